From an optimization exercise on the open Yosys and OpenROAD flow, aimed at small area; shortcuts taken in it are not production practice. In this exercise RTL edits were held to simulation tests only and were not proved equivalent to the original. Order is by start time. A run may have started before the one above it ended, and the first run may already hold edits. Some runs may be left out. An edit can pass the tests and still lose a function that they never use. Power is estimated from default activity; no workload was simulated.

## flow/design.v

```verilog
package rv_isa_pkg;
  typedef logic [31:0] rv_inst_t;
  typedef logic [4:0]  rv_reg_idx_t;
  typedef enum logic [6:0] {
    RV_OPCODE_LUI    = 7'b0110111,
    RV_OPCODE_AUIPC  = 7'b0010111,
    RV_OPCODE_JAL    = 7'b1101111,
    RV_OPCODE_JALR   = 7'b1100111,
    RV_OPCODE_BRANCH = 7'b1100011,
    RV_OPCODE_LOAD   = 7'b0000011,
    RV_OPCODE_STORE  = 7'b0100011,
    RV_OPCODE_OP_IMM = 7'b0010011,
    RV_OPCODE_OP     = 7'b0110011
  } rv_opcode_e;
  typedef enum logic [2:0] {
    RV_FMT_R,
    RV_FMT_I,
    RV_FMT_S,
    RV_FMT_B,
    RV_FMT_U,
    RV_FMT_J
  } rv_format_e;
  typedef struct packed {
    logic [6:0]  funct7;
    rv_reg_idx_t rs2;
    rv_reg_idx_t rs1;
    logic [2:0]  funct3;
    rv_reg_idx_t rd;
    rv_opcode_e  opcode;
  } rv_inst_r_t;
  typedef struct packed {
    logic [11:0] imm_11_0;
    rv_reg_idx_t rs1;
    logic [2:0]  funct3;
    rv_reg_idx_t rd;
    rv_opcode_e  opcode;
  } rv_inst_i_t;
  typedef struct packed {
    logic [6:0]  imm_11_5;
    rv_reg_idx_t rs2;
    rv_reg_idx_t rs1;
    logic [2:0]  funct3;
    logic [4:0]  imm_4_0;
    rv_opcode_e  opcode;
  } rv_inst_s_t;
  typedef struct packed {
    logic        imm_12;
    logic [5:0]  imm_10_5;
    rv_reg_idx_t rs2;
    rv_reg_idx_t rs1;
    logic [2:0]  funct3;
    logic [3:0]  imm_4_1;
    logic        imm_11;
    rv_opcode_e  opcode;
  } rv_inst_b_t;
  typedef struct packed {
    logic [19:0] imm_31_12;
    rv_reg_idx_t rd;
    rv_opcode_e  opcode;
  } rv_inst_u_t;
  typedef struct packed {
    logic        imm_20;
    logic [9:0]  imm_10_1;
    logic        imm_11;
    logic [7:0]  imm_19_12;
    rv_reg_idx_t rd;
    rv_opcode_e  opcode;
  } rv_inst_j_t;
endpackage
package rv_core_pkg;
  typedef logic [32-1:0] rv_word_t;
  typedef enum logic [3:0] {
    RV_ALU_NONE,
    RV_ALU_ADD,
    RV_ALU_SUB,
    RV_ALU_SLL,
    RV_ALU_SLT,
    RV_ALU_SLTU,
    RV_ALU_XOR,
    RV_ALU_SRL,
    RV_ALU_SRA,
    RV_ALU_OR,
    RV_ALU_AND
  } rv_alu_cmd_e;
  typedef enum logic [1:0] {
    RV_ALU_SRC_RS,
    RV_ALU_SRC_IMM,
    RV_ALU_SRC_PC,
    RV_ALU_SRC_ZERO
  } rv_alu_src_e;
  typedef enum logic [1:0] {
    RV_MEM_NONE,
    RV_MEM_LOAD,
    RV_MEM_STORE
  } rv_mem_access_e;
  typedef struct packed {
    logic           valid;
    rv_word_t       pc;
    logic [4:0]     rs1;
    logic [4:0]     rs2;
    logic [4:0]     rd;
    rv_word_t       rs1_value;
    rv_word_t       rs2_value;
    rv_word_t       imm;
    rv_alu_cmd_e    alu_cmd;
    rv_alu_src_e    alu_src1;
    rv_alu_src_e    alu_src2;
    rv_mem_access_e mem_access;
    logic [2:0]     mem_width;
    logic           illegal;
  } rv_decode_rec_t;
endpackage
`timescale 1ns/1ns
module rv_inst_decoder
(
  input  logic         i_inst_valid,
  input  rv_isa_pkg::rv_inst_t     i_inst,
  input  rv_core_pkg::rv_word_t     i_pc,
  output logic           dec_valid,
  output rv_core_pkg::rv_word_t       dec_pc,
  output rv_isa_pkg::rv_reg_idx_t    dec_rs1,
  output rv_isa_pkg::rv_reg_idx_t    dec_rs2,
  output rv_isa_pkg::rv_reg_idx_t    dec_rd,
  output rv_core_pkg::rv_word_t       dec_imm,
  output rv_core_pkg::rv_alu_cmd_e    dec_alu_cmd,
  output rv_core_pkg::rv_alu_src_e    dec_alu_src1,
  output rv_core_pkg::rv_alu_src_e    dec_alu_src2,
  output rv_core_pkg::rv_mem_access_e dec_mem_access,
  output logic [2:0]     dec_mem_width,
  output logic           dec_illegal
);
  rv_isa_pkg::rv_inst_r_t     inst_r;
  rv_isa_pkg::rv_inst_i_t     inst_i;
  rv_isa_pkg::rv_inst_s_t     inst_s;
  rv_isa_pkg::rv_inst_b_t     inst_b;
  rv_isa_pkg::rv_inst_u_t     inst_u;
  rv_isa_pkg::rv_inst_j_t     inst_j;
  rv_isa_pkg::rv_format_e     fmt;
  rv_core_pkg::rv_alu_cmd_e    cmd;
  rv_core_pkg::rv_alu_src_e    src1;
  rv_core_pkg::rv_alu_src_e    src2;
  rv_core_pkg::rv_mem_access_e mem;
  logic           illegal;
  assign inst_r = rv_isa_pkg::rv_inst_r_t'(i_inst);
  assign inst_i = rv_isa_pkg::rv_inst_i_t'(i_inst);
  assign inst_s = rv_isa_pkg::rv_inst_s_t'(i_inst);
  assign inst_b = rv_isa_pkg::rv_inst_b_t'(i_inst);
  assign inst_u = rv_isa_pkg::rv_inst_u_t'(i_inst);
  assign inst_j = rv_isa_pkg::rv_inst_j_t'(i_inst);
  always_comb begin
    case (inst_r.opcode)
      rv_isa_pkg::RV_OPCODE_OP_IMM, rv_isa_pkg::RV_OPCODE_LOAD, rv_isa_pkg::RV_OPCODE_JALR: fmt = rv_isa_pkg::RV_FMT_I;
      rv_isa_pkg::RV_OPCODE_STORE:                                  fmt = rv_isa_pkg::RV_FMT_S;
      rv_isa_pkg::RV_OPCODE_BRANCH:                                 fmt = rv_isa_pkg::RV_FMT_B;
      rv_isa_pkg::RV_OPCODE_LUI, rv_isa_pkg::RV_OPCODE_AUIPC:                   fmt = rv_isa_pkg::RV_FMT_U;
      rv_isa_pkg::RV_OPCODE_JAL:                                    fmt = rv_isa_pkg::RV_FMT_J;
      default:                                          fmt = rv_isa_pkg::RV_FMT_R;   
    endcase
  end
  always_comb begin
    case (fmt)
      rv_isa_pkg::RV_FMT_I: dec_imm = {{20{inst_i.imm_11_0[11]}}, inst_i.imm_11_0};
      rv_isa_pkg::RV_FMT_S: dec_imm = {{20{inst_s.imm_11_5[6]}}, inst_s.imm_11_5, inst_s.imm_4_0};
      rv_isa_pkg::RV_FMT_B: dec_imm = {{20{inst_b.imm_12}}, inst_b.imm_11, inst_b.imm_10_5,
                           inst_b.imm_4_1, 1'b0};
      rv_isa_pkg::RV_FMT_U: dec_imm = {inst_u.imm_31_12, 12'h000};
      rv_isa_pkg::RV_FMT_J: dec_imm = {{12{inst_j.imm_20}}, inst_j.imm_19_12, inst_j.imm_11,
                           inst_j.imm_10_1, 1'b0};
      default:  dec_imm = '0;
    endcase
  end
  always_comb begin
    cmd     = rv_core_pkg::RV_ALU_ADD;
    src1    = rv_core_pkg::RV_ALU_SRC_RS;
    src2    = rv_core_pkg::RV_ALU_SRC_IMM;
    mem     = rv_core_pkg::RV_MEM_NONE;
    illegal = 1'b0;
    case (inst_r.opcode)
      rv_isa_pkg::RV_OPCODE_LUI:   src1 = rv_core_pkg::RV_ALU_SRC_ZERO;
      rv_isa_pkg::RV_OPCODE_AUIPC,
      rv_isa_pkg::RV_OPCODE_JAL:   src1 = rv_core_pkg::RV_ALU_SRC_PC;
      rv_isa_pkg::RV_OPCODE_JALR: begin
        src1    = rv_core_pkg::RV_ALU_SRC_PC;
        illegal = (inst_r.funct3 != 3'b000);
      end
      rv_isa_pkg::RV_OPCODE_BRANCH: begin
        src2 = rv_core_pkg::RV_ALU_SRC_RS;
        case (inst_r.funct3)
          3'b000, 3'b001: cmd = rv_core_pkg::RV_ALU_XOR;    
          3'b100, 3'b101: cmd = rv_core_pkg::RV_ALU_SLT;    
          3'b110, 3'b111: cmd = rv_core_pkg::RV_ALU_SLTU;   
          default:        illegal = 1'b1;
        endcase
      end
      rv_isa_pkg::RV_OPCODE_LOAD: begin
        mem     = rv_core_pkg::RV_MEM_LOAD;
        illegal = !((inst_r.funct3 == 3'b000) || (inst_r.funct3 == 3'b001) ||
                    (inst_r.funct3 == 3'b010) || (inst_r.funct3 == 3'b100) ||
                    (inst_r.funct3 == 3'b101));
      end
      rv_isa_pkg::RV_OPCODE_STORE: begin
        mem     = rv_core_pkg::RV_MEM_STORE;
        illegal = !((inst_r.funct3 == 3'b000) || (inst_r.funct3 == 3'b001) ||
                    (inst_r.funct3 == 3'b010));
      end
      rv_isa_pkg::RV_OPCODE_OP_IMM: begin
        case (inst_r.funct3)
          3'b000: cmd = rv_core_pkg::RV_ALU_ADD;
          3'b010: cmd = rv_core_pkg::RV_ALU_SLT;
          3'b011: cmd = rv_core_pkg::RV_ALU_SLTU;
          3'b100: cmd = rv_core_pkg::RV_ALU_XOR;
          3'b110: cmd = rv_core_pkg::RV_ALU_OR;
          3'b111: cmd = rv_core_pkg::RV_ALU_AND;
          3'b001: begin
            cmd     = rv_core_pkg::RV_ALU_SLL;
            illegal = (inst_r.funct7 != 7'b0000000);
          end
          default: begin
            cmd     = inst_r.funct7[5] ? rv_core_pkg::RV_ALU_SRA : rv_core_pkg::RV_ALU_SRL;
            illegal = (inst_r.funct7 & 7'b1011111) != 7'b0000000;
          end
        endcase
      end
      rv_isa_pkg::RV_OPCODE_OP: begin
        src2 = rv_core_pkg::RV_ALU_SRC_RS;
        case ({inst_r.funct7, inst_r.funct3})
          {7'b0000000, 3'b000}: cmd = rv_core_pkg::RV_ALU_ADD;
          {7'b0100000, 3'b000}: cmd = rv_core_pkg::RV_ALU_SUB;
          {7'b0000000, 3'b001}: cmd = rv_core_pkg::RV_ALU_SLL;
          {7'b0000000, 3'b010}: cmd = rv_core_pkg::RV_ALU_SLT;
          {7'b0000000, 3'b011}: cmd = rv_core_pkg::RV_ALU_SLTU;
          {7'b0000000, 3'b100}: cmd = rv_core_pkg::RV_ALU_XOR;
          {7'b0000000, 3'b101}: cmd = rv_core_pkg::RV_ALU_SRL;
          {7'b0100000, 3'b101}: cmd = rv_core_pkg::RV_ALU_SRA;
          {7'b0000000, 3'b110}: cmd = rv_core_pkg::RV_ALU_OR;
          {7'b0000000, 3'b111}: cmd = rv_core_pkg::RV_ALU_AND;
          default:              illegal = 1'b1;
        endcase
      end
      default: illegal = 1'b1;
    endcase
    if (illegal) begin
      cmd  = rv_core_pkg::RV_ALU_NONE;
      src1 = rv_core_pkg::RV_ALU_SRC_ZERO;
      src2 = rv_core_pkg::RV_ALU_SRC_ZERO;
      mem  = rv_core_pkg::RV_MEM_NONE;
    end
  end
  assign dec_valid      = i_inst_valid;
  assign dec_pc         = i_pc;
  assign dec_rs1        = ((fmt == rv_isa_pkg::RV_FMT_U) || (fmt == rv_isa_pkg::RV_FMT_J)) ? '0 : inst_r.rs1;
  assign dec_rs2        = ((fmt == rv_isa_pkg::RV_FMT_I) || (fmt == rv_isa_pkg::RV_FMT_U) ||
                           (fmt == rv_isa_pkg::RV_FMT_J)) ? '0 : inst_r.rs2;
  assign dec_rd         = ((fmt == rv_isa_pkg::RV_FMT_S) || (fmt == rv_isa_pkg::RV_FMT_B)) ? '0 : inst_r.rd;
  assign dec_alu_cmd    = cmd;
  assign dec_alu_src1   = src1;
  assign dec_alu_src2   = src2;
  assign dec_mem_access = mem;
  assign dec_mem_width  = inst_r.funct3;
  assign dec_illegal    = illegal;
endmodule
`timescale 1ns/1ns
module rv_regfile
(
  input  logic        i_clk,
  input  logic        i_rst_n,
  input  logic        i_wb_valid,
  input  rv_isa_pkg::rv_reg_idx_t i_wb_rd,
  input  rv_core_pkg::rv_word_t    i_wb_data,
  input  rv_isa_pkg::rv_reg_idx_t i_rs1_idx,
  input  rv_isa_pkg::rv_reg_idx_t i_rs2_idx,
  input  logic        i_rs1_rd,
  input  logic        i_rs2_rd,
  input  logic        i_rs1_ovr,
  input  logic        i_rs2_ovr,
  input  rv_core_pkg::rv_word_t    i_ovr_data,
  output rv_core_pkg::rv_word_t    o_rs1_value,
  output rv_core_pkg::rv_word_t    o_rs2_value
);
  localparam int N = 32;
  logic [N-1:1][32-1:0] regs;
  logic [N-1:1]               written;
  logic [N-1:1]               we;
  always_comb begin
    for (int i = 1; i < N; i++) begin
      we[i] = i_wb_valid && (i_wb_rd == 5'(i));
    end
  end
  always_ff @(posedge i_clk) begin
    for (int i = 1; i < N; i++) begin
      if (we[i]) regs[i] <= i_wb_data;
    end
  end
  always_ff @(posedge i_clk or negedge i_rst_n) begin
    if (!i_rst_n) begin
      written <= '0;
    end else begin
      written <= written | we;
    end
  end
  logic [N-1:1] sel1, sel2;
  always_comb begin
    for (int i = 1; i < N; i++) begin
      sel1[i] = i_rs1_rd && written[i] && (i_rs1_idx == 5'(i));
      sel2[i] = i_rs2_rd && written[i] && (i_rs2_idx == 5'(i));
    end
  end
  rv_rf_read u_read1 (.i_regs(regs), .i_sel(sel1), .i_ovr(i_rs1_ovr), .i_ovr_data(i_ovr_data), .o_value(o_rs1_value));
  rv_rf_read u_read2 (.i_regs(regs), .i_sel(sel2), .i_ovr(i_rs2_ovr), .i_ovr_data(i_ovr_data), .o_value(o_rs2_value));
endmodule
module rv_rf_read
(
  input  logic [32-1:1][32-1:0] i_regs,
  input  logic [32-1:1]               i_sel,
  input  logic                                   i_ovr,
  input  rv_core_pkg::rv_word_t                  i_ovr_data,
  output rv_core_pkg::rv_word_t                  o_value
);
  logic [31:0] sel;
  assign sel = {i_sel, i_ovr};
  for (genvar b = 0; b < 32; b++) begin : g_bit
    logic [31:0] d;
    logic [10:0] g;   
    logic [2:0]  n;
    assign d[0] = i_ovr_data[b];
    for (genvar k = 1; k < 32; k++) begin : g_d
      assign d[k] = i_regs[k][b];
    end
    for (genvar j = 0; j < 10; j++) begin : g_aoi
      rv_aoi222 u_aoi (.a1(sel[3*j]), .a2(d[3*j]), .b1(sel[3*j+1]), .b2(d[3*j+1]),
                       .c1(sel[3*j+2]), .c2(d[3*j+2]), .y(g[j]));
    end
    rv_aoi22 u_aoi_last (.a1(sel[30]), .a2(d[30]), .b1(sel[31]), .b2(d[31]), .y(g[10]));
    rv_nand4 u_n0 (.a(g[0]), .b(g[1]), .c(g[2]), .d(g[3]), .y(n[0]));
    rv_nand4 u_n1 (.a(g[4]), .b(g[5]), .c(g[6]), .d(g[7]), .y(n[1]));
    rv_nand3 u_n2 (.a(g[8]), .b(g[9]), .c(g[10]), .y(n[2]));
    rv_or3   u_o  (.a(n[0]), .b(n[1]), .c(n[2]), .y(o_value[b]));
  end
endmodule
module rv_aoi222 (input logic a1, a2, b1, b2, c1, c2, output logic y);
  assign y = !((a1 && a2) || (b1 && b2) || (c1 && c2));
endmodule
module rv_aoi22 (input logic a1, a2, b1, b2, output logic y);
  assign y = !((a1 && a2) || (b1 && b2));
endmodule
module rv_nand4 (input logic a, b, c, d, output logic y);
  assign y = !(a && b && c && d);
endmodule
module rv_nand3 (input logic a, b, c, output logic y);
  assign y = !(a && b && c);
endmodule
module rv_or3 (input logic a, b, c, output logic y);
  assign y = a || b || c;
endmodule
`timescale 1ns/1ns
module rv_id_stage
(
  input  logic           i_clk,
  input  logic           i_rst_n,
  input  logic           i_inst_valid,
  input  logic           i_flush,
  input  rv_isa_pkg::rv_inst_t     i_inst,
  input  rv_core_pkg::rv_word_t    i_pc,
  input  logic           i_ex_valid,
  input  rv_isa_pkg::rv_reg_idx_t  i_ex_rd,
  input  rv_core_pkg::rv_word_t    i_ex_data,
  output logic           o_valid,
  output rv_isa_pkg::rv_inst_t     o_inst,
  output rv_core_pkg::rv_word_t    o_pc,
  output logic           o_rs1_fwd,
  output logic           o_rs2_fwd,
  output logic           o_rs1_rf,
  output logic           o_rs2_rf,
  output rv_core_pkg::rv_word_t    o_ex_data
);
  logic [6:0] opc;
  logic       no_rs1, no_rs2;
  logic [4:0] rs1, rs2;
  logic       fwd1, fwd2;
  assign opc    = i_inst[6:0];
  assign no_rs1 = (opc == rv_isa_pkg::RV_OPCODE_LUI) || (opc == rv_isa_pkg::RV_OPCODE_AUIPC) ||
                  (opc == rv_isa_pkg::RV_OPCODE_JAL);
  assign no_rs2 = no_rs1 || (opc == rv_isa_pkg::RV_OPCODE_OP_IMM) ||
                  (opc == rv_isa_pkg::RV_OPCODE_LOAD) || (opc == rv_isa_pkg::RV_OPCODE_JALR);
  assign rs1    = no_rs1 ? 5'd0 : i_inst[19:15];
  assign rs2    = no_rs2 ? 5'd0 : i_inst[24:20];
  assign fwd1   = i_ex_valid && (i_ex_rd == rs1) && (rs1 != 5'd0);
  assign fwd2   = i_ex_valid && (i_ex_rd == rs2) && (rs2 != 5'd0);
  always_ff @(posedge i_clk or negedge i_rst_n) begin
    if (!i_rst_n) begin
      o_valid <= 1'b0;
    end else begin
      o_valid <= i_inst_valid && !i_flush;
    end
  end
  always_ff @(posedge i_clk) begin
    o_inst    <= i_inst;
    o_pc      <= i_pc;
    o_ex_data <= i_ex_data;
    o_rs1_fwd <= fwd1;
    o_rs2_fwd <= fwd2;
    o_rs1_rf  <= !no_rs1 && !fwd1;
    o_rs2_rf  <= !no_rs2 && !fwd2;
  end
endmodule
`timescale 1ns/1ns
module rv_decode_top
(
  input  logic           i_clk,
  input  logic           i_rst_n,
  input  logic           i_inst_valid,
  input  rv_isa_pkg::rv_inst_t       i_inst,
  input  rv_core_pkg::rv_word_t       i_pc,
  input  logic           i_flush,
  input  logic           i_wb_valid,
  input  rv_isa_pkg::rv_reg_idx_t    i_wb_rd,
  input  rv_core_pkg::rv_word_t       i_wb_data,
  input  logic           i_ex_valid,
  input  rv_isa_pkg::rv_reg_idx_t    i_ex_rd,
  input  rv_core_pkg::rv_word_t       i_ex_data,
  output logic           o_id_valid,
  output rv_core_pkg::rv_word_t       o_id_pc,
  output rv_isa_pkg::rv_reg_idx_t    o_id_rs1,
  output rv_isa_pkg::rv_reg_idx_t    o_id_rs2,
  output rv_isa_pkg::rv_reg_idx_t    o_id_rd,
  output rv_core_pkg::rv_word_t       o_id_rs1_value,
  output rv_core_pkg::rv_word_t       o_id_rs2_value,
  output rv_core_pkg::rv_word_t       o_id_imm,
  output rv_core_pkg::rv_alu_cmd_e    o_id_alu_cmd,
  output rv_core_pkg::rv_alu_src_e    o_id_alu_src1,
  output rv_core_pkg::rv_alu_src_e    o_id_alu_src2,
  output rv_core_pkg::rv_mem_access_e o_id_mem_access,
  output logic [2:0]     o_id_mem_width,
  output logic           o_id_illegal
);
  logic                  id_valid;
  rv_isa_pkg::rv_inst_t  id_inst;
  rv_core_pkg::rv_word_t id_pc;
  logic                  id_rs1_fwd;
  logic                  id_rs2_fwd;
  logic                  id_rs1_rf;
  logic                  id_rs2_rf;
  rv_core_pkg::rv_word_t id_ex_data;
  logic                  dec_valid;
  rv_id_stage u_id_stage (
    .i_clk        (i_clk),
    .i_rst_n      (i_rst_n),
    .i_inst_valid (i_inst_valid),
    .i_flush      (i_flush),
    .i_inst       (i_inst),
    .i_pc         (i_pc),
    .i_ex_valid   (i_ex_valid),
    .i_ex_rd      (i_ex_rd),
    .i_ex_data    (i_ex_data),
    .o_valid      (id_valid),
    .o_inst       (id_inst),
    .o_pc         (id_pc),
    .o_rs1_fwd    (id_rs1_fwd),
    .o_rs2_fwd    (id_rs2_fwd),
    .o_rs1_rf     (id_rs1_rf),
    .o_rs2_rf     (id_rs2_rf),
    .o_ex_data    (id_ex_data)
  );
  rv_inst_decoder u_decoder (
    .i_inst_valid   (id_valid),
    .i_inst         (id_inst),
    .i_pc           (id_pc),
    .dec_valid      (dec_valid),
    .dec_pc         (o_id_pc),
    .dec_rs1        (o_id_rs1),
    .dec_rs2        (o_id_rs2),
    .dec_rd         (o_id_rd),
    .dec_imm        (o_id_imm),
    .dec_alu_cmd    (o_id_alu_cmd),
    .dec_alu_src1   (o_id_alu_src1),
    .dec_alu_src2   (o_id_alu_src2),
    .dec_mem_access (o_id_mem_access),
    .dec_mem_width  (o_id_mem_width),
    .dec_illegal    (o_id_illegal)
  );
  rv_regfile u_regfile (
    .i_clk       (i_clk),
    .i_rst_n     (i_rst_n),
    .i_wb_valid  (i_wb_valid),
    .i_wb_rd     (i_wb_rd),
    .i_wb_data   (i_wb_data),
    .i_rs1_idx   (id_inst[19:15]),
    .i_rs2_idx   (id_inst[24:20]),
    .i_rs1_rd    (id_rs1_rf),
    .i_rs2_rd    (id_rs2_rf),
    .i_rs1_ovr   (id_rs1_fwd),
    .i_rs2_ovr   (id_rs2_fwd),
    .i_ovr_data  (id_ex_data),
    .o_rs1_value (o_id_rs1_value),
    .o_rs2_value (o_id_rs2_value)
  );
  assign o_id_valid = dec_valid;
endmodule
```

## flow/flow/run.sh

```bash
#!/bin/bash
# The standard layout (standard.sh, its synthesis unchanged) with two changes:
# the port buffers are buf_1 instead of the default delay buffer, and clock tree
# synthesis uses clkbuf_8 in clusters of at most 18 sinks, without dummy loads.
set -euo pipefail
cat >> config.mk <<'EOT'
export BUFFER_PORTS_ARGS = -buffer_cell sky130_fd_sc_hd__buf_1
export CTS_ARGS = -sink_clustering_enable -repair_clock_nets -dont_use_dummy_load -buf_list {sky130_fd_sc_hd__clkbuf_8} -sink_clustering_size 18 -sink_clustering_max_diameter 50
EOT
bash standard.sh > standard.log 2>&1
```

## flow/standard.sh

```bash
#!/bin/bash
# synth_recipe.tcl (not shown) runs the flow's synth.tcl, then flattens the netlist and writes it again
# the make line also repeats each setting of config.mk as NAME=value (left out here)
make -C /OpenROAD-flow-scripts/flow DESIGN_CONFIG=/design/flow/config.mk WORK_HOME=/design/flow/orfs CLKGATE_MAP_FILE= SYNTH_SCRIPT=/design/flow/synth_recipe.tcl "${@:-finish}"
```

## flow/config.mk

```make
export PLATFORM = sky130hd
export DESIGN_NAME = rv_decode_top
export DESIGN_NICKNAME = rv_decode_top
export VERILOG_FILES = /design/flow/design.v
export SDC_FILE = /design/flow/constraint.sdc
export NUM_CORES = 4
export LEC_CHECK = 0
export CAP_MARGIN = 20
export CORE_MARGIN = 2
export CORE_UTILIZATION = 65
export SLEW_MARGIN = 20
export SYNTH_HIERARCHICAL = 1
export BUFFER_PORTS_ARGS = -buffer_cell sky130_fd_sc_hd__buf_1
export CTS_ARGS = -sink_clustering_enable -repair_clock_nets -dont_use_dummy_load -buf_list {sky130_fd_sc_hd__clkbuf_8} -sink_clustering_size 18 -sink_clustering_max_diameter 50
```

## flow/constraint.sdc

```tcl
create_clock -name core_clock -period 5.0 [get_ports {i_clk}]
set_input_delay 1.0000 -clock core_clock [delete_from_list [all_inputs] [get_ports {i_clk}]]
set_output_delay 1.0000 -clock core_clock [all_outputs]
set_load 0.01 [all_outputs]
```

==> run notes, run 1 <==
# TYPE chip_impl_metric gauge
chip_impl_metric{name="final_antenna_net_count",unit=""} 0
chip_impl_metric{name="finalSetupTns",unit="ns"} -0.05303
chip_impl_metric{name="synth_async_sr_flop_share",unit="%"} 2.847
chip_impl_metric{name="number_of_global_route_vias_before_repair",unit=""} 33310
chip_impl_metric{name="grt_pass1_wl",unit="µm"} 230700
chip_impl_metric{name="met3_usage",unit="%"} 18.70
chip_impl_metric{name="maximum_root_to_sink_buffer_count",unit=""} 3
chip_impl_metric{name="grt_max_degree",unit=""} 33
chip_impl_metric{name="worstPathRequired",unit="ns"} 4.00
chip_impl_metric{name="final_min_period_over_clock_period",unit="%"} 100.8
chip_impl_info{name="startpoint_type",value="flip-flop"} 1
chip_impl_info{name="status",value="failed layout checks"} 1
chip_impl_metric{name="place_congestion",unit=""} 0.9456
chip_impl_metric{name="layout_min_cycle_time",unit="ns"} 5.038
chip_impl_metric{name="die_h",unit="µm"} 264.2
chip_impl_info{name="netlist_top_cells_area",value="edfxtp_1 68%, a222oi_1 15%, dfxtp_1 4.5%, nand4_1 1.9%, a22oi_2 1.8%"} 1
chip_impl_info{name="synth_top_cell_by_area",value="edfxtp_1"} 1
chip_impl_info{name="clockRootBuffer",value="clkbuf_8"} 1
chip_impl_metric{name="tritoncts.num_buffers",unit=""} 95
chip_impl_metric{name="whs_path_depth",unit=""} 1
chip_impl_metric{name="route.final.wire_length",unit="µm"} 166400
chip_impl_metric{name="grt.met2_usage",unit="%"} 67.67
chip_impl_metric{name="yosys.area.top_type_share",unit="%"} 67.70
chip_impl_metric{name="vias_per_cell",unit=""} 8.976
chip_impl_metric{name="synth_cells",unit=""} 2490
chip_impl_metric{name="synth.net_count",unit=""} 2634
chip_impl_metric{name="top_level_ports",unit=""} 302
chip_impl_metric{name="synthesis.yosys.warnings",unit=""} 9
chip_impl_info{name="hold_path_startpoint",value="i_ex_data[16]"} 1
chip_impl_metric{name="cts_setup_buffers",unit=""} 0
chip_impl_metric{name="layout-drive-gt1-share",unit="%"} 13.00
chip_impl_metric{name="finalNonFillerCells",unit=""} 3825
chip_impl_metric{name="fp.dieArea",unit="µm²"} 69790
chip_impl_info{name="timing.critical_path.to_type",value="output pin"} 1
chip_impl_metric{name="clock-sinks",unit=""} 1124
chip_impl_info{name="synth_commonest_cells",value="992 x edfxtp_1, 640 x a222oi_1, 131 x nand4_1, 100 x dfxtp_1, 70 x nand3_1"} 1
chip_impl_metric{name="synthMuxAreaShare",unit="%"} 0
chip_impl_metric{name="relative_slew_slack",unit="%"} 12.68
chip_impl_metric{name="detail_route.iter0.violations",unit=""} 10350
chip_impl_metric{name="core_rows",unit=""} 95
chip_impl_info{name="worst_r2r_startpoint",value="u_regfile.written[10]"} 1
chip_impl_metric{name="die_width",unit="µm"} 264.2
chip_impl_metric{name="setup_violations",unit=""} 3
chip_impl_metric{name="synth-adder-area-share",unit="%"} 0
chip_impl_metric{name="post_dp_hpwl",unit="µm"} 96920
chip_impl_metric{name="drv_cap",unit=""} 0
chip_impl_metric{name="nNetsFinal",unit=""} 3092
chip_impl_info{name="timing.setup.critical_path_class",value="flip-flop to output pin"} 1
chip_impl_metric{name="synth.ff_latch_count",unit=""} 1124
chip_impl_metric{name="clock.fmax",unit="GHz"} 0.1985
chip_impl_metric{name="count_of_tritonroute_iterations_in_the_first_routing_pass",unit=""} 13
chip_impl_metric{name="floorplan.initialDensity",unit="%"} 65.64
chip_impl_metric{name="placement.cell_area",unit="µm²"} 47250
chip_impl_metric{name="worst-r2r-cell-count",unit=""} 1
chip_impl_info{name="synth_comb_area_leader",value="compound AO/OA/AOI/OAI gates"} 1
chip_impl_metric{name="synth_compound_gate_area_share",unit="%"} 18.05
chip_impl_metric{name="final.setup_skew",unit="ns"} 0
chip_impl_metric{name="core_region_area",unit="µm²"} 67040
chip_impl_metric{name="hold-worst-slack",unit="ns"} 0.3159
chip_impl_metric{name="mapped_avg_cell_area",unit="µm²"} 17.67
chip_impl_metric{name="power_density",unit="nW/µm²"} 333.4
chip_impl_metric{name="cts.clk_slew.worst_paths",unit="ns"} 0.08
chip_impl_info{name="worst_setup_path_startpoint",value="u_id_stage.o_inst[23]"} 1
chip_impl_metric{name="post_synth_xor_area_fraction",unit="%"} 0.1990
chip_impl_metric{name="part_of_the_yosys_area_used_for_sequential_elements",unit="%"} 74.07
chip_impl_metric{name="syn_to_final_growth",unit="%"} 10.51
chip_impl_metric{name="synth.lib_cells_used.distinct",unit=""} 71
chip_impl_metric{name="detail_route.wl_per_cell",unit="µm"} 43.49
chip_impl_metric{name="tightestPinTransition",unit="ns"} 1.310
chip_impl_info{name="top_usage_layer",value="met2"} 1
chip_impl_metric{name="hold_violations",unit=""} 0
chip_impl_metric{name="route.detailed.drc",unit=""} 0
chip_impl_metric{name="static-leakage-power",unit="nW"} 15.35
chip_impl_metric{name="drv_slew",unit=""} 0
chip_impl_metric{name="grt_overflow_total",unit=""} 0
chip_impl_metric{name="htreeDepth",unit=""} 3
chip_impl_metric{name="antenna_violations_before_repair",unit=""} 8
chip_impl_metric{name="clk_latency",unit="ns"} 0.72
chip_impl_info{name="cts_tree",value="done"} 1
chip_impl_metric{name="final_design_area_excluding_fillers",unit="µm²"} 48630
chip_impl_metric{name="vdd_drop_max",unit="µV"} 289.2
chip_impl_metric{name="total_power",unit="mW"} 16.21
chip_impl_metric{name="synth-edff-count",unit=""} 992
chip_impl_metric{name="routed-via-count",unit=""} 34330
chip_impl_metric{name="synth_simple_gate_area_share",unit="%"} 6.736
chip_impl_info{name="rsz0062_at_grt",value="no"} 1
chip_impl_metric{name="worstPathArrival",unit="ns"} 4.04
chip_impl_info{name="tightest_hold_check_type",value="input port to flip-flop"} 1
chip_impl_metric{name="layout.core_utilization",unit="%"} 72.54
chip_impl_info{name="synthMostInstantiatedCell",value="edfxtp_1"} 1
chip_impl_info{name="synth_flop_cell",value="edfxtp_1"} 1
chip_impl_metric{name="grt_util_all_layers",unit="%"} 46.68
chip_impl_metric{name="crit_fanout",unit=""} 17
chip_impl_info{name="violatedChecks",value="negative setup slack"} 1
chip_impl_metric{name="groute.layer.met1.usage",unit="%"} 60.50
chip_impl_metric{name="place_ws",unit="ns"} 0.9148
chip_impl_metric{name="syn-cell-area",unit="µm²"} 44000
chip_impl_metric{name="number_of_port_buffers",unit=""} 301
chip_impl_metric{name="final_critical_path_setup_slack",unit="ns"} -0.03827
chip_impl_metric{name="dp.cells",unit=""} 3723
cell usage in the layout (no fill, tap or decap), types with 3 or more instances in the layout:
| master | count |
|---|---|
| diode_2 | 6 |
| a21oi_1 | 15 |
| nor3_1 | 7 |
| o21a_1 | 3 |
| buf_6 | 4 |
| buf_1 | 276 |
| dfrtp_1 | 32 |
| nand4_1 | 131 |
| clkbuf_8 | 95 |
| nor2_1 | 20 |
| nor3b_1 | 3 |
| buf_12 | 19 |
| and4bb_2 | 4 |
| or3_1 | 68 |
| a222oi_1 | 640 |
| and2_1 | 11 |
| buf_2 | 3 |
| nand2b_1 | 5 |
| inv_1 | 3 |
| o21bai_1 | 29 |
| a22o_1 | 4 |
| nor2b_1 | 20 |
| o21ai_0 | 5 |
| a21o_1 | 12 |
| xnor2_1 | 8 |
| edfxtp_1 | 992 |
| clkbuf_2 | 22 |
| buf_4 | 102 |
| nand4b_1 | 5 |
| and3_2 | 19 |
| nor2_4 | 31 |
| and3_1 | 42 |
| and4b_1 | 7 |
| nand4bb_1 | 3 |
| dfxtp_1 | 98 |
| nand2_1 | 19 |
| a22oi_2 | 64 |
| nand3_1 | 70 |
layout make-up:
type	count	area (µm²)
antenna	6	15.01
clock buffer	95	1308
fill	4282	18410
inverter	3	11.26
multi-input combinational	1298	11250
sequential	1124	32600
tap	873	1092
timing repair buffer	426	2352
timing repair:
item | 4_1_cts | 5_1_grt
hold buffers | 0 | 0
resized for setup | 0 | 1
setup endpoints to repair | 0 | 1
state kept, by name (all words and copies together) (netlist names):
register and count:
u_id_stage.o_ex_data 32, u_regfile.regs 992, u_regfile.written 31, u_id_stage.o_rs1_fwd 1, u_id_stage.o_rs1_rf 1, u_id_stage.o_inst 32
u_id_stage.o_pc 32, u_id_stage.o_rs2_fwd 1, u_id_stage.o_rs2_rf 1, u_id_stage.o_valid 1
where the power goes:
part	total (mW)	internal (mW)	switching [mW]
combinational	1.17	0.357	0.812
clock	4.51	1.69	2.82
sequential	10.5	10.4	0.141
per-layer routing:
| metal | vias up | wire length, µm |
|---|---|---|
| met4 | 6 | 11740 |
| li1 | 12730 | - |
| met3 | 880 | 31880 |
| met5 | - | 40 |
| met1 | 16650 | 51810 |
| met2 | 4065 | 70890 |
per-module statistics from Yosys, one instance, submodules excluded, a selection:
module	area [µm²]	cells
rv_aoi222	10.01	1
rv_nand4	6.256	1
rv_nand3	5.005	1
rv_inst_decoder	1311	196
rv_regfile	31720	1198
rv_aoi22	12.51	1
rv_id_stage	2247	136
rv_or3	6.256	1
critical path, stage by stage (launching register included):
cell,delay [ns]
dfxtp_1,0.45
nor2b_1,0.55
and3_1,1.09
buf_4,0.47
a222oi_1,0.17
nand4_1,0.13
or3_1,0.22
buf_1,0.20
final timing paths:
| path | slack [ns] | to |
|---|---|---|
| min in group asynchronous | 0.38 | u_id_stage.o_valid |
| max | -0.04 | o_id_rs2_value[26] |
| min reg2reg | 0.49 | u_regfile.written[31] |
| min | 0.32 | u_id_stage.o_ex_data[16] |
| max in group asynchronous | 3.97 | u_regfile.written[4] |
| max reg2reg | 4.26 | u_regfile.written[10] |
kinds of logic after synthesis:
group,count (synthesis)
AOI/OAI and AO/OA,797
xor gates and xnor gates,10
buffers and inverters,68
DFF,1124
and+or+nand+nor,491
==> run 2, diff against run 1 <==
--- a/flow/design.v
+++ b/flow/design.v
@@ -332,3 +332,4 @@
     end
-    rv_aoi22 u_aoi_last (.a1(sel[30]), .a2(d[30]), .b1(sel[31]), .b2(d[31]), .y(g[10]));
+    rv_aoi222 u_aoi_last (.a1(sel[30]), .a2(d[30]), .b1(sel[31]), .b2(d[31]),
+                          .c1(sel[31]), .c2(d[31]), .y(g[10]));
     rv_nand4 u_n0 (.a(g[0]), .b(g[1]), .c(g[2]), .d(g[3]), .y(n[0]));
@@ -342,5 +343,2 @@
 endmodule
-module rv_aoi22 (input logic a1, a2, b1, b2, output logic y);
-  assign y = !((a1 && a2) || (b1 && b2));
-endmodule
 module rv_nand4 (input logic a, b, c, d, output logic y);
--- a/flow/config.mk
+++ b/flow/config.mk
@@ -9,3 +9,4 @@
 export CORE_MARGIN = 2
-export CORE_UTILIZATION = 65
+export CORE_UTILIZATION = 50
+export SETUP_SLACK_MARGIN = 0.1
 export SLEW_MARGIN = 20
==> run 2 against run 1 <==
Effect of this change: synthesized cell count stayed put; highest routed layer is now met4; critical path depth stayed put; the run now finishes clean; largest cell class unchanged; design area is 0.74% higher; maximum frequency is 4.0% higher; critical endpoint is now o_id_rs2_value[10].
==> run notes, run 2 <==
# TYPE chip_impl_metric gauge
chip_impl_metric{name="crit_fanout",unit=""} 19
chip_impl_metric{name="final_antenna_net_count",unit=""} 0
chip_impl_metric{name="number_of_port_buffers",unit=""} 301
chip_impl_info{name="startpoint_type",value="flip-flop"} 1
chip_impl_metric{name="layout-drive-gt1-share",unit="%"} 10.89
chip_impl_info{name="synth_commonest_cells",value="992 x edfxtp_1, 704 x a222oi_1, 131 x nand4_1, 100 x dfxtp_1, 70 x nand3_1"} 1
chip_impl_metric{name="fp.dieArea",unit="µm²"} 90070
chip_impl_info{name="timing.setup.critical_path_class",value="flip-flop to output pin"} 1
chip_impl_metric{name="tightestPinTransition",unit="ns"} 1.164
chip_impl_metric{name="max_reg_flops",unit=""} 992
chip_impl_metric{name="finalSetupTns",unit="ns"} 0
chip_impl_metric{name="synth.lib_cells_used.distinct",unit=""} 70
chip_impl_info{name="rsz0062_at_grt",value="no"} 1
chip_impl_metric{name="core_rows",unit=""} 108
chip_impl_info{name="synth_flop_cell",value="edfxtp_1"} 1
chip_impl_metric{name="layout_min_cycle_time",unit="ns"} 4.842
chip_impl_metric{name="synthesis.yosys.warnings",unit=""} 9
chip_impl_metric{name="synth_cells",unit=""} 2490
chip_impl_metric{name="synth.net_count",unit=""} 2634
chip_impl_metric{name="number_of_global_route_vias_before_repair",unit=""} 31360
chip_impl_info{name="layout_commonest_cell",value="edfxtp_1"} 1
chip_impl_metric{name="dp.cells",unit=""} 4022
chip_impl_metric{name="relative_slew_slack",unit="%"} 22.40
chip_impl_metric{name="setup_violations",unit=""} 0
chip_impl_metric{name="grt_max_degree",unit=""} 65
chip_impl_metric{name="synth_async_sr_flop_share",unit="%"} 2.847
chip_impl_metric{name="finalNonFillerCells",unit=""} 4149
chip_impl_metric{name="part_of_the_yosys_area_used_for_sequential_elements",unit="%"} 74.34
chip_impl_metric{name="cts_hold_buffers",unit=""} 0
chip_impl_info{name="tightest_hold_check_type",value="input port to flip-flop"} 1
chip_impl_metric{name="final_min_period_over_clock_period",unit="%"} 96.85
chip_impl_metric{name="grt_overflow_total",unit=""} 0
chip_impl_info{name="netlist_top_cells_area",value="edfxtp_1 68%, a222oi_1 16%, dfxtp_1 4.6%, nand4_1 1.9%, dfrtp_1 1.8%"} 1
chip_impl_info{name="cts_tree",value="done"} 1
chip_impl_metric{name="syn_to_final_growth",unit="%"} 11.73
chip_impl_metric{name="worstPathRequired",unit="ns"} 4.00
chip_impl_metric{name="die_width",unit="µm"} 300.1
chip_impl_info{name="critical_path.slowest_cell",value="dfxtp_1"} 1
chip_impl_metric{name="antenna_violations_before_repair",unit=""} 3
chip_impl_metric{name="drv_cap",unit=""} 0
chip_impl_info{name="clockRootBuffer",value="clkbuf_8"} 1
chip_impl_info{name="timing.critical_path.to_type",value="output pin"} 1
chip_impl_metric{name="route.final.wire_length",unit="µm"} 156000
chip_impl_metric{name="tritoncts.num_buffers",unit=""} 117
chip_impl_metric{name="top_level_ports",unit=""} 302
chip_impl_metric{name="vias_per_cell",unit=""} 7.805
chip_impl_metric{name="grt_util_all_layers",unit="%"} 33.45
chip_impl_metric{name="grt_pass1_wl",unit="µm"} 216400
chip_impl_metric{name="final_design_area_excluding_fillers",unit="µm²"} 48990
chip_impl_metric{name="vdd_drop_max",unit="µV"} 230.0
chip_impl_metric{name="synth-edff-count",unit=""} 992
chip_impl_info{name="synth_top_cell_by_area",value="edfxtp_1"} 1
chip_impl_info{name="synthMostInstantiatedCell",value="edfxtp_1"} 1
chip_impl_metric{name="routed-via-count",unit=""} 32380
chip_impl_metric{name="post_dp_hpwl",unit="µm"} 89800
chip_impl_metric{name="htreeDepth",unit=""} 3
chip_impl_metric{name="clk_latency",unit="ns"} 0.74
chip_impl_metric{name="synth.ff_latch_count",unit=""} 1124
chip_impl_info{name="final_cell_mix",value="992 x edfxtp_1, 704 x a222oi_1, 293 x buf_1, 138 x buf_4, 131 x nand4_1"} 1
chip_impl_info{name="largest-register",value="u_regfile.regs"} 1
chip_impl_metric{name="nFillCells",unit=""} 6833
chip_impl_metric{name="maximum_root_to_sink_buffer_count",unit=""} 3
chip_impl_metric{name="static-leakage-power",unit="nW"} 15.50
chip_impl_metric{name="clock.fmax",unit="GHz"} 0.2065
chip_impl_metric{name="power_density",unit="nW/µm²"} 341.5
chip_impl_metric{name="floorplan.initialDensity",unit="%"} 50.46
chip_impl_metric{name="drv_slew",unit=""} 0
chip_impl_metric{name="count_of_tritonroute_iterations_in_the_first_routing_pass",unit=""} 14
chip_impl_metric{name="place_congestion",unit=""} 0.9617
chip_impl_metric{name="placement.cell_area",unit="µm²"} 47340
chip_impl_metric{name="die_h",unit="µm"} 300.1
chip_impl_metric{name="core_region_area",unit="µm²"} 86890
chip_impl_metric{name="syn-cell-area",unit="µm²"} 43840
chip_impl_metric{name="cts_setup_buffers",unit=""} 0
chip_impl_metric{name="final.setup_skew",unit="ns"} 0
chip_impl_metric{name="detail_route.wl_per_cell",unit="µm"} 37.59
chip_impl_metric{name="clock-sinks",unit=""} 1124
chip_impl_metric{name="mapped_avg_cell_area",unit="µm²"} 17.61
chip_impl_metric{name="detail_route.iter0.violations",unit=""} 8758
chip_impl_metric{name="route.detailed.drc",unit=""} 0
chip_impl_metric{name="cts-resized-gates",unit=""} 0
chip_impl_info{name="status",value="no timing/DRC/antenna violations"} 1
chip_impl_metric{name="cts.clk_slew.worst_paths",unit="ns"} 0.09
chip_impl_metric{name="total_power",unit="mW"} 16.73
chip_impl_metric{name="nNetsFinal",unit=""} 3130
chip_impl_metric{name="yosys.area.top_type_share",unit="%"} 67.94
chip_impl_metric{name="worstPathArrival",unit="ns"} 3.84
chip_impl_metric{name="critical-path-max-stage-delay",unit="ns"} 0.54
chip_impl_metric{name="hold_violations",unit=""} 0
chip_impl_info{name="path_cells",value="and4bb_2 > and3_2 > buf_4 > a222oi_1 > nand4_1 > or3_1 > buf_1"} 1
[run 2: cell count changes after synthesis, sizes merged]
cell	delta
a222oi	+64
a22oi	-64
[run 2: cell families after synthesis]
kind of cell | synth area share (%)
flip-flops | 74.34
AO/OA/AOI/OAI | 17.75
AND/OR/NAND/NOR | 6.761
buffers and inverters | 0.9503
XOR/XNOR | 0.1998
[run 2: modules after synthesis (local to each module, per instance), excerpt]
module / times used / flops+latches
rv_or3: 64 / 0
rv_nand3: 64 / 0
rv_inst_decoder: 1 / 0
rv_nand4: 128 / 0
rv_aoi222: 704 / 0
rv_regfile: 1 / 1023
rv_id_stage: 1 / 101
[run 2: per-layer routing]
layer  vias to the layer above  global-route usage (%)  wire (µm)
met4                         0                   19.70      10520
met3                       466                   8.129      22310
li1                      12920                       -          -
met5                         -                       0          0
met2                      2994                   51.06      69660
met1                     16000                   43.83      53470
[run 2: area by class of cell]
cell class	count	area [µm²]	area share, %
sequential	1124	32590	66.53
multi-input combinational	1298	11080	22.61
timing repair buffer	442	2227	4.546
clock buffer	117	1610	3.287
tap	1155	1445	2.950
antenna	10	25.02	0.05108
inverter	3	11.26	0.02299
[run 2: path summary, 6_finish.rpt]
path / slack (ns) / to / start / cells after the start
max in group asynchronous: 4.04 / u_regfile.written[22] / i_rst_n / 1
hold reg to reg: 0.50 / u_regfile.written[9] / u_regfile.written[9] / 1
hold / removal: 0.30 / u_id_stage.o_pc[27] / i_pc[27] / 1
setup / recovery: 0.16 / o_id_rs2_value[10] / u_id_stage.o_inst[24] / 7
setup reg to reg: 4.27 / u_regfile.written[31] / u_regfile.written[31] / 1
min in group asynchronous: 0.35 / u_regfile.written[7] / i_rst_n / 1
[run 2: report_power, final]
group	switching (mW)	leakage (nW)	internal, mW
Clock	2.92	0.841	2.06
Combinational	0.853	4.51	0.362
Sequential	0.133	10.1	10.4
[run 2: worst max-delay path, delay by kind of cell, from the launching register on]
kind / cells / cell delay (ns)
buffers and inverters: 2 / 0.52
and+or+nand+nor: 4 / 1.57
DFF: 1 / 0.54
AOI/OAI and AO/OA: 1 / 0.43
[run 2: through the flow]
step	utilization (%)	worst slack, ns	hold WS [ns]
6_report	56.38	0.1577	0.2954
5_1_grt	56.35	0.1217	0.2553
4_1_cts	56.33	0.1797	0.2610
3_5_place_dp	54.48	0.9895	0.4724
3_3_place_gp	54.46	1.069	0.4679
2_1_floorplan	-	1.407	0.4484
==> run 3, diff against run 2 <==
--- a/flow/config.mk
+++ b/flow/config.mk
@@ -10,3 +10,3 @@
 export CORE_UTILIZATION = 50
-export SETUP_SLACK_MARGIN = 0.1
+export SETUP_SLACK_MARGIN = 0.3
 export SLEW_MARGIN = 20
==> run 3 against run 2 <==
Effect of this change: still clean; first-iteration DRC count down 2.2%; cell count about the same; combinational power about the same; area after synthesis unchanged; register-to-register slack about the same; clock power about the same; critical endpoint unchanged; largest cell class unchanged.
==> run notes, run 3 <==
# TYPE chip_impl_metric gauge
chip_impl_metric{name="grt_util_all_layers",unit="%"} 33.45
chip_impl_metric{name="maximum_root_to_sink_buffer_count",unit=""} 3
chip_impl_info{name="layout_commonest_cell",value="edfxtp_1"} 1
chip_impl_info{name="synth_flop_cell",value="edfxtp_1"} 1
chip_impl_metric{name="hold-worst-slack",unit="ns"} 0.2975
chip_impl_metric{name="fp.dieArea",unit="µm²"} 90070
chip_impl_metric{name="synth.lib_cells_used.distinct",unit=""} 70
chip_impl_metric{name="vias_per_cell",unit=""} 7.807
chip_impl_metric{name="power_density",unit="nW/µm²"} 341.7
chip_impl_metric{name="drv_slew",unit=""} 0
chip_impl_info{name="worst_r2r_startpoint",value="u_regfile.written[31]"} 1
chip_impl_info{name="synthMostInstantiatedCell",value="edfxtp_1"} 1
chip_impl_metric{name="clock-sinks",unit=""} 1124
chip_impl_metric{name="max_reg_flops",unit=""} 992
chip_impl_metric{name="post_dp_hpwl",unit="µm"} 89800
chip_impl_metric{name="placement.cell_area",unit="µm²"} 47340
chip_impl_metric{name="cts.clk_slew.worst_paths",unit="ns"} 0.09
chip_impl_metric{name="worstPathArrival",unit="ns"} 3.72
chip_impl_metric{name="tritoncts.num_buffers",unit=""} 117
chip_impl_metric{name="synth.ff_latch_count",unit=""} 1124
chip_impl_metric{name="detail_route.wl_per_cell",unit="µm"} 37.66
chip_impl_info{name="timing.setup.critical_path_class",value="flip-flop to output pin"} 1
chip_impl_metric{name="detail_route.iter0.violations",unit=""} 8568
chip_impl_metric{name="dp.cells",unit=""} 4022
chip_impl_metric{name="die_h",unit="µm"} 300.1
chip_impl_metric{name="regToRegSetupSlack",unit="ns"} 4.26
chip_impl_metric{name="final_min_period_over_clock_period",unit="%"} 94.31
chip_impl_metric{name="hold_violations",unit=""} 0
chip_impl_metric{name="cts_hold_buffers",unit=""} 0
chip_impl_metric{name="relative_slew_slack",unit="%"} 24.21
chip_impl_metric{name="yosys.area.top_type_share",unit="%"} 67.94
chip_impl_metric{name="total_power",unit="mW"} 16.74
chip_impl_metric{name="top_level_ports",unit=""} 302
chip_impl_metric{name="setup_violations",unit=""} 0
chip_impl_metric{name="route.detailed.drc",unit=""} 0
chip_impl_info{name="rsz0062_at_grt",value="no"} 1
chip_impl_metric{name="clk_latency",unit="ns"} 0.74
chip_impl_metric{name="part_of_the_yosys_area_used_for_sequential_elements",unit="%"} 74.34
chip_impl_metric{name="whs_path_depth",unit=""} 1
chip_impl_metric{name="synthMuxAreaShare",unit="%"} 0
chip_impl_metric{name="worst-r2r-cell-count",unit=""} 1
chip_impl_info{name="critical_path.slowest_cell",value="or3_1"} 1
chip_impl_metric{name="synthesis.yosys.warnings",unit=""} 9
chip_impl_info{name="status",value="no timing/DRC/antenna violations"} 1
chip_impl_info{name="clockRootBuffer",value="clkbuf_8"} 1
chip_impl_metric{name="nNetsFinal",unit=""} 3130
chip_impl_metric{name="place_congestion",unit=""} 0.9617
chip_impl_metric{name="vdd_drop_max",unit="µV"} 230.8
chip_impl_metric{name="cts_setup_buffers",unit=""} 0
chip_impl_metric{name="synth_simple_gate_area_share",unit="%"} 6.761
chip_impl_metric{name="crit_fanout",unit=""} 19
chip_impl_metric{name="die_width",unit="µm"} 300.1
chip_impl_metric{name="clock.fmax",unit="GHz"} 0.2121
chip_impl_metric{name="number_of_global_route_vias_before_repair",unit=""} 31390
chip_impl_metric{name="synth-adder-area-share",unit="%"} 0
chip_impl_metric{name="static-leakage-power",unit="nW"} 15.50
chip_impl_metric{name="final_design_area_excluding_fillers",unit="µm²"} 49000
chip_impl_info{name="tightest_hold_check_type",value="input port to flip-flop"} 1
chip_impl_metric{name="route.final.wire_length",unit="µm"} 156200
chip_impl_metric{name="mapped_avg_cell_area",unit="µm²"} 17.61
chip_impl_metric{name="syn-cell-area",unit="µm²"} 43840
chip_impl_metric{name="routed-via-count",unit=""} 32380
chip_impl_metric{name="layout_min_cycle_time",unit="ns"} 4.716
chip_impl_info{name="cts_tree",value="done"} 1
chip_impl_metric{name="htreeDepth",unit=""} 3
chip_impl_metric{name="syn_to_final_growth",unit="%"} 11.76
chip_impl_info{name="timing.critical_path.to_type",value="output pin"} 1
chip_impl_metric{name="floorplan.initialDensity",unit="%"} 50.46
chip_impl_info{name="netlist_top_cells_area",value="edfxtp_1 68%, a222oi_1 16%, dfxtp_1 4.6%, nand4_1 1.9%, dfrtp_1 1.8%"} 1
chip_impl_metric{name="synth_compound_gate_area_share",unit="%"} 17.75
chip_impl_metric{name="core_region_area",unit="µm²"} 86890
chip_impl_metric{name="layout-drive-gt1-share",unit="%"} 11.13
chip_impl_metric{name="grt_max_degree",unit=""} 65
chip_impl_metric{name="synth-edff-count",unit=""} 992
chip_impl_metric{name="grt_overflow_total",unit=""} 0
chip_impl_metric{name="final.setup_skew",unit="ns"} 0
chip_impl_metric{name="finalNonFillerCells",unit=""} 4147
chip_impl_info{name="worst_setup_path_startpoint",value="u_id_stage.o_inst[24]"} 1
chip_impl_metric{name="nFillCells",unit=""} 6830
chip_impl_metric{name="worstPathRequired",unit="ns"} 4.00
chip_impl_metric{name="synth_async_sr_flop_share",unit="%"} 2.847
chip_impl_metric{name="synth_cells",unit=""} 2490
chip_impl_metric{name="antenna_violations_before_repair",unit=""} 3
chip_impl_metric{name="core_rows",unit=""} 108
chip_impl_info{name="synth_commonest_cells",value="992 x edfxtp_1, 704 x a222oi_1, 131 x nand4_1, 100 x dfxtp_1, 70 x nand3_1"} 1
chip_impl_info{name="largest-register",value="u_regfile.regs"} 1
chip_impl_metric{name="drv_cap",unit=""} 0
chip_impl_metric{name="finalSetupTns",unit="ns"} 0
chip_impl_info{name="startpoint_type",value="flip-flop"} 1
chip_impl_metric{name="post_synth_xor_area_fraction",unit="%"} 0.1998
chip_impl_metric{name="critical-path-max-stage-delay",unit="ns"} 0.52
chip_impl_info{name="synth_comb_area_leader",value="compound AO/OA/AOI/OAI gates"} 1
chip_impl_info{name="crit-reg2reg-capture",value="u_regfile.written[31]"} 1
chip_impl_info{name="final_cell_mix",value="992 x edfxtp_1, 704 x a222oi_1, 293 x buf_1, 138 x buf_4, 131 x nand4_1"} 1
chip_impl_metric{name="synth.net_count",unit=""} 2634
chip_impl_metric{name="register_cell_area_after_layout",unit="µm²"} 32600
chip_impl_metric{name="multi_input_gate_area_in_the_final_layout",unit="µm²"} 11090
chip_impl_metric{name="number_of_port_buffers",unit=""} 301
chip_impl_metric{name="grt_pass1_wl",unit="µm"} 216400
chip_impl_metric{name="final_antenna_net_count",unit=""} 0
chip_impl_info{name="path_cells",value="and4bb_2 > and3_2 > buf_4 > a222oi_1 > nand4_1 > or3_1 > buf_1"} 1
chip_impl_info{name="synth_top_cell_by_area",value="edfxtp_1"} 1
chip_impl_metric{name="tightestPinTransition",unit="ns"} 1.134
chip_impl_metric{name="count_of_tritonroute_iterations_in_the_first_routing_pass",unit=""} 11
chip_impl_info{name="crit_end",value="o_id_rs2_value[10]"} 1
## run 3: cell counts after synthesis
No cell type changed its count.
## run 3: cells by family (layout without fill, tap and decap cells)
| kind of cell | after synthesis | in the layout |
|---|---|---|
| buf+inv | 68 | 562 |
| xor+xnor | 10 | 10 |
| compound gates | 797 | 797 |
| simple gates | 491 | 491 |
| flops | 1124 | 1124 |
| other cells | 0 | 8 |
## run 3: worst max-delay path, delay by kind of cell (launching register included)
family | cells | cell delay [ns]
DFF | 1 | 0.44
and+or+nand+nor | 4 | 1.55
buffers and inverters | 2 | 0.53
AOI/OAI and AO/OA | 1 | 0.41
## run 3: power breakdown
part	total [mW]	switching [mW]	leakage, nW	internal [mW]
logic	1.22	0.854	4.51	0.363
clock network	4.99	2.93	0.841	2.06
registers	10.5	0.135	10.1	10.4
total	16.7	3.92	15.5	12.8
## run 3: metrics by stage
stage,worst slack (ns),utilization (%)
after floorplan,1.407,-
after global routing,0.3051,56.37
final,0.2843,56.40
after global placement,1.069,54.46
after detailed placement,0.9895,54.48
after CTS,0.2902,56.34
## run 3: area by class of cell
cell class | instances | area share [%]
flip-flops and latches | 1124 | 66.52
multi-input cells | 1298 | 22.64
repair buffers | 442 | 4.545
clock buffers | 117 | 3.286
well taps | 1155 | 2.949
diodes | 8 | 0.04085
inverters | 3 | 0.02298
## run 3: what timing repair did
action,in CTS,in global routing
pin swaps,0,1
setup endpoints to repair,19,40
resized for setup,5,6
## run 3: how the worst min path moves through the flow
stage / slack [ns] / startpoint / to
2_1_floorplan: 0.45 / u_regfile.written[4] / u_regfile.written[4]
3_3_place_gp: 0.47 / u_regfile.written[17] / u_regfile.written[17]
3_5_place_dp: 0.47 / u_regfile.written[6] / u_regfile.written[6]
4_1_cts: 0.26 / i_pc[6] / u_id_stage.o_pc[6]
5_1_grt: 0.26 / i_pc[27] / u_id_stage.o_pc[27]
6_report: 0.30 / i_pc[27] / u_id_stage.o_pc[27]
## run 3: routing by layer
| layer | vias up | global-route usage (%) | share of wire [%] | wire length [µm] |
|---|---|---|---|---|
| met3 | 482 | 8.144 | 14 | 22310 |
| met1 | 16000 | 44.00 | 34 | 53650 |
| met5 | - | 0 | 0 | 0 |
| met2 | 2983 | 50.87 | 44 | 69420 |
| met4 | 0 | 19.65 | 6.9 | 10810 |
| li1 | 12920 | - | - | - |
## run 3: Yosys stat by module (local to each module, per instance), excerpt
module	flip-flops and latches	copies in the design	cells	area, µm²
rv_nand4	0	128	1	6.256
rv_nand3	0	64	1	5.005
rv_regfile	1023	1	1198	31720
rv_aoi222	0	704	1	10.01
rv_id_stage	101	1	136	2247
rv_or3	0	64	1	6.256
rv_inst_decoder	0	1	196	1311
==> run 4, diff against run 3 <==
==> flow/flow/run.sh (replaced) <==
#!/bin/bash
# The standard layout (standard.sh, its synthesis unchanged) with two changes:
# the port buffers are buf_1 instead of the default delay buffer, and clock tree
# synthesis has no dummy loads and uses clkbuf_4 at the leaves (clusters of at
# most 10 sinks), clkbuf_8 inside the tree and clkbuf_16 at the root.
set -euo pipefail
cat >> config.mk <<'EOT'
export BUFFER_PORTS_ARGS = -buffer_cell sky130_fd_sc_hd__buf_1
export CTS_ARGS = -sink_clustering_enable -repair_clock_nets -dont_use_dummy_load -buf_list {sky130_fd_sc_hd__clkbuf_4} -root_buf sky130_fd_sc_hd__clkbuf_16 -tree_buf sky130_fd_sc_hd__clkbuf_8 -sink_clustering_size 10 -sink_clustering_max_diameter 35
EOT
bash standard.sh > standard.log 2>&1
--- a/flow/config.mk
+++ b/flow/config.mk
@@ -14,2 +14,2 @@
 export BUFFER_PORTS_ARGS = -buffer_cell sky130_fd_sc_hd__buf_1
-export CTS_ARGS = -sink_clustering_enable -repair_clock_nets -dont_use_dummy_load -buf_list {sky130_fd_sc_hd__clkbuf_8} -sink_clustering_size 18 -sink_clustering_max_diameter 50
+export CTS_ARGS = -sink_clustering_enable -repair_clock_nets -dont_use_dummy_load -buf_list {sky130_fd_sc_hd__clkbuf_4} -root_buf sky130_fd_sc_hd__clkbuf_16 -tree_buf sky130_fd_sc_hd__clkbuf_8 -sink_clustering_size 10 -sink_clustering_max_diameter 35
==> run 4 against run 3 <==
Effect of this change: die area unchanged; total power decreased by 1.7%; count of clock-buffer cells in the layout rose by 56; sequential share of layout area rose by 0.28 points; sequential power hardly changed; flip-flop and latch count stayed put; register-to-register slack is essentially flat; cell count grew 1.4%; combinational power hardly changed; worst hold slack better by 0.077 ns; critical endpoint unchanged; largest power group unchanged.
==> run notes, run 4 <==
# TYPE chip_impl_metric gauge
chip_impl_info{name="status",value="no timing/DRC/antenna violations"} 1
chip_impl_metric{name="drv_slew",unit=""} 0
chip_impl_info{name="netlist_top_cells_area",value="edfxtp_1 68%, a222oi_1 16%, dfxtp_1 4.6%, nand4_1 1.9%, dfrtp_1 1.8%"} 1
chip_impl_metric{name="timing.critical_path.buf_inv",unit=""} 2
chip_impl_metric{name="synth.lib_cells_used.distinct",unit=""} 70
chip_impl_metric{name="clock.fmax",unit="GHz"} 0.2117
chip_impl_metric{name="place_congestion",unit=""} 0.9617
chip_impl_metric{name="die_width",unit="µm"} 300.1
chip_impl_metric{name="hold-worst-slack",unit="ns"} 0.3742
chip_impl_info{name="timing.critical_path.to_type",value="output pin"} 1
chip_impl_metric{name="vdd_drop_max",unit="µV"} 298.1
chip_impl_info{name="timing.setup.critical_path_class",value="flip-flop to output pin"} 1
chip_impl_metric{name="power_density",unit="nW/µm²"} 337.3
chip_impl_metric{name="floorplan.initialDensity",unit="%"} 50.46
chip_impl_info{name="cts_tree",value="done"} 1
chip_impl_metric{name="worstPathRequired",unit="ns"} 4.00
chip_impl_info{name="critical_path.slowest_cell",value="dfxtp_1"} 1
chip_impl_metric{name="critical-path-max-stage-delay",unit="ns"} 0.53
chip_impl_metric{name="final_min_period_over_clock_period",unit="%"} 94.49
chip_impl_metric{name="nNetsFinal",unit=""} 3186
chip_impl_metric{name="clk_latency",unit="ns"} 0.65
chip_impl_metric{name="post_dp_hpwl",unit="µm"} 89800
chip_impl_metric{name="finalSetupTns",unit="ns"} 0
chip_impl_metric{name="fp.dieArea",unit="µm²"} 90070
chip_impl_metric{name="nFillCells",unit=""} 6897
chip_impl_metric{name="top_level_ports",unit=""} 302
chip_impl_metric{name="route.detailed.drc",unit=""} 0
chip_impl_info{name="synth_top_cell_by_area",value="edfxtp_1"} 1
chip_impl_info{name="clockRootBuffer",value="clkbuf_16"} 1
chip_impl_metric{name="layout-drive-gt1-share",unit="%"} 12.60
chip_impl_metric{name="synth-edff-count",unit=""} 992
chip_impl_info{name="startpoint_type",value="flip-flop"} 1
chip_impl_metric{name="core_region_area",unit="µm²"} 86890
chip_impl_metric{name="grt_util_all_layers",unit="%"} 33.71
chip_impl_info{name="worst_r2r_startpoint",value="u_regfile.written[19]"} 1
chip_impl_metric{name="grt_max_degree",unit=""} 65
chip_impl_metric{name="crit_fanout",unit=""} 19
chip_impl_metric{name="count_of_tritonroute_iterations_in_the_first_routing_pass",unit=""} 13
chip_impl_metric{name="relative_slew_slack",unit="%"} 24.00
chip_impl_metric{name="layout_min_cycle_time",unit="ns"} 4.725
chip_impl_metric{name="synth.net_count",unit=""} 2634
chip_impl_metric{name="grt_overflow_total",unit=""} 0
chip_impl_metric{name="number_of_global_route_vias_before_repair",unit=""} 31790
chip_impl_info{name="rsz0062_at_grt",value="no"} 1
chip_impl_metric{name="mapped_avg_cell_area",unit="µm²"} 17.61
chip_impl_info{name="crit-reg2reg-capture",value="u_regfile.written[19]"} 1
chip_impl_metric{name="cts_setup_buffers",unit=""} 0
chip_impl_metric{name="detail_route.wl_per_cell",unit="µm"} 37.18
chip_impl_info{name="min_delay_worst_endpoint",value="u_id_stage.o_pc[6]"} 1
chip_impl_info{name="synthMostInstantiatedCell",value="edfxtp_1"} 1
chip_impl_metric{name="route.final.wire_length",unit="µm"} 156300
chip_impl_metric{name="die_h",unit="µm"} 300.1
chip_impl_metric{name="vias_per_cell",unit=""} 7.763
chip_impl_metric{name="worstPathArrival",unit="ns"} 3.72
chip_impl_metric{name="yosys.area.top_type_share",unit="%"} 67.94
chip_impl_info{name="final_cell_mix",value="992 x edfxtp_1, 704 x a222oi_1, 293 x buf_1, 156 x clkbuf_4, 138 x buf_4"} 1
chip_impl_metric{name="routed-via-count",unit=""} 32630
chip_impl_metric{name="worst-r2r-cell-count",unit=""} 1
chip_impl_metric{name="hold_violations",unit=""} 0
chip_impl_metric{name="layout.core_utilization",unit="%"} 56.15
chip_impl_metric{name="static-leakage-power",unit="nW"} 15.50
chip_impl_info{name="largest-register",value="u_regfile.regs"} 1
chip_impl_metric{name="cts.clk_slew.worst_paths",unit="ns"} 0.10
chip_impl_metric{name="whs_path_depth",unit=""} 1
chip_impl_info{name="path_cells",value="and4bb_2 > and3_2 > buf_4 > a222oi_1 > nand4_1 > or3_1 > buf_1"} 1
chip_impl_metric{name="antenna_violations_before_repair",unit=""} 1
chip_impl_metric{name="synthesis.yosys.warnings",unit=""} 9
chip_impl_info{name="hold_path_startpoint",value="i_pc[6]"} 1
chip_impl_info{name="synth_commonest_cells",value="992 x edfxtp_1, 704 x a222oi_1, 131 x nand4_1, 100 x dfxtp_1, 70 x nand3_1"} 1
chip_impl_metric{name="total_power",unit="mW"} 16.46
chip_impl_metric{name="syn-cell-area",unit="µm²"} 43840
chip_impl_metric{name="number_of_port_buffers",unit=""} 301
chip_impl_metric{name="max_reg_flops",unit=""} 992
chip_impl_metric{name="htreeDepth",unit=""} 4
chip_impl_info{name="path_delay_family",value="simple AND/OR/NAND/NOR gates"} 1
chip_impl_metric{name="tritoncts.num_buffers",unit=""} 173
chip_impl_info{name="tightest_hold_check_type",value="input port to flip-flop"} 1
chip_impl_metric{name="drv_cap",unit=""} 0
chip_impl_metric{name="synth.ff_latch_count",unit=""} 1124
chip_impl_metric{name="core_rows",unit=""} 108
chip_impl_metric{name="tightestPinTransition",unit="ns"} 1.137
chip_impl_metric{name="final.setup_skew",unit="ns"} 0
chip_impl_info{name="layout_commonest_cell",value="edfxtp_1"} 1
chip_impl_metric{name="detail_route.iter0.violations",unit=""} 8181
chip_impl_metric{name="clock-sinks",unit=""} 1124
chip_impl_metric{name="grt_pass1_wl",unit="µm"} 217400
chip_impl_metric{name="regToRegSetupSlack",unit="ns"} 4.27
chip_impl_metric{name="part_of_the_yosys_area_used_for_sequential_elements",unit="%"} 74.34
chip_impl_metric{name="synth_async_sr_flop_share",unit="%"} 2.847
chip_impl_metric{name="final_antenna_net_count",unit=""} 0
chip_impl_info{name="synth_flop_cell",value="edfxtp_1"} 1
chip_impl_metric{name="syn_to_final_growth",unit="%"} 11.28
chip_impl_metric{name="maximum_root_to_sink_buffer_count",unit=""} 3
chip_impl_metric{name="setup_violations",unit=""} 0
chip_impl_metric{name="synth_cells",unit=""} 2490
run 4: modules after synthesis, one instance, submodules excluded, excerpt:
| module | flip-flops and latches | cells inside |
|---|---|---|
| rv_regfile | 1023 | 1198 |
| rv_aoi222 | 0 | 1 |
| rv_id_stage | 101 | 136 |
| rv_or3 | 0 | 1 |
| rv_inst_decoder | 0 | 196 |
| rv_nand4 | 0 | 1 |
| rv_nand3 | 0 | 1 |
run 4: area by class of cell:
| cell class | count | area (µm²) | share of cell area [%] |
|---|---|---|---|
| antenna | 8 | 20.02 | 0.04103 |
| clock buffer | 173 | 1416 | 2.903 |
| inverter | 3 | 11.26 | 0.02308 |
| multi-input combinational | 1298 | 11080 | 22.71 |
| sequential | 1124 | 32590 | 66.80 |
| tap | 1155 | 1445 | 2.962 |
| timing repair buffer | 442 | 2227 | 4.565 |
run 4: how the worst max path moves through the flow:
stage | start | to | slack [ns] | depth (start not counted)
2_1_floorplan | i_wb_rd[1] | u_regfile.regs[100] | 1.41 | 4
3_3_place_gp | u_id_stage.o_inst[24] | o_id_rs2_value[2] | 1.07 | 7
3_5_place_dp | u_id_stage.o_inst[19] | o_id_rs1_value[7] | 0.99 | 6
4_1_cts | u_id_stage.o_inst[16] | o_id_rs1_value[7] | 0.31 | 7
5_1_grt | u_id_stage.o_inst[24] | o_id_rs2_value[2] | 0.30 | 7
6_report | u_id_stage.o_inst[24] | o_id_rs2_value[10] | 0.28 | 7
run 4: timing repair:
item / in CTS / in global routing
hold endpoints to repair: 0 / 0
resized for setup: 4 / 2
setup endpoints to repair: 13 / 26
pin swaps: 0 / 1
cloned: 0 / 0
hold buffers: 0 / 0
run 4: power breakdown:
part	leakage (nW)	internal (mW)	switching, mW
registers	10.1	10.4	0.133
logic	4.51	0.362	0.849
clock network	0.845	1.76	2.95
total	15.5	12.5	3.94
run 4: layer usage:
metal  GRT usage [%]  up-vias  part of all wire, %
met5               0        -                    0
met4           20.19        0                  6.5
met3           9.090      483                   15
met2           50.82     3043                   45
met1           43.98    15990                   34
li1                -    13110                    -
run 4: cell families (layout without fill, tap and decap cells):
| logic type | after synthesis | in the layout | synth area share [%] |
|---|---|---|---|
| flip-flops | 1124 | 1124 | 74.34 |
| AO/OA/AOI/OAI | 797 | 797 | 17.75 |
| AND/OR/NAND/NOR | 491 | 491 | 6.761 |
| buffers and inverters | 68 | 618 | 0.9503 |
| XOR/XNOR | 10 | 10 | 0.1998 |
| other | 0 | 8 | 0 |
run 4: metrics by stage:
step / setup WS (ns) / area, µm² / cells
2_1_floorplan: 1.407 / 43840 / 2490
3_3_place_gp: 1.069 / 47320 / 4021
3_5_place_dp: 0.9895 / 47340 / 4022
4_1_cts: 0.3088 / 48760 / 4195
5_1_grt: 0.3005 / 48770 / 4195
6_report: 0.2754 / 48790 / 4203
==> run 5, diff against run 4 <==
--- a/flow/design.v
+++ b/flow/design.v
@@ -332,4 +332,3 @@
     end
-    rv_aoi222 u_aoi_last (.a1(sel[30]), .a2(d[30]), .b1(sel[31]), .b2(d[31]),
-                          .c1(sel[31]), .c2(d[31]), .y(g[10]));
+    rv_nand2 u_g10 (.a(sel[30]), .b(d[30]), .y(g[10]));
     rv_nand4 u_n0 (.a(g[0]), .b(g[1]), .c(g[2]), .d(g[3]), .y(n[0]));
@@ -337,3 +336,3 @@
     rv_nand3 u_n2 (.a(g[8]), .b(g[9]), .c(g[10]), .y(n[2]));
-    rv_or3   u_o  (.a(n[0]), .b(n[1]), .c(n[2]), .y(o_value[b]));
+    rv_ao2111 u_o (.a1(sel[31]), .a2(d[31]), .b(n[0]), .c(n[1]), .d(n[2]), .y(o_value[b]));
   end
@@ -349,4 +348,7 @@
 endmodule
-module rv_or3 (input logic a, b, c, output logic y);
-  assign y = a || b || c;
+module rv_nand2 (input logic a, b, output logic y);
+  assign y = !(a && b);
+endmodule
+module rv_ao2111 (input logic a1, a2, b, c, d, output logic y);
+  assign y = (a1 && a2) || b || c || d;
 endmodule
==> run 5 against run 4 <==
Effect of this change: sequential power barely moved; area after synthesis is 0.18% lower; die area is 0.18% lower; synthesized cell count unchanged; register-to-register slack got worse by 0.02 ns; clock skew unchanged; wire length increased by 0.22%; design area shrank 0.24%; largest power group unchanged; highest routed layer is now met5.
==> run notes, run 5 <==
# TYPE chip_impl_metric gauge
chip_impl_metric{name="clock-sinks",unit=""} 1124
chip_impl_metric{name="die_width",unit="µm"} 299.9
chip_impl_metric{name="routed-via-count",unit=""} 32400
chip_impl_metric{name="synth_cells",unit=""} 2490
chip_impl_info{name="status",value="no timing/DRC/antenna violations"} 1
chip_impl_metric{name="worstPathArrival",unit="ns"} 3.71
chip_impl_metric{name="count_of_tritonroute_iterations_in_the_first_routing_pass",unit=""} 15
chip_impl_metric{name="cts_hold_buffers",unit=""} 0
chip_impl_metric{name="top_level_ports",unit=""} 302
chip_impl_metric{name="final_min_period_over_clock_period",unit="%"} 94.27
chip_impl_metric{name="synth.lib_cells_used.distinct",unit=""} 70
chip_impl_metric{name="post_dp_hpwl",unit="µm"} 93300
chip_impl_metric{name="total_power",unit="mW"} 16.47
chip_impl_metric{name="dp.cells",unit=""} 4017
chip_impl_metric{name="detail_route.wl_per_cell",unit="µm"} 37.37
chip_impl_metric{name="nNetsFinal",unit=""} 3178
chip_impl_info{name="tightest_hold_check_type",value="input port to flip-flop"} 1
chip_impl_metric{name="floorplan.initialDensity",unit="%"} 50.45
chip_impl_info{name="final_cell_mix",value="992 x edfxtp_1, 640 x a222oi_1, 289 x buf_1, 153 x clkbuf_4, 132 x buf_4"} 1
chip_impl_metric{name="hold-worst-slack",unit="ns"} 0.3588
chip_impl_info{name="synthMostInstantiatedCell",value="edfxtp_1"} 1
chip_impl_metric{name="core_rows",unit=""} 108
chip_impl_metric{name="htreeDepth",unit=""} 4
chip_impl_metric{name="tightestPinTransition",unit="ns"} 1.180
chip_impl_metric{name="tritoncts.num_buffers",unit=""} 170
chip_impl_metric{name="max_reg_flops",unit=""} 992
chip_impl_info{name="clockRootBuffer",value="clkbuf_16"} 1
chip_impl_metric{name="static-leakage-power",unit="nW"} 15.64
chip_impl_metric{name="synthesis.yosys.warnings",unit=""} 9
chip_impl_metric{name="place_congestion",unit=""} 0.9284
chip_impl_metric{name="cts.clk_slew.worst_paths",unit="ns"} 0.10
chip_impl_metric{name="antenna_violations_before_repair",unit=""} 3
chip_impl_metric{name="final_antenna_net_count",unit=""} 0
chip_impl_info{name="layout_commonest_cell",value="edfxtp_1"} 1
chip_impl_info{name="cts_tree",value="done"} 1
chip_impl_metric{name="fp.dieArea",unit="µm²"} 89910
chip_impl_metric{name="die_h",unit="µm"} 299.9
chip_impl_metric{name="part_of_the_yosys_area_used_for_sequential_elements",unit="%"} 74.47
chip_impl_info{name="timing.critical_path.to_type",value="output pin"} 1
chip_impl_metric{name="vias_per_cell",unit=""} 7.732
chip_impl_metric{name="layout-drive-gt1-share",unit="%"} 12.90
chip_impl_metric{name="grt_util_all_layers",unit="%"} 33.66
chip_impl_metric{name="crit_fanout",unit=""} 21
chip_impl_metric{name="route.final.wire_length",unit="µm"} 156600
chip_impl_metric{name="finalSetupTns",unit="ns"} 0
chip_impl_metric{name="relative_slew_slack",unit="%"} 21.36
chip_impl_metric{name="clk_latency",unit="ns"} 0.71
chip_impl_metric{name="core_region_area",unit="µm²"} 86750
chip_impl_metric{name="setup_violations",unit=""} 0
chip_impl_metric{name="final.setup_skew",unit="ns"} 0
chip_impl_info{name="largest-register",value="u_regfile.regs"} 1
chip_impl_metric{name="mapped_avg_cell_area",unit="µm²"} 17.58
chip_impl_metric{name="hold_violations",unit=""} 0
chip_impl_metric{name="drv_slew",unit=""} 0
chip_impl_metric{name="route.detailed.drc",unit=""} 0
chip_impl_metric{name="synth-edff-count",unit=""} 992
chip_impl_metric{name="synth.ff_latch_count",unit=""} 1124
chip_impl_metric{name="syn_to_final_growth",unit="%"} 11.22
chip_impl_info{name="timing.setup.critical_path_class",value="flip-flop to output pin"} 1
chip_impl_metric{name="maximum_root_to_sink_buffer_count",unit=""} 3
chip_impl_metric{name="vdd_drop_max",unit="µV"} 279.2
chip_impl_metric{name="layout_min_cycle_time",unit="ns"} 4.714
chip_impl_metric{name="syn-cell-area",unit="µm²"} 43760
chip_impl_metric{name="power_density",unit="nW/µm²"} 338.3
chip_impl_metric{name="worstPathRequired",unit="ns"} 4.00
chip_impl_metric{name="synth_async_sr_flop_share",unit="%"} 2.847
chip_impl_metric{name="synth.net_count",unit=""} 2634
chip_impl_metric{name="finalNonFillerCells",unit=""} 4190
chip_impl_info{name="netlist_top_cells_area",value="edfxtp_1 68%, a222oi_1 15%, dfxtp_1 4.6%, nand4_1 1.9%, dfrtp_1 1.8%"} 1
chip_impl_info{name="synth_top_cell_by_area",value="edfxtp_1"} 1
chip_impl_info{name="startpoint_type",value="flip-flop"} 1
chip_impl_metric{name="yosys.area.top_type_share",unit="%"} 68.07
chip_impl_metric{name="drv_cap",unit=""} 0
chip_impl_metric{name="number_of_global_route_vias_before_repair",unit=""} 31720
chip_impl_metric{name="grt_pass1_wl",unit="µm"} 217000
chip_impl_metric{name="grt_overflow_total",unit=""} 0
chip_impl_metric{name="number_of_port_buffers",unit=""} 301
chip_impl_info{name="synth_commonest_cells",value="992 x edfxtp_1, 640 x a222oi_1, 131 x nand4_1, 100 x dfxtp_1, 83 x nand2_1"} 1
chip_impl_info{name="synth_flop_cell",value="edfxtp_1"} 1
chip_impl_info{name="rsz0062_at_grt",value="yes"} 1
chip_impl_metric{name="clock.fmax",unit="GHz"} 0.2122
chip_impl_metric{name="detail_route.iter0.violations",unit=""} 7501
chip_impl_metric{name="grt_max_degree",unit=""} 33
## run 5: cell count changes in the layout (fill, tap and decap cells not counted), sizes merged
| cell | previous run | this run |
|---|---|---|
| a2111o | 2 | 66 |
| a222oi | 704 | 640 |
| nand2 | 19 | 83 |
| or3 | 68 | 4 |
| buf | 438 | 428 |
| diode | 8 | 3 |
| clkbuf | 177 | 179 |
## run 5: worst paths after layout
kind                                       start                       end  slack (ns)  depth (start not counted)
setup / recovery           u_id_stage.o_inst[20]         o_id_rs2_value[7]        0.29                          7
hold / removal                     i_ex_data[20]  u_id_stage.o_ex_data[20]        0.36                          1
setup reg to reg           u_regfile.written[25]     u_regfile.written[25]        4.25                          1
hold reg to reg             u_regfile.written[4]      u_regfile.written[4]        0.50                          1
max in group asynchronous                i_rst_n     u_regfile.written[29]        3.99                          1
min in group asynchronous                i_rst_n      u_regfile.written[7]        0.40                          1
## run 5: final cells by class
class                   instances  area (µm²)
well taps                    1155        1445
multi-input cells            1298       11000
repair buffers                437        2211
diodes                          3       7.507
clock buffers                 170        1394
flip-flops and latches       1124       32600
inverters                       3       11.26
fillers                      6996       38080
## run 5: modules after synthesis (local to each module, per instance), excerpt
module,flops+latches,times used,cells inside
rv_nand4,0,128,1
rv_regfile,1023,1,1198
rv_ao2111,0,64,1
rv_aoi222,0,640,1
rv_id_stage,101,1,136
rv_nand3,0,64,1
rv_inst_decoder,0,1,196
rv_nand2,0,64,1
## run 5: repair_timing
| item | in CTS | in global routing |
|---|---|---|
| setup buffers | 0 | 0 |
| pin swaps | 0 | 7 |
| setup endpoints to repair | 12 | 42 |
| gates resized for setup | 5 | 14 |
## run 5: critical path: stages, from the launching register on
cell	delay, ns
dfxtp_2	0.49
and4bb_2	0.31
and3_2	0.35
buf_4	0.29
a222oi_1	0.47
nand4_1	0.35
a2111o_1	0.52
buf_1	0.20
## run 5: per-layer routing
layer	wire length (µm)	GRT usage, %	up-vias
met5	29	0	-
met4	6129	13.73	4
met3	22650	10.94	460
met2	73240	53.28	2678
met1	54550	43.05	16300
li1	-	-	12950
## run 5: stage by stage
step	worst slack, ns	cell area [µm²]	util [%]
4_1_cts	0.3033	48630	56.06
3_5_place_dp	0.9552	47230	54.45
2_1_floorplan	1.407	43760	-
6_report	0.2864	48670	56.11
5_1_grt	0.2929	48670	56.10
3_3_place_gp	0.9940	47220	54.42
## run 5: kinds of logic (layout without fill, tap and decap cells)
group	count (synthesis)	after routing	synth area share, %
and+or+nand+nor	491	491	6.407
DFF	1124	1124	74.47
AOI/OAI and AO/OA	797	797	17.97
buffers and inverters	68	610	0.9521
xor gates and xnor gates	10	10	0.2001
other	0	3	0
## run 5: power breakdown
group          total [mW]  switching, mW  internal [mW]  leakage (nW)
Clock                4.71           2.98           1.74         0.831
Combinational        1.22          0.850          0.372          4.67
Sequential           10.5          0.135           10.4          10.1
Total                16.5           3.96           12.5          15.6

[static timing again, ports no longer ideal]
The flow's constraints put no driver on any port. The routed layouts listed below were extracted and timed again, unchanged, in two steps. Step 1, drivers: a clkbuf_16 drives i_clk and a buf_2 each remaining input, both assumed. Step 2 moves the port delays by t, midway between the first and last clock arrival at a register: inputs arrive t later, outputs are due t later. That takes back most of the time a late clock gives input paths. Three values: ideal ports, drivers, drivers and shift; two values: the first two.
run	shift t [ns]	setup WS [ns]	hold slack, ns	worst data-port slew with drivers (ns)
run 1	0.791	-0.038 / -0.107 / 0.685	0.316 / 0.274 / 0.492	0.17
run 2	0.812	0.158 / 0.087 / 0.899	0.295 / 0.248 / 0.497	0.06
run 3	0.818	0.284 / 0.213 / 1.030	0.297 / 0.249 / 0.494	0.06
run 4	0.758	0.275 / 0.204 / 0.962	0.374 / 0.331 / 0.497	0.06
run 5	0.758	0.286 / 0.215 / 0.973	0.359 / 0.309 / 0.499	0.06
